Source: an optimization exercise on an open RTL-to-GDS flow (aim: small area, a short achievable clock period and few clock cycles). Production flows keep margins and buffers that such runs may drop. In this exercise RTL edits were held to simulation tests only and were not proved equivalent to the original. Runs are listed by start time; runs that overlapped did not see each other's results, and the first one shown may already differ from the original design. Not every run is shown, and edits may drop behaviour that the tests do not exercise. Power and IR drop assume default switching activity.

**flow/config.mk**
```make
export PLATFORM = sky130hd
export DESIGN_NAME = doom_fpga
export DESIGN_NICKNAME = doom_fpga
export VERILOG_FILES = /design/flow/design.v
export SDC_FILE = /design/flow/constraint.sdc
export NUM_CORES = 4
export LEC_CHECK = 0
export CAP_MARGIN = 20
export CORE_MARGIN = 2
export CORE_UTILIZATION = 40
export SLEW_MARGIN = 20
export SYNTH_MEMORY_MAX_BITS = 8192
```
**flow/constraint.sdc**
```tcl
create_clock -name core_clock -period 8.0 [get_ports {clk}]
set_input_delay 1.6000 -clock core_clock [delete_from_list [all_inputs] [get_ports {clk}]]
set_output_delay 1.6000 -clock core_clock [all_outputs]
set_load 0.01 [all_outputs]
```
**flow/design.v**
```verilog
`timescale 1ns/1ns
`default_nettype none
package doom_pkg;
  localparam int ADDR_W      = 32;
  localparam int MEM_DATA_W  = 8;
  localparam int VGA_DATA_W  = 16;
  localparam int HOST_DATA_W = 32;
  localparam int HPS_ADDR_W  = 3;
  localparam int NUM_PARAMS  = 8;
  localparam int PAL_ENTRIES = 256;
  localparam int PAL_BYTES   = 768;
  localparam int PAL_IDX_W   = 8;
  localparam int PAL_BYTE_W  = 10;   
  localparam int COLOR_W     = 24;
  localparam int COUNT_W     = 16;   
  localparam logic [7:0] PHASE_STEP  = 8'd205;
  localparam logic [7:0] PHASE_START = 8'd153;
  localparam int FIFO_AW     = 3;    
  localparam int FIFO_DEPTH  = 8;    
  localparam int PARAM_SRC   = 1;
  localparam int PARAM_COUNT = 2;
  typedef enum logic [1:0] {
    WAITING,
    PALETTE,
    UPDATE,
    RESET
  } state_t;
  typedef enum logic [31:0] {
    CMD_SET_PALETTE   = 32'd1,
    CMD_FINISH_UPDATE = 32'd2,
    CMD_RESET         = 32'd3
  } cmd_t;
endpackage
`default_nettype wire
`timescale 1ns/1ns
`default_nettype none
module palette_ram (
  input  logic                             clk,
  input  logic                             wr0,
  input  logic                             wr1,
  input  logic [doom_pkg::VGA_DATA_W-1:0]  wdata,
  input  logic [doom_pkg::PAL_IDX_W-1:0]   raddr,
  output logic [doom_pkg::VGA_DATA_W-1:0]  rdata
);
  localparam int W = doom_pkg::VGA_DATA_W;
  localparam int N = doom_pkg::PAL_ENTRIES;
  logic [N*W-1:0] ring;
  logic [N*W-1:0] perm;
  always_ff @(posedge clk) begin
    ring <= {ring[(N-1)*W-1:0], ring[N*W-1:(N-1)*W]};
    if (wr0) ring[0 +: W]       <= wdata;
    if (wr1) ring[(N/2)*W +: W] <= wdata;
  end
  for (genvar j = 0; j < N; j++) begin : g_perm
    assign perm[j*W +: W] = ring[(((N - ((5 * j) % N)) % N) * W) +: W];
  end
  assign rdata = perm[raddr*W +: W];
endmodule
`default_nettype wire
`timescale 1ns/1ns
`default_nettype none
module palette_loader (
  input  logic                               clk,
  input  logic                               rst,
  input  logic                               start,
  input  logic                               rd_done,
  input  logic [doom_pkg::MEM_DATA_W-1:0]    rdata,
  input  logic [doom_pkg::PAL_IDX_W-1:0]     phase,    
  output logic                               wr0,
  output logic                               wr1,
  output logic [doom_pkg::VGA_DATA_W-1:0]    wdata,
  output logic                               done,
  output logic                               rd_ok     
);
  logic [1:0]                       ph;      
  logic [4:0]                       red;
  logic [5:0]                       green;
  logic                             pv;      
  logic [doom_pkg::PAL_IDX_W-1:0]   entry;   
  logic [doom_pkg::PAL_IDX_W-1:0]   phase1;
  logic                             wr, m0;
  logic [1:0]                       ph_n;
  assign wr     = pv && (phase[6:0] == entry[6:0]);
  assign wr0    = wr && (phase[7] == entry[7]);
  assign wr1    = wr && (phase[7] != entry[7]);
  assign done   = wr && (entry == '1);
  assign phase1 = phase + doom_pkg::PHASE_STEP;
  assign m0     = (phase1[6:0] == entry[6:0]);
  assign ph_n   = rd_done ? ((ph == 2'd2) ? 2'd0 : ph + 2'd1) : ph;
  assign rd_ok  = (ph_n != 2'd2) || !pv || wr || m0;
  always_ff @(posedge clk) begin
    if (rst) begin
      pv <= 1'b0;
    end else if (start) begin
      pv <= 1'b0;
    end else begin
      pv <= (rd_done && ph == 2'd2) || (pv && !wr);
    end
  end
  always_ff @(posedge clk) begin
    if (start) begin
      ph    <= 2'd0;
      entry <= '0;
    end else begin
      ph <= ph_n;
      if (wr) entry <= entry + 1'b1;
    end
    if (rd_done && ph == 2'd0) red   <= rdata[7:3];
    if (rd_done && ph == 2'd1) green <= rdata[7:2];
    if (rd_done && ph == 2'd2) wdata <= {red, green, rdata[7:3]};
  end
endmodule
`default_nettype wire
`timescale 1ns/1ns
`default_nettype none
module frame_updater (
  input  logic                               clk,
  input  logic                               rst,
  input  logic                               start,
  input  logic                               push,
  input  logic [doom_pkg::MEM_DATA_W-1:0]    rdata,
  input  logic [doom_pkg::PAL_IDX_W-1:0]     phase,    
  input  logic [doom_pkg::COUNT_W-1:0]       count,
  output logic                               rd_ok,    
  output logic                               done,     
  output logic [doom_pkg::PAL_IDX_W-1:0]     pal_raddr,
  input  logic [doom_pkg::VGA_DATA_W-1:0]    pal_rdata,
  input  logic                               vga_waitrequest,
  output logic                               vga_write,
  output logic [doom_pkg::VGA_DATA_W-1:0]    vga_writedata,
  output logic [doom_pkg::COUNT_W-1:0]       w_idx
);
  localparam int D  = doom_pkg::FIFO_DEPTH;
  localparam int PW = doom_pkg::FIFO_AW;
  logic [doom_pkg::PAL_IDX_W-1:0] fifo [D];
  logic [PW-1:0]                  wp, rp;
  logic [PW:0]                    n, n_n;
  logic                           jv, out_free, wr_done, adv, pop;
  logic [doom_pkg::COUNT_W-1:0]   w_inc;
  assign out_free = !vga_write || !vga_waitrequest;
  assign wr_done  = vga_write && !vga_waitrequest;
  assign adv      = jv && out_free;
  assign pop      = (n != '0) && (!jv || adv);
  assign n_n      = n + (PW+1)'(push) - (PW+1)'(pop);
  assign rd_ok    = (n_n < (PW+1)'(D));
  assign w_inc    = w_idx + 1'b1;
  assign done     = wr_done && (w_inc == count);
  always_ff @(posedge clk) begin
    if (push) fifo[wp] <= rdata;
  end
  always_ff @(posedge clk) begin
    if (rst) begin
      wp        <= '0;
      rp        <= '0;
      n         <= '0;
      jv        <= 1'b0;
      vga_write <= 1'b0;
    end else begin
      if (push) wp <= wp + 1'b1;
      if (pop)  rp <= rp + 1'b1;
      n         <= n_n;
      jv        <= pop || (jv && !adv);
      vga_write <= adv || (vga_write && !wr_done);
    end
  end
  always_ff @(posedge clk) begin
    pal_raddr <= pop ? fifo[rp] - phase : pal_raddr - doom_pkg::PHASE_STEP;
    if (adv) vga_writedata <= pal_rdata;
    if (start) w_idx <= '0;
    else if (wr_done) w_idx <= w_inc;
  end
endmodule
`default_nettype wire
`timescale 1ns/1ns
`default_nettype none
module doom_fpga (
  input  logic                                clk,
  input  logic                                main_rst,
  output logic [doom_pkg::ADDR_W-1:0]         mem_address,
  output logic                                mem_read,
  output logic                                mem_write,
  output logic [doom_pkg::MEM_DATA_W-1:0]     mem_writedata,
  input  logic [doom_pkg::MEM_DATA_W-1:0]     mem_readdata,
  input  logic                                mem_waitrequest,
  output logic [doom_pkg::ADDR_W-1:0]         vga_address,
  output logic                                vga_write,
  output logic [doom_pkg::VGA_DATA_W-1:0]     vga_writedata,
  input  logic                                vga_waitrequest,
  input  logic [doom_pkg::HPS_ADDR_W-1:0]     hps_address,
  input  logic                                hps_read,
  input  logic                                hps_write,
  input  logic [doom_pkg::HOST_DATA_W-1:0]    hps_writedata,
  output logic [doom_pkg::HOST_DATA_W-1:0]    hps_readdata,
  output logic                                hps_waitrequest
);
  logic [doom_pkg::HOST_DATA_W-1:0] params [doom_pkg::NUM_PARAMS];
  logic                             rst;       
  logic                             busy;      
  logic                             upd;       
  logic                             rd;        
  logic [doom_pkg::COUNT_W-1:0]     f_idx;     
  logic [doom_pkg::PAL_IDX_W-1:0]   phase;     
  logic                             acc, go_pal, go_upd, rd_done;
  logic [doom_pkg::COUNT_W-1:0]     count, lim, f_inc;
  logic                             more;
  logic                             pal_wr0, pal_wr1, pal_done, pal_ok;
  logic [doom_pkg::VGA_DATA_W-1:0]  pal_wdata;
  logic [doom_pkg::PAL_IDX_W-1:0]   pal_raddr;
  logic [doom_pkg::VGA_DATA_W-1:0]  pal_rdata;
  logic                             upd_done, upd_ok;
  logic [doom_pkg::COUNT_W-1:0]     w_idx;
  assign rst    = main_rst || (hps_write && hps_address == '0 && hps_writedata == doom_pkg::CMD_RESET);
  assign acc    = hps_write && !busy;
  assign go_pal = !rst && acc && hps_address == '0 && hps_writedata == doom_pkg::CMD_SET_PALETTE;
  assign go_upd = !rst && acc && hps_address == '0 && hps_writedata == doom_pkg::CMD_FINISH_UPDATE;
  assign hps_waitrequest = busy;
  assign hps_readdata    = params[hps_address];    
  always_ff @(posedge clk) begin
    if (acc) params[hps_address] <= hps_writedata;
  end
  assign count         = params[doom_pkg::PARAM_COUNT][doom_pkg::COUNT_W-1:0];
  assign rd_done       = rd && !mem_waitrequest;
  assign mem_read      = rd;
  assign mem_address   = params[doom_pkg::PARAM_SRC] + doom_pkg::ADDR_W'(f_idx);
  assign mem_write     = 1'b0;
  assign mem_writedata = '0;
  assign lim   = upd ? count : doom_pkg::COUNT_W'(doom_pkg::PAL_BYTES);
  assign f_inc = f_idx + 1'b1;
  assign more  = rd_done ? (f_inc != lim) : (f_idx != lim);
  always_ff @(posedge clk) begin
    if (rst) begin
      busy <= 1'b0;
      rd   <= 1'b0;
    end else if (go_pal || go_upd) begin
      busy <= 1'b1;
      rd   <= go_pal || (count != '0);
    end else if (busy) begin
      if (upd ? (count == '0 || upd_done) : pal_done) begin
        busy <= 1'b0;
        rd   <= 1'b0;
      end else begin
        rd   <= more && (upd ? upd_ok : pal_ok);
      end
    end
  end
  always_ff @(posedge clk) begin
    if (go_pal || go_upd) begin
      upd   <= go_upd;
      f_idx <= '0;
    end else if (rd_done) begin
      f_idx <= f_inc;
    end
  end
  always_ff @(posedge clk) begin
    if (go_pal) phase <= doom_pkg::PHASE_START;
    else        phase <= phase + doom_pkg::PHASE_STEP;
  end
  palette_loader palette_loader_i (
    .clk      (clk),
    .rst      (rst),
    .start    (go_pal),
    .rd_done  (rd_done && !upd),
    .rdata    (mem_readdata),
    .phase    (phase),
    .wr0      (pal_wr0),
    .wr1      (pal_wr1),
    .wdata    (pal_wdata),
    .done     (pal_done),
    .rd_ok    (pal_ok)
  );
  frame_updater frame_updater_i (
    .clk             (clk),
    .rst             (rst),
    .start           (go_upd),
    .push            (rd_done && upd),
    .rdata           (mem_readdata),
    .phase           (phase),
    .count           (count),
    .rd_ok           (upd_ok),
    .done            (upd_done),
    .pal_raddr       (pal_raddr),
    .pal_rdata       (pal_rdata),
    .vga_waitrequest (vga_waitrequest),
    .vga_write       (vga_write),
    .vga_writedata   (vga_writedata),
    .w_idx           (w_idx)
  );
  assign vga_address = doom_pkg::ADDR_W'(w_idx);
  palette_ram palette_ram_i (
    .clk   (clk),
    .wr0   (pal_wr0),
    .wr1   (pal_wr1),
    .wdata (pal_wdata),
    .raddr (pal_raddr),
    .rdata (pal_rdata)
  );
endmodule
`default_nettype wire
```
**flow/run.sh**
```bash
#!/bin/bash
# synth_recipe.tcl (not shown) runs the flow's synth.tcl, then flattens the netlist and writes it again
# the make line also repeats each setting of config.mk as NAME=value (left out here)
make -C /OpenROAD-flow-scripts/flow DESIGN_CONFIG=/design/flow/config.mk WORK_HOME=/design/flow/orfs CLKGATE_MAP_FILE= SYNTH_SCRIPT=/design/flow/synth_recipe.tcl finish
```
==> qor.tcl, run 1 <==
set qor(run_status) {no timing/DRC/antenna violations}
set qor(cts_buffers) 430
set qor(drt_pre_antenna_iters) 8
set qor(synth_compound_area_share_pct) 6.99
set qor(cts_tree) {done}
set qor(post_route_cells_drive_above_1_share_pct) 15.7
set qor(power_switching_share_pct) 30.0
set qor(die_h_um) 585
set qor(clock_insertion_delay_worst_skew_ps) 960
set qor(timing.slew.headroom_pct) 22.6
set qor(drt_iter0_markers) 5599
set qor(synthesis.area_mm2) 0.135
set qor(fin_crit_sh_pct) 80.1
set qor(worstPathCellList) {clkdlybuf4s50_1, nand2_1, nor2_2, buf_4, a22oi_1, nand4_1, clkdlybuf4s50_1}
set qor(min_period_ps) 6410
set qor(start_kind) {input port}
set qor(critPathMaxFanout) 18
set qor(timing.clock.skew_ps) 68.2
set qor(layout.filler_cells) 28991
set qor(number_of_buffer_and_inverter_instances_along_the_worst_setup_path) 3
set qor(syn-instance-count) 8901
set qor(p_switching_mw) 16.9
set qor(grt_pass1_vias) 77454
set qor(p_per_area_mw_per_mm2) 363
set qor(postSynthAreaPerCell_um2) 15.2
set qor(grt_start_max_net_pins) 140
set qor(synthXorXnorAreaFrac_pct) 0.855
set qor(cts_buffer_depth) 4
set qor(critPathMostFrequentCell) {sky130_fd_sc_hd__clkdlybuf4s50_1}
set qor(share_clk_of_total_power_pct) 37.0
set qor(dominant_combinational_cell_family_by_area_after_synthesis) {multiplexers}
set qor(fmax_ghz) 0.156
set qor(syn2layout_area_growth_pct) 15.2
set qor(finalSetupTns_ps) 0
set qor(gr-total-overflow) 0
set qor(initial_utilization_pct) 40.2
set qor(synth_enable_flop_cells) 364
set qor(fp.coreArea_mm2) 0.337
set qor(dp_hpwl_mm) 190
set qor(endpoint_kind) {output pin}
set qor(cts.sink_count) 4536
set qor(yosys-top-cells-count) {sky130_fd_sc_hd__dfxtp_1, sky130_fd_sc_hd__mux2i_1, sky130_fd_sc_hd__mux4_2}
set qor(regArea_mm2) 0.0945
set qor(leakagePower_nw) 58.1
set qor(p_seq_share_pct) 41.6
set qor(worst_setup_hold_path_clk_slew_ps) 60
set qor(row_count) 213
set qor(yosysWarnings) 4
set qor(dr_total_vias) 74009
set qor(place_congestion) 0.797
set qor(io_buffers) 146
set qor(post_cts_buffers) 0
set qor(drc) 0
set qor(critical_path_class) {input port to output pin}
set qor(die_footprint_mm2) 0.343
set qor(first_pass_grt_wire_length_mm) 487
set qor(timing.critical_path.slowest_stage_cell) {sky130_fd_sc_hd__nor2_2}
set qor(postSynthRegisterBits) 4536
set qor(number_of_pins_exceeding_their_max_slew_limit_in_the_final_report) 0
set qor(synth_fa_ha_area_share_pct) 0.368
set qor(postLayoutCellArea_mm2) 0.156
set qor(multi_input_area_mm2) 0.0380
set qor(worst_ir_drop_vdd_mv) 0.447
set qor(number_of_nets_in_the_final_layout) 9141
set qor(required_ps) 6400
set qor(worst-endpoint-arrival_ps) 4810
set qor(synth_top_area_cell) {sky130_fd_sc_hd__dfxtp_1}
set qor(clock-root-buffer) {sky130_fd_sc_hd__clkbuf_16}
set qor(cts-resized-gates) 0
set qor(worst_hold_slack_ps) 307
set qor(final_hold_viol_count) 0
set qor(detailed_place.area_mm2) 0.141
set qor(die_width_um) 585
set qor(final-setup-viol-count) 0
set qor(viasPerCell) 5.31
set qor(post_synth_mux_area_share_pct) 17.1
set qor(power.internal_mw) 39.6
set qor(rsz0062_at_grt) {false}
set qor(cts_hold_buffers) 0
set qor(max_cap_viol_count) 0
set qor(layout.core_utilization_pct) 46.3
set qor(synth_cell_types) 76
set qor(route.detailed.wl_per_inst_um) 23.1
set qor(cts_max_level) 5
set qor(path_delay_family) {buffers and inverters}
set qor(combinational_fraction_of_design_power_pct) 21.4
set qor(place_inst) 13136
set qor(ports) 173
set qor(synth.top_cells.by_area) {sky130_fd_sc_hd__dfxtp_1, sky130_fd_sc_hd__mux4_2, sky130_fd_sc_hd__edfxtp_1}
set qor(final_antenna_net_count) 0
set qor(antenna_found_initial) 16
set qor(worst_path_largest_cell_delay_ps) 840
set qor(finalWirelength_mm) 323
set qor(netlist.area_leader.share_pct) 61.8
set qor(globalRouteTotalUtil_pct) 18.4
set qor(synth_simple_gate_area_share_pct) 2.57
set qor(holdCritPathClass) {register to register}
set qor(tightest_slew_ps) 1160
set qor(ys_dominant_reg_cell) {sky130_fd_sc_hd__dfxtp_1}
set qor(most_common_cell_in_the_synthesized_netlist) {sky130_fd_sc_hd__dfxtp_1}
set qor(postSynth.asyncResetShare_pct) 0
set qor(layout.cells.non_filler) 13945
set qor(synth.yosys.seq_area_share_pct) 69.8
[sequential cells by signal, indices dropped and copies added, names as in the netlist, 5 cells and up, named ones only]
signal,count
palette_ram_i.ring,4096
frame_updater_i.pal_raddr,8
palette_loader_i.entry,8
palette_loader_i.red,5
frame_updater_i.w_idx,16
frame_updater_i.fifo,64
f_idx,16
params,256
palette_loader_i.wdata,16
palette_loader_i.green,6
frame_updater_i.vga_writedata,16
phase,8
[power groups by stage]
| stage | sequential [mW] | clock, mW | combinational, mW |
|---|---|---|---|
| final | 23.5 | 20.9 | 12.1 |
| after global routing | 23.5 | 22.2 | 12.8 |
| after CTS | 23.5 | 21.3 | 12.1 |
| after detailed placement | 24.0 | 0 | 12.1 |
| after global placement | 24.0 | 0 | 12.1 |
| after floorplan | 23.6 | 0 | 8.61 |
[placed cells by master, fill, tap and decap left out, drive strengths merged, types with 7 or more instances in the layout]
master / n
dfxtp: 4172
mux2i: 960
clkbuf: 628
mux4: 582
o221ai: 458
edfxtp: 364
a21oi: 280
o22ai: 241
nor3: 224
nor2: 152
clkdlybuf4s50: 146
a22oi: 129
o21ai: 108
buf: 100
clkinv: 98
nand2: 86
xnor2: 84
nand4: 59
xor2: 48
inv: 48
bufinv: 40
mux2: 38
ha: 35
nand3: 33
nand2b: 26
conb: 25
nor4: 24
o31a: 20
clkinvlp: 20
a31oi: 19
a21o: 15
or3: 14
and3: 14
nor2b: 13
diode: 12
o211ai: 10
o32a: 10
o31ai: 9
o21a: 7
[cell families after synthesis]
| group | count (synthesis) |
|---|---|
| compound gates | 1342 |
| mux | 1580 |
| fa+ha+maj | 38 |
| xor+xnor | 132 |
| flops | 4536 |
| other cells | 1 |
| buf+inv | 587 |
| simple gates | 685 |
[layer usage]
metal / up-vias / share of wire (%) / GRT usage (%)
li1: 33659 / - / -
met1: 37837 / 47 / 26.8
met2: 2031 / 45 / 28.5
met3: 476 / 5.5 / 3.04
met4: 6 / 2.2 / 4.91
met5: - / 0.014 / 0
[final cells by class]
class	instances	share of cell area, %
antenna	12	0.0193
clock buffer	628	8.19
clock inverter	168	1.37
inverter	38	0.104
multi-input combinational	3802	24.4
sequential	4536	60.7
tap	4515	3.63
timing repair buffer	246	1.63
[worst paths after layout]
check                                       startpoint                                         end  slack [ps]  cells after the start
setup / recovery                        hps_address[2]                            hps_readdata[27]        1590                      7
hold reg to reg       palette_ram_i.ring[3315]$_DFF_P_            palette_ram_i.ring[3331]$_DFF_P_         310                      0
setup reg to reg  frame_updater_i.pal_raddr[3]$_DFF_P_  frame_updater_i.vga_writedata[5]$_DFFE_PP_        3750                      8
hold / removal        palette_ram_i.ring[3315]$_DFF_P_            palette_ram_i.ring[3331]$_DFF_P_         310                      0
[stage by stage]
stage               power [mW]  worst slack [ps]
floorplan                 32.2              2550
global placement          36.1              1760
detailed placement        36.1              1680
CTS                       56.9              1580
global route              58.6              1420
finish                    56.5              1590
Testbench counts, summed over its fixed seeds: cycles 1,346,434.
==> inputs of run 2 (changes only) <==
--- a/flow/design.v
+++ b/flow/design.v
@@ -14,6 +14,6 @@
   localparam int COLOR_W     = 24;
   localparam int COUNT_W     = 16;   
-  localparam logic [7:0] PHASE_STEP  = 8'd205;
-  localparam logic [7:0] PHASE_START = 8'd153;
+  localparam logic [7:0] PHASE_STEP  = 8'd1;
+  localparam logic [7:0] PHASE_START = 8'd249;
   localparam int FIFO_AW     = 3;    
   localparam int FIFO_DEPTH  = 8;    
@@ -53,7 +53,20 @@
   end
   for (genvar j = 0; j < N; j++) begin : g_perm
-    assign perm[j*W +: W] = ring[(((N - ((5 * j) % N)) % N) * W) +: W];
+    assign perm[j*W +: W] = ring[(((N - j) % N) * W) +: W];
+  end
+  logic [15:0] sel_lo, sel_hi;
+  logic [16*W-1:0] grp;
+  for (genvar k = 0; k < 16; k++) begin : g_sel
+    assign sel_lo[k] = (raddr[3:0] == k[3:0]);
+    assign sel_hi[k] = (raddr[7:4] == k[3:0]);
+  end
+  always_comb begin
+    grp = '0;
+    for (int g = 0; g < 16; g++)
+      for (int k = 0; k < 16; k++)
+        grp[g*W +: W] = grp[g*W +: W] | (perm[(16*g+k)*W +: W] & {W{sel_lo[k]}});
+    rdata = '0;
+    for (int g = 0; g < 16; g++) rdata = rdata | (grp[g*W +: W] & {W{sel_hi[g]}});
   end
-  assign rdata = perm[raddr*W +: W];
 endmodule
 `default_nettype wire
@@ -78,13 +91,14 @@
   logic                             pv;      
   logic [doom_pkg::PAL_IDX_W-1:0]   entry;   
-  logic [doom_pkg::PAL_IDX_W-1:0]   phase1;
+  logic [doom_pkg::PAL_IDX_W-1:0]   phase1, tslot;
   logic                             wr, m0;
   logic [1:0]                       ph_n;
-  assign wr     = pv && (phase[6:0] == entry[6:0]);
-  assign wr0    = wr && (phase[7] == entry[7]);
-  assign wr1    = wr && (phase[7] != entry[7]);
+  assign tslot  = {entry[5:0], entry[7:6]};
+  assign wr     = pv && (phase[6:0] == tslot[6:0]);
+  assign wr0    = wr && (phase[7] == tslot[7]);
+  assign wr1    = wr && (phase[7] != tslot[7]);
   assign done   = wr && (entry == '1);
   assign phase1 = phase + doom_pkg::PHASE_STEP;
-  assign m0     = (phase1[6:0] == entry[6:0]);
+  assign m0     = (phase1[6:0] == tslot[6:0]);
   assign ph_n   = rd_done ? ((ph == 2'd2) ? 2'd0 : ph + 2'd1) : ph;
   assign rd_ok  = (ph_n != 2'd2) || !pv || wr || m0;
@@ -165,5 +179,5 @@
   end
   always_ff @(posedge clk) begin
-    pal_raddr <= pop ? fifo[rp] - phase : pal_raddr - doom_pkg::PHASE_STEP;
+    pal_raddr <= pop ? {fifo[rp][5:0], fifo[rp][7:6]} - phase : pal_raddr - doom_pkg::PHASE_STEP;
     if (adv) vga_writedata <= pal_rdata;
     if (start) w_idx <= '0;
@@ -199,8 +213,9 @@
   logic                             upd;       
   logic                             rd;        
-  logic [doom_pkg::COUNT_W-1:0]     f_idx;     
+  logic [doom_pkg::COUNT_W-1:0]     f_left;    
+  logic [doom_pkg::ADDR_W-1:0]      addr;      
   logic [doom_pkg::PAL_IDX_W-1:0]   phase;     
   logic                             acc, go_pal, go_upd, rd_done;
-  logic [doom_pkg::COUNT_W-1:0]     count, lim, f_inc;
+  logic [doom_pkg::COUNT_W-1:0]     count, f_dec;
   logic                             more;
   logic                             pal_wr0, pal_wr1, pal_done, pal_ok;
@@ -222,10 +237,9 @@
   assign rd_done       = rd && !mem_waitrequest;
   assign mem_read      = rd;
-  assign mem_address   = params[doom_pkg::PARAM_SRC] + doom_pkg::ADDR_W'(f_idx);
+  assign mem_address   = addr;
   assign mem_write     = 1'b0;
   assign mem_writedata = '0;
-  assign lim   = upd ? count : doom_pkg::COUNT_W'(doom_pkg::PAL_BYTES);
-  assign f_inc = f_idx + 1'b1;
-  assign more  = rd_done ? (f_inc != lim) : (f_idx != lim);
+  assign f_dec = f_left - 1'b1;
+  assign more  = rd_done ? (f_dec != '0) : (f_left != '0);
   always_ff @(posedge clk) begin
     if (rst) begin
@@ -246,8 +260,10 @@
   always_ff @(posedge clk) begin
     if (go_pal || go_upd) begin
-      upd   <= go_upd;
-      f_idx <= '0;
+      upd    <= go_upd;
+      f_left <= go_pal ? doom_pkg::COUNT_W'(doom_pkg::PAL_BYTES) : count;
+      addr   <= params[doom_pkg::PARAM_SRC];
     end else if (rd_done) begin
-      f_idx <= f_inc;
+      f_left <= f_dec;
+      addr   <= addr + 1'b1;
     end
   end
--- a/flow/config.mk
+++ b/flow/config.mk
@@ -6,7 +6,11 @@
 export NUM_CORES = 4
 export LEC_CHECK = 0
+export ABC_CLOCK_PERIOD_IN_PS = 4500
 export CAP_MARGIN = 20
 export CORE_MARGIN = 2
-export CORE_UTILIZATION = 40
+export CORE_UTILIZATION = 55
+export CTS_CLUSTER_DIAMETER = 120
+export CTS_CLUSTER_SIZE = 25
+export SETUP_SLACK_MARGIN = 3.8
 export SLEW_MARGIN = 20
 export SYNTH_MEMORY_MAX_BITS = 8192
==> run 2 against run 1 <==
  * Via count grew 12%
  * Maximum frequency rose by 45%
  * Sequential share of layout area is 6.9 points higher
  * Critical path depth is 1 higher
  * Global-route usage rose by 16 points
  * Worst setup slack improved by 2000 ps
  * Wire length rose by 31%
  * Register-to-register slack better by 50 ps
  * Sequential power hardly changed
  * Core utilization up 14 points
  * Critical path type unchanged
  * Largest power group unchanged
==> qor.tcl, run 2 <==
set qor(p_seq_share_pct) 52.0
set qor(power.internal_mw) 29.6
set qor(postLayoutCellArea_mm2) 0.142
set qor(route.detailed.wl_per_inst_um) 33.3
set qor(timing.slew.headroom_pct) 18.1
set qor(critPathMaxFanout) 8
set qor(die_width_um) 489
set qor(syn2layout_area_growth_pct) 9.59
set qor(worst-endpoint-arrival_ps) 2830
set qor(r2r-end) {frame_updater_i.vga_writedata[5]$_DFFE_PP_}
set qor(most_common_cell_in_the_synthesized_netlist) {sky130_fd_sc_hd__dfxtp_1}
set qor(totalPowerFinal_mw) 45.0
set qor(synth_cell_types) 84
set qor(hold_path.startpoint) {palette_ram_i.ring[2376]$_DFF_P_}
set qor(gr-total-overflow) 0
set qor(endpoint_kind) {output pin}
set qor(power_switching_share_pct) 34.2
set qor(synth_compound_area_share_pct) 15.4
set qor(post_route_cells_drive_above_1_share_pct) 8.81
set qor(synth_top_area_cell) {sky130_fd_sc_hd__dfxtp_1}
set qor(die_h_um) 489
set qor(timing.clock.skew_ps) 41.4
set qor(final_hold_viol_count) 0
set qor(drt_pre_antenna_iters) 7
set qor(dominant_combinational_cell_family_by_area_after_synthesis) {compound AO/OA/AOI/OAI gates}
set qor(synth_enable_flop_cells) 412
set qor(cts_tree) {done}
set qor(cts.sink_count) 4568
set qor(cts_buffer_depth) 3
set qor(dp_hpwl_mm) 233
set qor(layout.cells.non_filler) 12692
set qor(finalWirelength_mm) 423
set qor(globalRouteTotalUtil_pct) 34.6
set qor(drt_iter0_markers) 10912
set qor(timing.rr.start) {frame_updater_i.pal_raddr[3]$_DFF_P_}
set qor(postSynth.asyncResetShare_pct) 0
set qor(die_footprint_mm2) 0.239
set qor(synthXorXnorAreaFrac_pct) 0.780
set qor(ys_dominant_reg_cell) {sky130_fd_sc_hd__dfxtp_1}
set qor(reg2reg_setup_slack_ps) 3800
set qor(grt_start_max_net_pins) 113
set qor(first_pass_grt_wire_length_mm) 596
set qor(fp.coreArea_mm2) 0.233
set qor(fin_crit_sh_pct) 55.4
set qor(leakagePower_nw) 50.6
set qor(place_inst) 12314
set qor(start_kind) {input port}
set qor(rsz0062_at_grt) {true}
set qor(reg2reg_depth) 9
set qor(dr_total_vias) 82620
set qor(worst_slack_after_detailed_placement_ps) 1810
set qor(synth_fa_ha_area_share_pct) 0.273
set qor(run_status) {no timing/DRC/antenna violations}
set qor(netlist.area_leader.share_pct) 64.4
set qor(ports) 173
set qor(final.setup.worst_slack_ps) 3570
set qor(synthesis.area_mm2) 0.129
set qor(finalSetupTns_ps) 0
set qor(row_count) 177
set qor(min_delay_path_depth) 0
set qor(largest_register_ff_count) 4096
set qor(cp-startpoint) {hps_address[1]}
set qor(critical_path_class) {input port to output pin}
set qor(post_synth_mux_area_share_pct) 2.85
set qor(yosysWarnings) 4
set qor(initial_utilization_pct) 55.4
set qor(clock-root-buffer) {sky130_fd_sc_hd__clkbuf_16}
set qor(largest_registers) {palette_ram_i.ring (4096), params (256), frame_updater_i.fifo (64)}
set qor(synth.yosys.seq_area_share_pct) 74.0
set qor(leading_cell_type_in_the_layout_fill_and_taps_excluded) {sky130_fd_sc_hd__dfxtp_1}
set qor(worst_setup_hold_path_clk_slew_ps) 90
set qor(holdCritPathClass) {register to register}
set qor(required_ps) 6400
set qor(share_clk_of_total_power_pct) 25.6
set qor(grt_pass1_vias) 80917
set qor(postSynthRegisterBits) 4568
set qor(cts_max_level) 4
set qor(max_cap_viol_count) 0
set qor(postSynthAreaPerCell_um2) 13.7
set qor(syn-instance-count) 9462
set qor(synth_simple_gate_area_share_pct) 4.46
set qor(final_antenna_net_count) 0
set qor(detailed_place.area_mm2) 0.134
set qor(io_buffers) 146
set qor(tightest_slew_ps) 1230
set qor(viasPerCell) 6.51
set qor(largest_register_by_flop_count) {palette_ram_i.ring}
set qor(number_of_nets_in_the_final_layout) 9560
set qor(p_per_area_mw_per_mm2) 318
set qor(combinational_fraction_of_design_power_pct) 22.4
set qor(cts_buffers) 200
set qor(layout_common_cells) {sky130_fd_sc_hd__dfxtp_1, sky130_fd_sc_hd__a22oi_1, sky130_fd_sc_hd__edfxtp_1, sky130_fd_sc_hd__nand2_1, sky130_fd_sc_hd__a22o_1}
set qor(yosys-top-cells-count) {sky130_fd_sc_hd__dfxtp_1, sky130_fd_sc_hd__a22oi_1, sky130_fd_sc_hd__edfxtp_1}
set qor(clock_insertion_delay_worst_skew_ps) 920
set qor(p_switching_mw) 15.4
set qor(hold_path_sink) {palette_ram_i.ring[2392]$_DFF_P_}
set qor(fmax_ghz) 0.226
set qor(synth.top_cells.by_area) {sky130_fd_sc_hd__dfxtp_1, sky130_fd_sc_hd__edfxtp_1, sky130_fd_sc_hd__a22oi_1}
set qor(antenna_found_initial) 37
set qor(drc) 0
set qor(place_congestion) 0.858
set qor(worst_ir_drop_vdd_mv) 0.324
set qor(number_of_pins_exceeding_their_max_slew_limit_in_the_final_report) 0
set qor(final-setup-viol-count) 0
set qor(min_period_ps) 4430
[run 2: area by class of cell]
type / instances / area, um^2
multi-input cells: 4249 / 31800
flip-flops and latches: 4568 / 95600
well taps: 3132 / 3920
inverters: 46 / 188
repair buffers: 419 / 4660
fillers: 18099 / 91400
diodes: 17 / 42.5
clock inverters: 11 / 119
clock buffers: 250 / 5240
[run 2: worst max-delay path, cell delays in order]
cell	delay, ps
sky130_fd_sc_hd__buf_16	120
sky130_fd_sc_hd__nor3b_4	150
sky130_fd_sc_hd__buf_4	130
sky130_fd_sc_hd__buf_8	130
sky130_fd_sc_hd__buf_16	160
sky130_fd_sc_hd__a22oi_2	150
sky130_fd_sc_hd__nand4_1	180
sky130_fd_sc_hd__buf_2	200
[run 2: routing by layer]
layer	share of wire (%)	GRT usage, %
met1	42	49.3
met2	44	52.8
met3	9.6	6.32
met4	4.0	12.6
met5	0.026	0
[run 2: how the worst max path moves through the flow]
stage          slack [ps]  cells past startpoint                      to
2_1_floorplan        3410                      3  params[3][0]$_DFFE_PP_
3_3_place_gp         1840                      7        hps_readdata[16]
3_5_place_dp         1810                      7        hps_readdata[16]
4_1_cts              3630                      8         hps_readdata[6]
5_1_grt              3560                      8        hps_readdata[12]
6_report             3570                      8        hps_readdata[30]
[run 2: repair_timing]
| item | in CTS | in global routing |
|---|---|---|
| resized for setup | 331 | 20 |
| setup buffers | 63 | 8 |
| pin swaps | 84 | 26 |
| hold buffers | 0 | 0 |
| endpoints found under the hold margin | 0 | 0 |
| setup endpoints to repair | 117 | 93 |
| gates cloned | 27 | 2 |
[run 2: kinds of logic after synthesis]
logic type      after synthesis
flops                      4568
compound gates             2589
simple gates               1159
buf+inv                     679
mux                         324
xor+xnor                    115
fa+ha+maj                    27
other cells                   1
[run 2: through the flow]
step | util [%] | hold slack [ps]
finish | 60.8 | 326
global route | 60.7 | 332
CTS | 60.7 | 325
detailed placement | 57.6 | 330
global placement | 57.5 | 328
floorplan | - | 323
[run 2: power by group through the flow]
stage               combinational, mW  clock, mW  sequential [mW]
finish                           10.1       11.5             23.4
detailed placement               9.26          0             24.0
floorplan                        3.96          0             23.8
global route                     9.92       12.4             23.4
global placement                 9.22          0             24.0
CTS                              9.67       11.6             23.4
Testbench counts for the RTL of run 2, summed over its fixed seeds: cycles 1,344,832.
==> inputs of run 3 (changes only) <==
--- a/flow/config.mk
+++ b/flow/config.mk
@@ -12,5 +12,5 @@
 export CTS_CLUSTER_DIAMETER = 120
 export CTS_CLUSTER_SIZE = 25
-export SETUP_SLACK_MARGIN = 3.8
+export SETUP_SLACK_MARGIN = 4.3
 export SLEW_MARGIN = 20
 export SYNTH_MEMORY_MAX_BITS = 8192
==> run 3 against run 2 <==
  * Largest power group unchanged
  * Maximum frequency down 1.6%
  * Flip-flop and latch count unchanged
  * Still clean
  * Non-clock buffer count grew 135
  * Critical path depth is 1 higher
==> qor.tcl, run 3 <==
set qor(run_status) {no timing/DRC/antenna violations}
set qor(row_count) 177
set qor(finalSetupTns_ps) 0
set qor(timing.clock.skew_ps) 50.8
set qor(leakagePower_nw) 52.0
set qor(number_of_nets_in_the_final_layout) 9698
set qor(combinational_fraction_of_design_power_pct) 25.4
set qor(holdCritPathClass) {register to register}
set qor(postSynthRegisterBits) 4568
set qor(ports) 173
set qor(start_kind) {input port}
set qor(dp_hpwl_mm) 239
set qor(min_delay_path_depth) 0
set qor(synth_cell_types) 84
set qor(antenna_found_initial) 48
set qor(io_buffers) 146
set qor(grt.busiest_layer) {met2}
set qor(ys_dominant_reg_cell) {sky130_fd_sc_hd__dfxtp_1}
set qor(die_width_um) 489
set qor(synth.top_cells.by_area) {sky130_fd_sc_hd__dfxtp_1, sky130_fd_sc_hd__edfxtp_1, sky130_fd_sc_hd__a22oi_1}
set qor(critPathMaxFanout) 8
set qor(critical_path_class) {input port to output pin}
set qor(worst-endpoint-arrival_ps) 2900
set qor(layout_common_cells) {sky130_fd_sc_hd__dfxtp_1, sky130_fd_sc_hd__a22oi_1, sky130_fd_sc_hd__edfxtp_1, sky130_fd_sc_hd__nand2_1, sky130_fd_sc_hd__a22o_1}
set qor(postLayoutCellArea_mm2) 0.144
set qor(largest_registers) {palette_ram_i.ring (4096), params (256), frame_updater_i.fifo (64)}
set qor(clock-root-buffer) {sky130_fd_sc_hd__clkbuf_16}
set qor(endpoint_kind) {output pin}
set qor(min_period_ps) 4500
set qor(viasPerCell) 6.64
set qor(p_per_area_mw_per_mm2) 325
set qor(globalRouteTotalUtil_pct) 36.5
set qor(grt_start_max_net_pins) 91
set qor(die_footprint_mm2) 0.239
set qor(timing.rr.start) {frame_updater_i.pal_raddr[0]$_DFF_P_}
set qor(cp-startpoint) {hps_address[2]}
set qor(p_switching_mw) 16.4
set qor(cts.sink_count) 4568
set qor(power_switching_share_pct) 35.0
set qor(syn-instance-count) 9462
set qor(cts_buffer_depth) 3
set qor(route.detailed.wl_per_inst_um) 35.5
set qor(reg2reg_setup_slack_ps) 4210
set qor(synthesis.area_mm2) 0.129
set qor(layout.filler_cells) 17910
set qor(postSynthAreaPerCell_um2) 13.7
set qor(drc) 0
set qor(cts_buffers) 200
set qor(initial_utilization_pct) 55.4
set qor(leading_cell_type_in_the_layout_fill_and_taps_excluded) {sky130_fd_sc_hd__dfxtp_1}
set qor(fin_crit_sh_pct) 56.3
set qor(global_route.usage.met3_pct) 7.58
set qor(finalWirelength_mm) 456
set qor(cts_max_level) 4
set qor(synth_top_area_cell) {sky130_fd_sc_hd__dfxtp_1}
set qor(synth_enable_flop_cells) 412
set qor(drt_iter0_markers) 12716
set qor(cts_hold_buffers) 0
set qor(syn2layout_area_growth_pct) 11.8
set qor(rsz0062_at_grt) {true}
set qor(drt_pre_antenna_iters) 9
set qor(grtUsageMet1_pct) 51.4
set qor(dr_total_vias) 85278
set qor(largest_register_by_flop_count) {palette_ram_i.ring}
set qor(cts_tree) {done}
set qor(postSynth.asyncResetShare_pct) 0
set qor(grt_pass1_vias) 81859
set qor(worst_ir_drop_vdd_mv) 0.359
set qor(yosysWarnings) 4
set qor(fp.coreArea_mm2) 0.233
set qor(tightest_slew_ps) 1210
set qor(fmax_ghz) 0.222
set qor(die_h_um) 489
set qor(share_clk_of_total_power_pct) 24.8
set qor(largest_register_ff_count) 4096
set qor(max_cap_viol_count) 0
set qor(first_pass_grt_wire_length_mm) 622
set qor(place_congestion) 0.861
set qor(met2_usage_pct) 54.9
set qor(worst_hold_slack_ps) 306
set qor(reg2reg_depth) 10
set qor(yosys-top-cells-count) {sky130_fd_sc_hd__dfxtp_1, sky130_fd_sc_hd__a22oi_1, sky130_fd_sc_hd__edfxtp_1}
set qor(final-setup-viol-count) 0
set qor(timing.slew.headroom_pct) 19.3
set qor(most_common_cell_in_the_synthesized_netlist) {sky130_fd_sc_hd__dfxtp_1}
set qor(detailed_place.area_mm2) 0.134
set qor(netlist.area_leader.share_pct) 64.4
set qor(final_hold_viol_count) 0
set qor(final_antenna_net_count) 0
set qor(gr-total-overflow) 0
set qor(post_route_cells_drive_above_1_share_pct) 10.8
set qor(p_seq_share_pct) 49.8
set qor(power.internal_mw) 30.6
set qor(worst_setup_hold_path_clk_slew_ps) 100
set qor(required_ps) 6400
set qor(synth.yosys.seq_area_share_pct) 74.0
set qor(clock_insertion_delay_worst_skew_ps) 920
set qor(number_of_pins_exceeding_their_max_slew_limit_in_the_final_report) 0
set qor(hold_path.startpoint) {palette_ram_i.ring[3901]$_DFF_P_}
==> run 3: cell counts after synthesis <==
Identical to the previous run, type by type.
==> run 3: per-stage QoR <==
step | power, mW | cells | util [%] | worst slack (ps)
after floorplan | 27.7 | 9486 | - | 3500
after global placement | 33.3 | 12321 | 57.6 | 1750
after detailed placement | 33.3 | 12322 | 57.6 | 1630
after CTS | 46.0 | 12762 | 61.5 | 3540
after global routing | 47.5 | 12825 | 62.0 | 3480
final | 47.0 | 12840 | 62.0 | 3500
==> run 3: kinds of logic after synthesis <==
kind of cell               Yosys count  synth area share, %
xor gates and xnor gates           115                0.780
adders and majority gates           27                0.273
AOI/OAI and AO/OA                 2589                 15.4
and+or+nand+nor                   1159                 4.46
buffers and inverters              679                 2.24
DFF                               4568                 74.0
other                                1              0.00290
muxes                              324                 2.85
==> run 3: what timing repair did <==
item | CTS | global route
cloned | 53 | 17
pin swaps | 86 | 52
gates resized for setup | 443 | 130
setup buffers | 125 | 35
setup endpoints to repair | 247 | 116
==> run 3: power groups by stage <==
| stage | Clock (mW) | Combinational [mW] | Sequential (mW) |
|---|---|---|---|
| floorplan | 0 | 3.97 | 23.8 |
| global placement | 0 | 9.28 | 24.0 |
| detailed placement | 0 | 9.30 | 24.0 |
| CTS | 11.7 | 10.9 | 23.4 |
| global route | 12.5 | 11.6 | 23.4 |
| finish | 11.7 | 11.9 | 23.4 |
==> run 3: path summary, 6_finish.rpt <==
kind / to
worst max register to register: frame_updater_i.vga_writedata[10]$_DFFE_PP_
worst max-delay path: hps_readdata[17]
worst min register to register: palette_ram_i.ring[3917]$_DFF_P_
worst min-delay path: palette_ram_i.ring[3917]$_DFF_P_
==> run 3: worst max-delay path, cell delays in order <==
cell	delay (ps)
sky130_fd_sc_hd__buf_12	110
sky130_fd_sc_hd__buf_8	130
sky130_fd_sc_hd__nor3_4	210
sky130_fd_sc_hd__buf_6	160
sky130_fd_sc_hd__buf_12	130
sky130_fd_sc_hd__buf_12	150
sky130_fd_sc_hd__a22oi_2	90
sky130_fd_sc_hd__nand4_1	140
sky130_fd_sc_hd__buf_2	160
==> run 3: final cells by class <==
cell class / instances / area [um^2] / area share (%)
clock inverter: 8 / 114 / 0.0788
timing repair inverter: 1 / 7.51 / 0.00520
inverter: 46 / 205 / 0.142
clock buffer: 254 / 5310 / 3.68
tap: 3132 / 3920 / 2.71
sequential: 4568 / 95600 / 66.2
timing repair buffer: 554 / 7090 / 4.91
antenna: 26 / 65.1 / 0.0450
multi-input combinational: 4251 / 32200 / 22.3
==> run 3: metal layers <==
metal	vias to the layer above	share of wire, %
li1	35674	-
met1	43381	41
met2	5312	44
met3	883	11
met4	28	4.6
met5	-	0.043
==> inputs of run 4 (changes only) <==
--- a/flow/design.v
+++ b/flow/design.v
@@ -55,17 +55,20 @@
     assign perm[j*W +: W] = ring[(((N - j) % N) * W) +: W];
   end
-  logic [15:0] sel_lo, sel_hi;
-  logic [16*W-1:0] grp;
-  for (genvar k = 0; k < 16; k++) begin : g_sel
-    assign sel_lo[k] = (raddr[3:0] == k[3:0]);
-    assign sel_hi[k] = (raddr[7:4] == k[3:0]);
+  logic [7:0] sel_lo;
+  logic [31:0] sel_hi;
+  logic [32*W-1:0] grp;
+  for (genvar k = 0; k < 8; k++) begin : g_sel_lo
+    assign sel_lo[k] = (raddr[2:0] == k[2:0]);
+  end
+  for (genvar k = 0; k < 32; k++) begin : g_sel_hi
+    assign sel_hi[k] = (raddr[7:3] == k[4:0]);
   end
   always_comb begin
     grp = '0;
-    for (int g = 0; g < 16; g++)
-      for (int k = 0; k < 16; k++)
-        grp[g*W +: W] = grp[g*W +: W] | (perm[(16*g+k)*W +: W] & {W{sel_lo[k]}});
+    for (int g = 0; g < 32; g++)
+      for (int k = 0; k < 8; k++)
+        grp[g*W +: W] = grp[g*W +: W] | (perm[(8*g+k)*W +: W] & {W{sel_lo[k]}});
     rdata = '0;
-    for (int g = 0; g < 16; g++) rdata = rdata | (grp[g*W +: W] & {W{sel_hi[g]}});
+    for (int g = 0; g < 32; g++) rdata = rdata | (grp[g*W +: W] & {W{sel_hi[g]}});
   end
 endmodule
--- a/flow/config.mk
+++ b/flow/config.mk
@@ -12,5 +12,5 @@
 export CTS_CLUSTER_DIAMETER = 120
 export CTS_CLUSTER_SIZE = 25
-export SETUP_SLACK_MARGIN = 4.3
+export SETUP_SLACK_MARGIN = 3.8
 export SLEW_MARGIN = 20
 export SYNTH_MEMORY_MAX_BITS = 8192
==> run 4 against run 3 <==
  * Still clean on timing, DRC and antenna
  * Synthesized area decreased by 1.8%
  * First-iteration DRC count fell by 37%
  * Critical path depth did not move
  * Synthesized cell count fell by 6.1%
  * Sequential power barely moved
  * Combinational power shrank 43%
  * Cell count decreased by 6.9%
  * Flip-flop and latch count is the same
  * Largest power group unchanged
  * Non-clock buffer count shrank 233
  * Maximum frequency rose by 1.8%
  * Clock power barely moved
==> qor.tcl, run 4 <==
set qor(cts_buffer_depth) 3
set qor(drt_pre_antenna_iters) 6
set qor(place_congestion) 0.796
set qor(synth.top_cells.by_area) {sky130_fd_sc_hd__dfxtp_1, sky130_fd_sc_hd__edfxtp_1, sky130_fd_sc_hd__a22oi_1}
set qor(max_cap_viol_count) 0
set qor(worst_slack_after_detailed_placement_ps) 1690
set qor(synth_cell_types) 72
set qor(drc) 0
set qor(yosysWarnings) 4
set qor(dominant_combinational_cell_family_by_area_after_synthesis) {compound AO/OA/AOI/OAI gates}
set qor(multi_input_area_mm2) 0.0298
set qor(worst_setup_hold_path_clk_slew_ps) 90
set qor(post_route_cells_drive_above_1_share_pct) 11.3
set qor(postSynthRegisterBits) 4568
set qor(timing.critical_path.slowest_stage_cell) {sky130_fd_sc_hd__nand4_1}
set qor(leading_cell_type_in_the_layout_fill_and_taps_excluded) {sky130_fd_sc_hd__dfxtp_1}
set qor(cts_hold_buffers) 0
set qor(timing.slew.headroom_pct) 22.9
set qor(route.detailed.wl_per_inst_um) 29.3
set qor(cts_buffers) 200
set qor(most_common_cell_in_the_synthesized_netlist) {sky130_fd_sc_hd__dfxtp_1}
set qor(synth_fa_ha_area_share_pct) 0.278
set qor(worstPathCellList) {buf_12, nand2_8, nor2_4, buf_8, buf_16, buf_6, a22oi_2, nand4_1, buf_2}
set qor(holdCritPathClass) {register to register}
set qor(netlist.area_leader.share_pct) 65.6
set qor(fp.coreArea_mm2) 0.230
set qor(required_ps) 6400
set qor(dp_hpwl_mm) 185
set qor(final_antenna_net_count) 0
set qor(finalWirelength_mm) 350
set qor(cts_max_level) 4
set qor(p_per_area_mw_per_mm2) 300
set qor(min_period_ps) 4420
set qor(layout.cells.non_filler) 11948
set qor(synth_enable_flop_cells) 412
set qor(tightest_slew_ps) 1150
set qor(finalSetupTns_ps) 0
set qor(layout_common_cells) {sky130_fd_sc_hd__dfxtp_1, sky130_fd_sc_hd__a22oi_1, sky130_fd_sc_hd__edfxtp_1, sky130_fd_sc_hd__a31oi_1, sky130_fd_sc_hd__mux2_2}
set qor(final-setup-viol-count) 0
set qor(regArea_mm2) 0.0956
set qor(grt_pass1_vias) 75800
set qor(number_of_nets_in_the_final_layout) 8925
set qor(start_kind) {input port}
set qor(final.setup.worst_slack_ps) 3580
set qor(antenna_found_initial) 23
set qor(highest_routed_metal_layer) {met5}
set qor(synth_top_area_cell) {sky130_fd_sc_hd__dfxtp_1}
set qor(synthXorXnorAreaFrac_pct) 0.808
set qor(synth_simple_gate_area_share_pct) 2.67
set qor(postSynth.asyncResetShare_pct) 0
set qor(met2WireLength_mm) 161
set qor(first_pass_grt_wire_length_mm) 511
set qor(largest_register_by_flop_count) {palette_ram_i.ring}
set qor(clock-root-buffer) {sky130_fd_sc_hd__clkbuf_16}
set qor(timing.clock.skew_ps) 31.0
set qor(io_buffers) 146
set qor(dr_total_vias) 75440
set qor(drt_iter0_markers) 8012
set qor(syn2layout_area_growth_pct) 9.17
set qor(place_inst) 11600
set qor(post_synth_mux_area_share_pct) 3.64
set qor(grt_start_max_net_pins) 126
set qor(row_count) 176
set qor(synth_compound_area_share_pct) 15.3
set qor(postLayoutCellArea_mm2) 0.138
set qor(ys_dominant_reg_cell) {sky130_fd_sc_hd__dfxtp_1}
set qor(worst_path_largest_cell_delay_ps) 220
set qor(cts.sink_count) 4568
set qor(leakagePower_nw) 47.5
set qor(die_h_um) 484
set qor(die_width_um) 484
set qor(largest_registers) {palette_ram_i.ring (4096), params (256), frame_updater_i.fifo (64)}
set qor(ports) 173
set qor(rsz0062_at_grt) {true}
set qor(critPathMaxFanout) 6
set qor(layout.core_utilization_pct) 60.3
set qor(initial_utilization_pct) 55.2
set qor(final_hold_viol_count) 0
set qor(worst-endpoint-arrival_ps) 2820
set qor(postSynthAreaPerCell_um2) 14.3
set qor(endpoint_kind) {output pin}
set qor(die_footprint_mm2) 0.235
set qor(syn-instance-count) 8881
set qor(clock_insertion_delay_worst_skew_ps) 880
set qor(met3_length_mm) 23.2
set qor(fin_crit_sh_pct) 55.3
set qor(gr-total-overflow) 0
set qor(detailed_place.area_mm2) 0.131
set qor(fmax_ghz) 0.226
set qor(critical_path_class) {input port to output pin}
set qor(cts_tree) {done}
set qor(yosys-top-cells-count) {sky130_fd_sc_hd__dfxtp_1, sky130_fd_sc_hd__a22oi_1, sky130_fd_sc_hd__edfxtp_1}
set qor(synthesis.area_mm2) 0.127
set qor(globalRouteTotalUtil_pct) 28.8
set qor(worst_ir_drop_vdd_mv) 0.324
set qor(route.layer.met1.wl_mm) 157
set qor(viasPerCell) 6.31
set qor(layout.filler_cells) 17484
set qor(run_status) {no timing/DRC/antenna violations}
set qor(synth.yosys.seq_area_share_pct) 75.3
set qor(largest_register_ff_count) 4096
set qor(number_of_pins_exceeding_their_max_slew_limit_in_the_final_report) 0
[run 4: metrics by stage]
step           hold WS [ps]  power [mW]
2_1_floorplan           326        27.0
3_3_place_gp            327        30.3
3_5_place_dp            331        30.2
4_1_cts                 337        41.6
5_1_grt                 338        42.7
6_report                335        41.6
[run 4: metal layers]
metal	vias up	GRT usage (%)
met4	8	7.85
met3	453	4.44
met2	2671	45.6
met5	-	0
li1	33519	-
met1	38789	41.3
[run 4: path summary, 6_finish.rpt]
check / start / endpoint / slack (ps) / depth (start not counted)
max: hps_address[1] / hps_readdata[25] / 3580 / 9
min: palette_ram_i.ring[2721]$_DFF_P_ / palette_ram_i.ring[2737]$_DFF_P_ / 330 / 0
max reg2reg: frame_updater_i.pal_raddr[1]$_DFF_P_ / frame_updater_i.vga_writedata[14]$_DFFE_PP_ / 3790 / 10
min reg2reg: palette_ram_i.ring[2721]$_DFF_P_ / palette_ram_i.ring[2737]$_DFF_P_ / 330 / 0
[run 4: report_power, final]
group	internal [mW]	total (mW)	switching [mW]	leakage, nW
Clock	4.69	11.5	6.79	2.63
Sequential	23.2	23.3	0.186	37.2
Combinational	1.24	6.78	5.54	7.69
Total	29.1	41.6	12.5	47.5
[run 4: kinds of logic (layout without fill, tap and decap cells)]
logic type / count (synthesis) / in the layout
multiplexers: 395 / 395
other: 1 / 38
buffers and inverters: 616 / 610
AO/OA/AOI/OAI: 2530 / 2530
AND/OR/NAND/NOR: 627 / 637
XOR/XNOR: 117 / 117
flip-flops: 4568 / 4568
adder cells (fa/ha/maj): 27 / 27
[run 4: area by class of cell]
class | count | share of cell area [%]
inverters | 26 | 0.0750
clock inverters | 9 | 0.0759
repair inverters | 1 | 0.00542
well taps | 3026 | 2.73
repair buffers | 321 | 2.72
multi-input cells | 3731 | 21.5
diodes | 13 | 0.0235
flip-flops and latches | 4568 | 69.0
clock buffers | 253 | 3.83
[run 4: what timing repair did]
| item | 4_1_cts | 5_1_grt |
|---|---|---|
| resized for setup | 287 | 54 |
| setup buffers | 33 | 8 |
| pin swaps | 61 | 41 |
| endpoints found under the hold margin | 0 | 0 |
| cloned | 28 | 4 |
| endpoints found under the setup margin | 136 | 118 |
[run 4: critical path, delay by kind of cell]
family	cells	cell delay, ps
compound gates	1	150
buf+inv	5	740
simple gates	3	330
Testbench counts for the RTL of run 4, summed over its fixed seeds: cycles 1,344,832.
==> inputs of run 5 (changes only) <==
--- a/flow/config.mk
+++ b/flow/config.mk
@@ -9,5 +9,5 @@
 export CAP_MARGIN = 20
 export CORE_MARGIN = 2
-export CORE_UTILIZATION = 55
+export CORE_UTILIZATION = 62
 export CTS_CLUSTER_DIAMETER = 120
 export CTS_CLUSTER_SIZE = 25
==> run 5 against run 4 <==
  * Synthesized area stayed put
  * Cell count is 2.9% lower
  * Final area is 0.50% lower
  * Die area shrank 11%
  * Wire length shrank 3.4%
  * Clock-buffer cell count up 9
  * Worst setup slack better by 15 ps
  * Maximum frequency up 0.35%
  * Flip-flop and latch count is the same
  * Sequential power about the same
  * Critical endpoint is now hps_readdata[13]
  * Hold slack got worse by 7.9 ps
==> qor.tcl, run 5 <==
set qor(worst_path_largest_cell_delay_ps) 180
set qor(layout_common_cells) {sky130_fd_sc_hd__dfxtp_1, sky130_fd_sc_hd__a22oi_1, sky130_fd_sc_hd__edfxtp_1, sky130_fd_sc_hd__a31oi_1, sky130_fd_sc_hd__mux2_2}
set qor(start_kind) {input port}
set qor(worst_slack_after_detailed_placement_ps) 1770
set qor(number_of_buffer_and_inverter_instances_along_the_worst_setup_path) 5
set qor(postSynthRegisterBits) 4568
set qor(viasPerCell) 6.50
set qor(dp_hpwl_mm) 182
set qor(p_seq_share_pct) 56.3
set qor(cts_buffer_depth) 3
set qor(ports) 173
set qor(p_per_area_mw_per_mm2) 300
set qor(worst_ir_drop_vdd_mv) 0.384
set qor(tightest_slew_ps) 1220
set qor(grt_pass1_vias) 76064
set qor(cts.sink_count) 4568
set qor(synthesis.area_mm2) 0.127
set qor(postSynth.asyncResetShare_pct) 0
set qor(power_switching_share_pct) 29.6
set qor(antenna_found_initial) 34
set qor(die_width_um) 456
set qor(netlist.area_leader.share_pct) 65.6
set qor(cts_max_level) 4
set qor(share_clk_of_total_power_pct) 27.9
set qor(clock_insertion_delay_worst_skew_ps) 890
set qor(final_antenna_net_count) 0
set qor(syn2layout_area_growth_pct) 8.62
set qor(final.setup.worst_slack_ps) 3590
set qor(leading_cell_type_in_the_layout_fill_and_taps_excluded) {sky130_fd_sc_hd__dfxtp_1}
set qor(final-setup-viol-count) 0
set qor(totalPowerFinal_mw) 41.4
set qor(yosysWarnings) 4
set qor(path_delay_family) {buffers and inverters}
set qor(globalRouteTotalUtil_pct) 31.7
set qor(run_status) {no timing/DRC/antenna violations}
set qor(timing.critical_path.slowest_stage_cell) {sky130_fd_sc_hd__buf_2}
set qor(fmax_ghz) 0.227
set qor(critPathMaxFanout) 7
set qor(leakagePower_nw) 47.4
set qor(die_footprint_mm2) 0.208
set qor(holdCritPathClass) {register to register}
set qor(ys_dominant_reg_cell) {sky130_fd_sc_hd__dfxtp_1}
set qor(postSynthAreaPerCell_um2) 14.3
set qor(layout.filler_cells) 14358
set qor(largest_registers) {palette_ram_i.ring (4096), params (256), frame_updater_i.fifo (64)}
set qor(required_ps) 6400
set qor(first_pass_grt_wire_length_mm) 500
set qor(max_cap_viol_count) 0
set qor(cts_buffers) 200
set qor(drt_iter0_markers) 8531
set qor(worst_setup_hold_path_clk_slew_ps) 90
set qor(largest_register_ff_count) 4096
set qor(gr-total-overflow) 0
set qor(synth_top_area_cell) {sky130_fd_sc_hd__dfxtp_1}
set qor(rsz0062_at_grt) {true}
set qor(finalWirelength_mm) 338
set qor(initial_utilization_pct) 62.2
set qor(row_count) 166
set qor(route.detailed.wl_per_inst_um) 29.1
set qor(worstPathCellList) {buf_16, nor3b_4, buf_12, buf_8, buf_16, a22oi_2, nand4_1, buf_2}
set qor(synth.top_cells.by_area) {sky130_fd_sc_hd__dfxtp_1, sky130_fd_sc_hd__edfxtp_1, sky130_fd_sc_hd__a22oi_1}
set qor(finalSetupTns_ps) 0
set qor(number_of_pins_exceeding_their_max_slew_limit_in_the_final_report) 0
set qor(synth_enable_flop_cells) 412
set qor(layout.core_utilization_pct) 67.6
set qor(clock-root-buffer) {sky130_fd_sc_hd__clkbuf_16}
set qor(power.internal_mw) 29.1
set qor(fp.coreArea_mm2) 0.204
set qor(worst_hold_slack_ps) 327
set qor(cts_tree) {done}
set qor(yosys-top-cells-count) {sky130_fd_sc_hd__dfxtp_1, sky130_fd_sc_hd__a22oi_1, sky130_fd_sc_hd__edfxtp_1}
set qor(worst-endpoint-arrival_ps) 2810
set qor(io_buffers) 146
set qor(drt_pre_antenna_iters) 9
set qor(endpoint_kind) {output pin}
set qor(die_h_um) 456
set qor(synth.yosys.seq_area_share_pct) 75.3
set qor(dr_total_vias) 75490
set qor(post_route_cells_drive_above_1_share_pct) 11.1
set qor(p_switching_mw) 12.3
set qor(min_period_ps) 4410
set qor(syn-instance-count) 8881
set qor(combinational_fraction_of_design_power_pct) 15.8
set qor(grt_start_max_net_pins) 157
set qor(number_of_nets_in_the_final_layout) 8919
set qor(final_hold_viol_count) 0
set qor(drc) 0
set qor(critical_path_class) {input port to output pin}
set qor(critPathMostFrequentCell) {sky130_fd_sc_hd__buf_16}
set qor(place_congestion) 0.820
set qor(most_common_cell_in_the_synthesized_netlist) {sky130_fd_sc_hd__dfxtp_1}
set qor(largest_register_by_flop_count) {palette_ram_i.ring}
set qor(fin_crit_sh_pct) 55.1
set qor(timing.clock.skew_ps) 39.4
set qor(synth_cell_types) 72
set qor(timing.slew.headroom_pct) 18.5
run 5: cell count changes in the layout (fill, tap and decap cells not counted), moves of 5 or more:
cell | before | now
sky130_fd_sc_hd__nor4_1 | 133 | 139
sky130_fd_sc_hd__clkbuf_1 | 48 | 53
sky130_fd_sc_hd__nand2_4 | 8 | 3
sky130_fd_sc_hd__a22oi_2 | 77 | 70
sky130_fd_sc_hd__buf_6 | 26 | 14
sky130_fd_sc_hd__buf_4 | 84 | 98
sky130_fd_sc_hd__nand2_2 | 26 | 31
sky130_fd_sc_hd__a22oi_1 | 1243 | 1250
sky130_fd_sc_hd__nor4_2 | 13 | 7
run 5: what timing repair did:
action | CTS | global route
hold buffers | 0 | 0
pin swaps | 50 | 27
cloned | 25 | 2
endpoints found under the setup margin | 108 | 86
setup buffers | 30 | 4
gates resized for setup | 272 | 38
run 5: metrics by stage:
stage	cells	instance area, um^2
detailed placement	11268	131000
floorplan	8905	127000
CTS	11591	138000
finish	11606	138000
global placement	11268	131000
global route	11599	138000
run 5: power by group through the flow:
stage               Clock (mW)  Combinational, mW  Sequential [mW]
floorplan                    0               3.24             23.7
CTS                       11.6               6.42             23.3
global placement             0               6.28             23.8
global route              12.4               6.65             23.3
detailed placement           0               6.27             23.8
finish                    11.5               6.53             23.3
run 5: kinds of logic after synthesis:
logic type / Yosys count / share of synthesized area [%]
xor+xnor: 117 / 0.808
compound gates: 2530 / 15.3
mux: 395 / 3.64
other cells: 1 / 0.00296
fa+ha+maj: 27 / 0.278
simple gates: 627 / 2.67
flops: 4568 / 75.3
buf+inv: 616 / 1.99
run 5: area by class of cell:
class / count / area, um^2 / share of cell area, %
Tap cell: 2688 / 3360 / 2.44
Clock buffer: 262 / 5430 / 3.94
Timing Repair Buffer: 316 / 3510 / 2.55
Clock inverter: 6 / 92.6 / 0.0672
Inverter: 26 / 103 / 0.0745
Multi-Input combinational cell: 3731 / 29700 / 21.6
Antenna cell: 9 / 22.5 / 0.0163
Sequential cell: 4568 / 95600 / 69.4
run 5: final timing paths:
check	startpoint	endpoint	slack (ps)	cells past startpoint
setup / recovery	hps_address[0]	hps_readdata[13]	3590	8
hold / removal	palette_ram_i.ring[2390]$_DFF_P_	palette_ram_i.ring[2406]$_DFF_P_	330	0
setup reg to reg	frame_updater_i.pal_raddr[0]$_DFF_P_	frame_updater_i.vga_writedata[12]$_DFFE_PP_	3800	10
hold reg to reg	palette_ram_i.ring[2390]$_DFF_P_	palette_ram_i.ring[2406]$_DFF_P_	330	0
run 5: metal layers:
metal  global-route usage (%)  share of wire (%)  vias to the layer above
li1                         -                  -                    33520
met1                     45.2                 44                    38332
met2                     49.9                 46                     3110
met3                     4.58                7.3                      520
met4                     10.6                3.2                        8
met5                        0              0.015                        -
==> inputs of run 6 (changes only) <==
--- a/flow/config.mk
+++ b/flow/config.mk
@@ -6,11 +6,10 @@
 export NUM_CORES = 4
 export LEC_CHECK = 0
-export ABC_CLOCK_PERIOD_IN_PS = 4500
 export CAP_MARGIN = 20
 export CORE_MARGIN = 2
-export CORE_UTILIZATION = 62
+export CORE_UTILIZATION = 55
 export CTS_CLUSTER_DIAMETER = 120
 export CTS_CLUSTER_SIZE = 25
-export SETUP_SLACK_MARGIN = 3.8
+export SETUP_SLACK_MARGIN = 3.65
 export SLEW_MARGIN = 20
 export SYNTH_MEMORY_MAX_BITS = 8192
==> run 6 against run 5 <==
  * First-iteration DRC count decreased by 14%
  * Largest power group unchanged
  * Clock skew shrank 11 ps
  * Critical endpoint is now hps_readdata[3]
  * Maximum frequency up 0.20%
  * Non-clock buffer count is 22 lower
  * Largest cell class unchanged
  * Wire length up 1.5%
  * Sequential share of layout area increased by 0.16 points
  * Register-to-register slack worse by 30 ps
  * Cell count increased by 2.7%
==> qor.tcl, run 6 <==
set qor(run_status) {no timing/DRC/antenna violations}
set qor(worst-endpoint-arrival_ps) 2800
set qor(combinational_fraction_of_design_power_pct) 15.8
set qor(p_switching_mw) 12.4
set qor(clock_insertion_delay_worst_skew_ps) 900
set qor(final.setup.worst_slack_ps) 3600
set qor(first_pass_grt_wire_length_mm) 502
set qor(largest_registers) {palette_ram_i.ring (4096), params (256), frame_updater_i.fifo (64)}
set qor(holdCritPathClass) {register to register}
set qor(synth.yosys.seq_area_share_pct) 75.3
set qor(start_kind) {input port}
set qor(most_common_cell_in_the_synthesized_netlist) {sky130_fd_sc_hd__dfxtp_1}
set qor(cp-startpoint) {hps_address[0]}
set qor(place_congestion) 0.815
set qor(ports) 173
set qor(cts_tree) {done}
set qor(synth.top_cells.by_area) {sky130_fd_sc_hd__dfxtp_1, sky130_fd_sc_hd__edfxtp_1, sky130_fd_sc_hd__a22oi_1}
set qor(largest_register_ff_count) 4096
set qor(endpoint_kind) {output pin}
set qor(postSynth.asyncResetShare_pct) 0
set qor(worst_setup_hold_path_clk_slew_ps) 90
set qor(die_h_um) 484
set qor(worst_ir_drop_vdd_mv) 0.347
set qor(hold_path.startpoint) {palette_ram_i.ring[1960]$_DFF_P_}
set qor(layout.cells.non_filler) 11916
set qor(p_seq_share_pct) 56.4
set qor(largest_register_by_flop_count) {palette_ram_i.ring}
set qor(synthesis.area_mm2) 0.127
set qor(rsz0062_at_grt) {true}
set qor(die_width_um) 484
set qor(cts_max_level) 4
set qor(cts_buffers) 200
set qor(critical_path_class) {input port to output pin}
set qor(post_route_cells_drive_above_1_share_pct) 10.3
set qor(die_footprint_mm2) 0.235
set qor(final_hold_viol_count) 0
set qor(ys_dominant_reg_cell) {sky130_fd_sc_hd__dfxtp_1}
set qor(power_switching_share_pct) 30.0
set qor(fp.coreArea_mm2) 0.230
set qor(postSynthRegisterBits) 4568
set qor(yosysWarnings) 4
set qor(leakagePower_nw) 47.2
set qor(synth_top_area_cell) {sky130_fd_sc_hd__dfxtp_1}
set qor(final_antenna_net_count) 0
set qor(max_cap_viol_count) 0
set qor(grt_start_max_net_pins) 154
set qor(totalPowerFinal_mw) 41.3
set qor(dr_total_vias) 74612
set qor(yosys-top-cells-count) {sky130_fd_sc_hd__dfxtp_1, sky130_fd_sc_hd__a22oi_1, sky130_fd_sc_hd__edfxtp_1}
set qor(globalRouteTotalUtil_pct) 28.3
set qor(tightest_slew_ps) 1160
set qor(row_count) 176
set qor(syn2layout_area_growth_pct) 8.37
set qor(timing.slew.headroom_pct) 22.1
set qor(io_buffers) 146
set qor(min_period_ps) 4400
set qor(critPathMaxFanout) 12
set qor(cts.sink_count) 4568
set qor(p_per_area_mw_per_mm2) 301
set qor(share_clk_of_total_power_pct) 27.7
set qor(layout_common_cells) {sky130_fd_sc_hd__dfxtp_1, sky130_fd_sc_hd__a22oi_1, sky130_fd_sc_hd__edfxtp_1, sky130_fd_sc_hd__a31oi_1, sky130_fd_sc_hd__mux2_2}
set qor(postSynthAreaPerCell_um2) 14.3
set qor(finalWirelength_mm) 343
set qor(route.detailed.wl_per_inst_um) 28.8
set qor(netlist.area_leader.share_pct) 65.6
set qor(synth_cell_types) 72
set qor(number_of_pins_exceeding_their_max_slew_limit_in_the_final_report) 0
set qor(power.internal_mw) 28.9
set qor(drt_pre_antenna_iters) 6
set qor(fmax_ghz) 0.227
set qor(final-setup-viol-count) 0
set qor(drt_iter0_markers) 7308
set qor(fin_crit_sh_pct) 55.0
set qor(syn-instance-count) 8881
set qor(clock-root-buffer) {sky130_fd_sc_hd__clkbuf_16}
set qor(antenna_found_initial) 27
set qor(synth_enable_flop_cells) 412
set qor(viasPerCell) 6.26
set qor(required_ps) 6400
set qor(cts_hold_buffers) 0
set qor(place_inst) 11594
set qor(leading_cell_type_in_the_layout_fill_and_taps_excluded) {sky130_fd_sc_hd__dfxtp_1}
set qor(worst_slack_after_detailed_placement_ps) 1440
set qor(timing.clock.skew_ps) 28.0
set qor(initial_utilization_pct) 55.2
set qor(dp_hpwl_mm) 183
set qor(grt_pass1_vias) 75543
set qor(drc) 0
set qor(gr-total-overflow) 0
set qor(cts_buffer_depth) 3
set qor(timing.rr.start) {frame_updater_i.pal_raddr[1]$_DFF_P_}
set qor(number_of_nets_in_the_final_layout) 8892
set qor(finalSetupTns_ps) 0
[run 6: changes by cell type in the layout (fill, tap and decap cells not counted), sizes merged]
cell / change
buf: -25
clkbuf: -12
inv: +7
diode: +5
and2: -2
and3: -2
clkinv: +2
nor2b: -2
nand2: +1
[run 6: what timing repair did]
action,in CTS,in global routing
setup endpoints to repair,151,72
gates resized for setup,207,31
pin swaps,22,16
setup buffers,27,6
gates cloned,7,5
hold endpoints to repair,0,0
[run 6: per-layer routing]
layer  global-route usage (%)  routed length [um]
met1                     40.7              155000
met2                     44.7              157000
met3                     4.01               21300
met4                     7.92                9170
met5                        0                   0
[run 6: worst max-delay path: stages]
cell,delay (ps)
sky130_fd_sc_hd__buf_12,140
sky130_fd_sc_hd__nand2_8,70
sky130_fd_sc_hd__nor2_4,40
sky130_fd_sc_hd__buf_6,120
sky130_fd_sc_hd__buf_12,120
sky130_fd_sc_hd__buf_6,130
sky130_fd_sc_hd__a22oi_1,140
sky130_fd_sc_hd__nand4_1,220
sky130_fd_sc_hd__buf_2,210
[run 6: per-stage QoR]
stage	area, um^2	utilization, %	hold slack [ps]
2_1_floorplan	127000	-	326
3_3_place_gp	131000	57.1	327
4_1_cts	137000	59.7	340
6_report	137000	59.9	339
5_1_grt	137000	59.8	341
3_5_place_dp	131000	57.1	331
[run 6: final cells by class]
type,instances,area (um^2)
sequential,4568,95600
clock inverter,15,206
antenna,14,35.0
timing repair buffer,294,3160
fill,17785,92200
clock buffer,247,5200
inverter,26,103
tap,3026,3790
multi-input combinational,3726,29400
[run 6: worst paths after layout]
path | end | slack [ps] | depth (start not counted)
max | hps_readdata[3] | 3600 | 9
max reg2reg | frame_updater_i.vga_writedata[14]$_DFFE_PP_ | 3770 | 11
min | palette_ram_i.ring[1976]$_DFF_P_ | 340 | 0
min reg2reg | palette_ram_i.ring[1976]$_DFF_P_ | 340 | 0
[run 6: power by group through the flow]
| stage | registers [mW] | logic [mW] | clock network (mW) |
|---|---|---|---|
| 4_1_cts | 23.3 | 6.38 | 11.6 |
| 5_1_grt | 23.4 | 6.69 | 12.5 |
| 2_1_floorplan | 23.7 | 3.24 | 0 |
| 3_3_place_gp | 23.9 | 6.35 | 0 |
| 3_5_place_dp | 23.9 | 6.35 | 0 |
| 6_report | 23.3 | 6.55 | 11.5 |
[run 6: cells by family (layout without fill, tap and decap cells)]
group	count (synthesis)	after routing	share of synthesized area, %
compound gates	2530	2530	15.3
mux	395	395	3.64
xor+xnor	117	117	0.808
fa+ha+maj	27	27	0.278
buf+inv	616	582	1.99
other cells	1	39	0.00296
flops	4568	4568	75.3
simple gates	627	632	2.67
==> inputs of run 7 (changes only) <==
==> flow/flow/run.sh (new file) <==
#!/bin/bash
set -euo pipefail
export BUFFER_PORTS_ARGS="-buffer_cell sky130_fd_sc_hd__buf_1"
export CTS_ARGS="-sink_clustering_enable -repair_clock_nets -sink_clustering_size 25 -sink_clustering_max_diameter 120 -dont_use_dummy_load"
bash standard.sh > flow_make.log 2>&1
==> flow/standard.sh (new file) <==
#!/bin/bash
# synth_recipe.tcl (not shown) runs the flow's synth.tcl, then flattens the netlist and writes it again
# the make line also repeats each setting of config.mk as NAME=value (left out here)
make -C /OpenROAD-flow-scripts/flow DESIGN_CONFIG=/design/flow/config.mk WORK_HOME=/design/flow/orfs CLKGATE_MAP_FILE= SYNTH_SCRIPT=/design/flow/synth_recipe.tcl "${@:-finish}"
removed: flow/run.sh
==> run 7 against run 6 <==
  * Worst setup slack improved by 13 ps
  * Final area decreased by 0.96%
  * Non-clock buffer count increased by 2
  * Still clean
==> qor.tcl, run 7 <==
set qor(run_status) {no timing/DRC/antenna violations}
set qor(finalSetupTns_ps) 0
set qor(final_antenna_net_count) 0
set qor(cts_hold_buffers) 0
set qor(place_congestion) 0.809
set qor(postSynth.asyncResetShare_pct) 0
set qor(global_route.usage.met3_pct) 4.35
set qor(timing.rr.start) {frame_updater_i.pal_raddr[2]$_DFF_P_}
set qor(grt_start_max_net_pins) 144
set qor(cts_max_level) 4
set qor(fmax_ghz) 0.228
set qor(yosys-top-cells-count) {sky130_fd_sc_hd__dfxtp_1, sky130_fd_sc_hd__a22oi_1, sky130_fd_sc_hd__edfxtp_1}
set qor(gr-total-overflow) 0
set qor(io_buffers) 146
set qor(yosysWarnings) 4
set qor(drt_iter0_markers) 7963
set qor(p_per_area_mw_per_mm2) 300
set qor(timing.clock.skew_ps) 51.6
set qor(viasPerCell) 6.32
set qor(cts_buffers) 200
set qor(synth.yosys.seq_area_share_pct) 75.3
set qor(rsz0062_at_grt) {true}
set qor(layout.cells.non_filler) 11856
set qor(cts_tree) {done}
set qor(critical_path_class) {input port to output pin}
set qor(synth_top_area_cell) {sky130_fd_sc_hd__dfxtp_1}
set qor(required_ps) 6400
set qor(globalRouteTotalUtil_pct) 28.4
set qor(drc) 0
set qor(endpoint_kind) {output pin}
set qor(leakagePower_nw) 46.6
set qor(initial_utilization_pct) 55.2
set qor(hold_path.startpoint) {palette_ram_i.ring[1719]$_DFF_P_}
set qor(postSynthRegisterBits) 4568
set qor(final_hold_viol_count) 0
set qor(ys_dominant_reg_cell) {sky130_fd_sc_hd__dfxtp_1}
set qor(die_footprint_mm2) 0.235
set qor(largest_registers) {palette_ram_i.ring (4096), params (256), frame_updater_i.fifo (64)}
set qor(final.setup.worst_slack_ps) 3620
set qor(cts.sink_count) 4568
set qor(reg2reg_depth) 8
set qor(leading_cell_type_in_the_layout_fill_and_taps_excluded) {sky130_fd_sc_hd__dfxtp_1}
set qor(place_inst) 11610
set qor(row_count) 176
set qor(worst_setup_hold_path_clk_slew_ps) 100
set qor(ports) 173
set qor(die_h_um) 484
set qor(route.detailed.wl_per_inst_um) 29.0
set qor(worst_ir_drop_vdd_mv) 0.365
set qor(met2_usage_pct) 44.3
set qor(layout_common_cells) {sky130_fd_sc_hd__dfxtp_1, sky130_fd_sc_hd__a22oi_1, sky130_fd_sc_hd__edfxtp_1, sky130_fd_sc_hd__a31oi_1, sky130_fd_sc_hd__mux2_2}
set qor(tightest_slew_ps) 1190
set qor(most_common_cell_in_the_synthesized_netlist) {sky130_fd_sc_hd__dfxtp_1}
set qor(totalPowerFinal_mw) 40.9
set qor(grt_pass1_vias) 75201
set qor(post_route_cells_drive_above_1_share_pct) 9.95
set qor(final-setup-viol-count) 0
set qor(holdCritPathClass) {register to register}
set qor(synth_cell_types) 72
set qor(largest_register_ff_count) 4096
set qor(worst-endpoint-arrival_ps) 2780
set qor(drt_pre_antenna_iters) 6
set qor(clock-root-buffer) {sky130_fd_sc_hd__clkbuf_16}
set qor(number_of_pins_exceeding_their_max_slew_limit_in_the_final_report) 0
set qor(dp_hpwl_mm) 187
set qor(detailed_place.area_mm2) 0.130
set qor(worst_hold_slack_ps) 306
set qor(fin_crit_sh_pct) 54.8
set qor(antenna_found_initial) 39
set qor(finalWirelength_mm) 344
set qor(max_cap_viol_count) 0
set qor(postSynthAreaPerCell_um2) 14.3
set qor(postLayoutCellArea_mm2) 0.136
set qor(timing.slew.headroom_pct) 20.7
set qor(worst_slack_after_detailed_placement_ps) 2430
set qor(critPathMaxFanout) 12
set qor(grt.busiest_layer) {met2}
set qor(reg2reg_setup_slack_ps) 3670
set qor(layout.core_utilization_pct) 59.3
set qor(synth.top_cells.by_area) {sky130_fd_sc_hd__dfxtp_1, sky130_fd_sc_hd__edfxtp_1, sky130_fd_sc_hd__a22oi_1}
set qor(syn2layout_area_growth_pct) 7.33
set qor(syn-instance-count) 8881
set qor(fp.coreArea_mm2) 0.230
set qor(min_period_ps) 4380
set qor(r2r-end) {frame_updater_i.vga_writedata[4]$_DFFE_PP_}
set qor(cts_buffer_depth) 3
set qor(start_kind) {input port}
set qor(first_pass_grt_wire_length_mm) 502
set qor(min_delay_path_depth) 0
set qor(synthesis.area_mm2) 0.127
set qor(die_width_um) 484
set qor(grtUsageMet1_pct) 41.1
set qor(netlist.area_leader.share_pct) 65.6
set qor(number_of_nets_in_the_final_layout) 8895
set qor(dr_total_vias) 74950
set qor(clock_insertion_delay_worst_skew_ps) 870
set qor(largest_register_by_flop_count) {palette_ram_i.ring}
set qor(hold_path_sink) {palette_ram_i.ring[1735]$_DFF_P_}
set qor(synth_enable_flop_cells) 412
-- run 7: cell families after synthesis --
group | synth area share, %
flip-flops | 75.3
AO/OA/AOI/OAI | 15.3
other | 0.00296
multiplexers | 3.64
AND/OR/NAND/NOR | 2.67
adder cells (fa/ha/maj) | 0.278
XOR/XNOR | 0.808
buffers and inverters | 1.99
-- run 7: worst max-delay path by stage --
stage                                                     from                                    endpoint  slack [ps]
after floorplan                                 hps_address[2]                            hps_readdata[11]        3630
after global placement                          hps_address[2]                             hps_readdata[1]        2480
after detailed placement                        hps_address[0]                             hps_readdata[0]        2430
after CTS                 frame_updater_i.pal_raddr[2]$_DFF_P_  frame_updater_i.vga_writedata[6]$_DFFE_PP_        3610
after global routing                            hps_address[2]                            hps_readdata[26]        3590
final                                           hps_address[2]                            hps_readdata[26]        3620
-- run 7: power by group --
group | switching (mW) | total (mW) | internal, mW
clock network | 6.64 | 11.1 | 4.47
logic | 5.40 | 6.47 | 1.07
registers | 0.180 | 23.3 | 23.2
-- run 7: metal layers --
| metal | wire length [um] | share of wire [%] | up-vias |
|---|---|---|---|
| li1 | - | - | 33364 |
| met2 | 155000 | 45 | 2826 |
| met5 | 13 | 0.0038 | - |
| met3 | 25000 | 7.3 | 463 |
| met1 | 155000 | 45 | 38295 |
| met4 | 9090 | 2.6 | 2 |
-- run 7: timing repair --
action                                  CTS  global route
setup buffers                            12             5
gates cloned                              9             6
pin swaps                                 6             7
gates resized for setup                  47            54
endpoints found under the setup margin   43            40
-- run 7: area by class of cell --
class	instances	area [um^2]
antenna	13	32.5
inverter	26	97.6
tap	3026	3790
sequential	4568	95600
fill	17756	93500
clock buffer	200	5000
multi-input combinational	3727	29300
timing repair buffer	296	2380
-- run 7: worst max-delay path: stages --
cell and delay [ps]:
sky130_fd_sc_hd__buf_8 140, sky130_fd_sc_hd__nor3b_4 170, sky130_fd_sc_hd__buf_6 140, sky130_fd_sc_hd__clkbuf_16 170, sky130_fd_sc_hd__a22oi_1 190, sky130_fd_sc_hd__nand4_1 190
sky130_fd_sc_hd__buf_1 180
==> inputs of run 8 (changes only) <==
==> flow/flow/run.sh (replaced) <==
#!/bin/bash
set -euo pipefail
export BUFFER_PORTS_ARGS="-buffer_cell sky130_fd_sc_hd__buf_1"
export CTS_ARGS="-sink_clustering_enable -repair_clock_nets -sink_clustering_size 25 -sink_clustering_max_diameter 120 -dont_use_dummy_load"
export PRE_IO_PLACEMENT_TCL="$(pwd)/flow/io.tcl"
bash standard.sh > flow_make.log 2>&1
==> flow/flow/io.tcl (new file) <==
set_io_pin_constraint -group -order -region top:* -pin_names {hps_writedata[0] hps_readdata[0] hps_writedata[1] hps_readdata[1] hps_writedata[2] hps_readdata[2] hps_writedata[3] hps_readdata[3] hps_writedata[4] hps_readdata[4] hps_writedata[5] hps_readdata[5] hps_writedata[6] hps_readdata[6] hps_writedata[7] hps_readdata[7] hps_writedata[8] hps_readdata[8] hps_writedata[9] hps_readdata[9] hps_writedata[10] hps_readdata[10] hps_writedata[11] hps_readdata[11] hps_writedata[12] hps_readdata[12] hps_writedata[13] hps_readdata[13] hps_writedata[14] hps_readdata[14] hps_writedata[15] hps_readdata[15] hps_address[0] hps_address[1] hps_address[2] hps_write hps_read hps_writedata[16] hps_readdata[16] hps_writedata[17] hps_readdata[17] hps_writedata[18] hps_readdata[18] hps_writedata[19] hps_readdata[19] hps_writedata[20] hps_readdata[20] hps_writedata[21] hps_readdata[21] hps_writedata[22] hps_readdata[22] hps_writedata[23] hps_readdata[23] hps_writedata[24] hps_readdata[24] hps_writedata[25] hps_readdata[25] hps_writedata[26] hps_readdata[26] hps_writedata[27] hps_readdata[27] hps_writedata[28] hps_readdata[28] hps_writedata[29] hps_readdata[29] hps_writedata[30] hps_readdata[30] hps_writedata[31] hps_readdata[31]}
==> run 8 against run 7 <==
  * Synthesized area unchanged
  * Core utilization up 0.071 points
  * Clock skew fell by 2.5 ps
  * Hold slack improved by 13 ps
  * Critical endpoint is now hps_readdata[21]
  * Power increased by 0.32%
  * Synthesized cell count did not move
==> qor.tcl, run 8 <==
set qor(run_status) {no timing/DRC/antenna violations}
set qor(timing.slew.headroom_pct) 15.0
set qor(drt_iter0_markers) 8656
set qor(timing.rr.start) {frame_updater_i.pal_raddr[2]$_DFF_P_}
set qor(grt_start_max_net_pins) 134
set qor(dr_total_vias) 75690
set qor(finalSetupTns_ps) 0
set qor(synthesis.area_mm2) 0.127
set qor(fin_crit_sh_pct) 55.6
set qor(synth_top_area_cell) {sky130_fd_sc_hd__dfxtp_1}
set qor(power.internal_mw) 28.7
set qor(finalWirelength_mm) 365
set qor(worst_setup_hold_path_clk_slew_ps) 100
set qor(cts_buffer_depth) 3
set qor(drc) 0
set qor(die_width_um) 484
set qor(leading_cell_type_in_the_layout_fill_and_taps_excluded) {sky130_fd_sc_hd__dfxtp_1}
set qor(fp.coreArea_mm2) 0.230
set qor(final.setup.worst_slack_ps) 3550
set qor(number_of_nets_in_the_final_layout) 8899
set qor(share_clk_of_total_power_pct) 27.1
set qor(netlist.area_leader.share_pct) 65.6
set qor(die_footprint_mm2) 0.235
set qor(leakagePower_nw) 46.8
set qor(grt_pass1_vias) 75730
set qor(post_route_cells_drive_above_1_share_pct) 10.1
set qor(antenna_found_initial) 34
set qor(most_common_cell_in_the_synthesized_netlist) {sky130_fd_sc_hd__dfxtp_1}
set qor(p_per_area_mw_per_mm2) 301
set qor(timing.critical_path.slowest_stage_cell) {sky130_fd_sc_hd__and3b_2}
set qor(rsz0062_at_grt) {true}
set qor(postSynthAreaPerCell_um2) 14.3
set qor(cts_buffers) 200
set qor(clock-root-buffer) {sky130_fd_sc_hd__clkbuf_16}
set qor(endpoint_kind) {output pin}
set qor(viasPerCell) 6.38
set qor(worst_slack_after_detailed_placement_ps) 2330
set qor(row_count) 176
set qor(path_delay_family) {buffers and inverters}
set qor(largest_register_by_flop_count) {palette_ram_i.ring}
set qor(holdCritPathClass) {register to register}
set qor(synth.yosys.seq_area_share_pct) 75.3
set qor(final_antenna_net_count) 0
set qor(synth.top_cells.by_area) {sky130_fd_sc_hd__dfxtp_1, sky130_fd_sc_hd__edfxtp_1, sky130_fd_sc_hd__a22oi_1}
set qor(critPathMaxFanout) 8
set qor(worst_path_largest_cell_delay_ps) 300
set qor(cts_tree) {done}
set qor(yosysWarnings) 4
set qor(die_h_um) 484
set qor(final_hold_viol_count) 0
set qor(synth_cell_types) 72
set qor(number_of_buffer_and_inverter_instances_along_the_worst_setup_path) 3
set qor(yosys-top-cells-count) {sky130_fd_sc_hd__dfxtp_1, sky130_fd_sc_hd__a22oi_1, sky130_fd_sc_hd__edfxtp_1}
set qor(largest_register_ff_count) 4096
set qor(syn-instance-count) 8881
set qor(dp_hpwl_mm) 206
set qor(timing.clock.skew_ps) 49.1
set qor(worstPathCellList) {buf_16, and3b_2, clkbuf_16, a22oi_2, nand4_1, buf_2}
set qor(layout_common_cells) {sky130_fd_sc_hd__dfxtp_1, sky130_fd_sc_hd__a22oi_1, sky130_fd_sc_hd__edfxtp_1, sky130_fd_sc_hd__a31oi_1, sky130_fd_sc_hd__mux2_2}
set qor(cp-startpoint) {hps_address[2]}
set qor(ports) 173
set qor(fmax_ghz) 0.225
set qor(largest_registers) {palette_ram_i.ring (4096), params (256), frame_updater_i.fifo (64)}
set qor(postSynth.asyncResetShare_pct) 0
set qor(initial_utilization_pct) 55.2
set qor(cts_max_level) 4
set qor(worst_ir_drop_vdd_mv) 0.323
set qor(place_congestion) 0.817
set qor(required_ps) 6400
set qor(start_kind) {input port}
set qor(first_pass_grt_wire_length_mm) 524
set qor(drt_pre_antenna_iters) 9
set qor(gr-total-overflow) 0
set qor(io_buffers) 146
set qor(critical_path_class) {input port to output pin}
set qor(syn2layout_area_growth_pct) 7.45
set qor(clock_insertion_delay_worst_skew_ps) 880
set qor(p_seq_share_pct) 56.9
set qor(postSynthRegisterBits) 4568
set qor(number_of_pins_exceeding_their_max_slew_limit_in_the_final_report) 0
set qor(cts.sink_count) 4568
set qor(min_period_ps) 4450
set qor(globalRouteTotalUtil_pct) 30.0
set qor(combinational_fraction_of_design_power_pct) 16.0
set qor(synth_enable_flop_cells) 412
set qor(max_cap_viol_count) 0
set qor(route.detailed.wl_per_inst_um) 30.8
set qor(p_switching_mw) 12.3
set qor(ys_dominant_reg_cell) {sky130_fd_sc_hd__dfxtp_1}
set qor(worst-endpoint-arrival_ps) 2850
set qor(power_switching_share_pct) 30.1
set qor(hold_path.startpoint) {palette_ram_i.ring[2408]$_DFF_P_}
set qor(tightest_slew_ps) 1270
set qor(final-setup-viol-count) 0
set qor(cts_hold_buffers) 0
==> run 8: cell counts after synthesis <==
Identical to the previous run, type by type.
==> run 8: path summary, 6_finish.rpt <==
path / cells after the start / to / slack, ps
worst max-delay path: 6 / hps_readdata[21] / 3550
worst min-delay path: 0 / palette_ram_i.ring[2424]$_DFF_P_ / 320
worst max register to register: 9 / frame_updater_i.vga_writedata[7]$_DFFE_PP_ / 3790
worst min register to register: 0 / palette_ram_i.ring[2424]$_DFF_P_ / 320
==> run 8: metal layers <==
metal | GRT usage, % | vias to the layer above | wire, um
li1 | - | 33359 | -
met1 | 41.7 | 38947 | 158000
met2 | 47.4 | 2833 | 166000
met3 | 3.77 | 551 | 23400
met4 | 12.9 | 0 | 16900
met5 | 0 | - | 0
==> run 8: power by group through the flow <==
stage / Sequential [mW] / Clock [mW] / Combinational (mW)
2_1_floorplan: 23.7 / 0 / 3.24
3_3_place_gp: 23.9 / 0 / 6.37
3_5_place_dp: 23.9 / 0 / 6.37
4_1_cts: 23.4 / 11.3 / 6.40
5_1_grt: 23.4 / 12.1 / 6.65
6_report: 23.3 / 11.1 / 6.56
==> run 8: worst reg2reg max path, stage by stage (launching register included) <==
cell and delay [ps]:
sky130_fd_sc_hd__dfxtp_4 760, sky130_fd_sc_hd__buf_4 640, sky130_fd_sc_hd__and2_4 670, sky130_fd_sc_hd__buf_12 730, sky130_fd_sc_hd__a22o_1 290, sky130_fd_sc_hd__a221oi_1 50
sky130_fd_sc_hd__a31oi_1 390, sky130_fd_sc_hd__nor4_1 140, sky130_fd_sc_hd__nand4_1 110, sky130_fd_sc_hd__or2_1 250
==> run 8: cells by family (layout without fill, tap and decap cells) <==
logic type | after synthesis | count (layout) | synth area share [%]
buf+inv | 616 | 529 | 1.99
other cells | 1 | 46 | 0.00296
fa+ha+maj | 27 | 27 | 0.278
simple gates | 627 | 630 | 2.67
xor+xnor | 117 | 117 | 0.808
flops | 4568 | 4568 | 75.3
compound gates | 2530 | 2530 | 15.3
mux | 395 | 395 | 3.64
==> run 8: metrics by stage <==
stage               utilization (%)  instance area (um^2)  hold slack, ps  std cells  power [mW]
CTS                            59.1                136000             315      11824        41.0
floorplan                         -                127000             326       8905        27.0
global placement               56.8                130000             326      11608        30.2
detailed placement             56.8                130000             331      11608        30.3
global route                   59.3                136000             327      11856        42.1
finish                         59.4                136000             319      11868        41.0
==> run 8: area by class of cell <==
class,instances,area [um^2]
Sequential cell,4568,95600
Fill cell,17882,93400
Multi-Input combinational cell,3724,29300
Clock buffer,200,5000
Tap cell,3026,3790
Timing Repair Buffer,303,2460
Inverter,26,97.6
Antenna cell,21,52.6
==> run 8: repair_timing <==
item | 4_1_cts | 5_1_grt
pin swaps | 14 | 28
resized for setup | 52 | 57
gates cloned | 5 | 10
setup buffers | 11 | 13
endpoints found under the setup margin | 124 | 46
==> inputs of run 9 (changes only) <==
--- a/flow/config.mk
+++ b/flow/config.mk
@@ -11,5 +11,5 @@
 export CTS_CLUSTER_DIAMETER = 120
 export CTS_CLUSTER_SIZE = 25
-export SETUP_SLACK_MARGIN = 3.65
+export SETUP_SLACK_MARGIN = 3.75
 export SLEW_MARGIN = 20
 export SYNTH_MEMORY_MAX_BITS = 8192
==> run 9 against run 8 <==
  * Critical path type unchanged
  * Sequential share of layout area fell by 0.16 points
  * Global-route usage grew 0.11 points
  * Clock power about the same
  * Maximum frequency is 1.4% lower
  * Wire length barely moved
  * Core utilization grew 0.13 points
  * Flip-flop and latch count is the same
  * Synthesized cell count unchanged
  * Final area increased by 0.22%
  * Clock-buffer cell count unchanged
  * Via count about the same
  * Synthesized area unchanged
==> qor.tcl, run 9 <==
set qor(number_of_nets_in_the_final_layout) 8920
set qor(largest_registers) {palette_ram_i.ring (4096), params (256), frame_updater_i.fifo (64)}
set qor(postSynth.asyncResetShare_pct) 0
set qor(r2r-end) {frame_updater_i.vga_writedata[0]$_DFFE_PP_}
set qor(power_switching_share_pct) 30.0
set qor(synthesis.area_mm2) 0.127
set qor(synth.yosys.seq_area_share_pct) 75.3
set qor(p_seq_share_pct) 56.9
set qor(min_delay_path_depth) 0
set qor(die_h_um) 484
set qor(worst_ir_drop_vdd_mv) 0.377
set qor(gr-total-overflow) 0
set qor(synth.top_cells.by_area) {sky130_fd_sc_hd__dfxtp_1, sky130_fd_sc_hd__edfxtp_1, sky130_fd_sc_hd__a22oi_1}
set qor(ys_dominant_reg_cell) {sky130_fd_sc_hd__dfxtp_1}
set qor(yosysWarnings) 4
set qor(timing.clock.skew_ps) 80.5
set qor(endpoint_kind) {output pin}
set qor(die_footprint_mm2) 0.235
set qor(first_pass_grt_wire_length_mm) 525
set qor(final-setup-viol-count) 0
set qor(dr_total_vias) 75632
set qor(grt_pass1_vias) 76015
set qor(fp.coreArea_mm2) 0.230
set qor(clock_insertion_delay_worst_skew_ps) 880
set qor(number_of_pins_exceeding_their_max_slew_limit_in_the_final_report) 0
set qor(globalRouteTotalUtil_pct) 30.1
set qor(timing.slew.headroom_pct) 22.4
set qor(fin_crit_sh_pct) 56.4
set qor(drt_iter0_markers) 7673
set qor(finalWirelength_mm) 365
set qor(syn-instance-count) 8881
set qor(p_per_area_mw_per_mm2) 300
set qor(ports) 173
set qor(min_period_ps) 4510
set qor(layout_common_cells) {sky130_fd_sc_hd__dfxtp_1, sky130_fd_sc_hd__a22oi_1, sky130_fd_sc_hd__edfxtp_1, sky130_fd_sc_hd__a31oi_1, sky130_fd_sc_hd__mux2_2}
set qor(timing.rr.start) {frame_updater_i.pal_raddr[1]$_DFF_P_}
set qor(holdCritPathClass) {register to register}
set qor(leakagePower_nw) 46.8
set qor(drc) 0
set qor(cts_buffer_depth) 3
set qor(postSynthRegisterBits) 4568
set qor(row_count) 176
set qor(combinational_fraction_of_design_power_pct) 16.0
set qor(required_ps) 6400
set qor(reg2reg_depth) 11
set qor(postSynthAreaPerCell_um2) 14.3
set qor(synth_top_area_cell) {sky130_fd_sc_hd__dfxtp_1}
set qor(run_status) {no timing/DRC/antenna violations}
set qor(die_width_um) 484
set qor(fmax_ghz) 0.222
set qor(critical_path.endpoint) {hps_readdata[8]}
set qor(viasPerCell) 6.36
set qor(final_antenna_net_count) 0
set qor(most_common_cell_in_the_synthesized_netlist) {sky130_fd_sc_hd__dfxtp_1}
set qor(drt_pre_antenna_iters) 8
set qor(critical_path_class) {input port to output pin}
set qor(synth_cell_types) 72
set qor(largest_register_by_flop_count) {palette_ram_i.ring}
set qor(synth_enable_flop_cells) 412
set qor(rsz0062_at_grt) {true}
set qor(hold_path.startpoint) {palette_ram_i.ring[340]$_DFF_P_}
set qor(worst-endpoint-arrival_ps) 2910
set qor(antenna_found_initial) 27
set qor(cts_buffers) 200
set qor(max_cap_viol_count) 0
set qor(clock-root-buffer) {sky130_fd_sc_hd__clkbuf_16}
set qor(tightest_slew_ps) 1160
set qor(cp-startpoint) {hps_address[2]}
set qor(power.internal_mw) 28.7
set qor(dp_hpwl_mm) 206
set qor(p_switching_mw) 12.3
set qor(reg2reg_setup_slack_ps) 3810
set qor(final_hold_viol_count) 0
set qor(initial_utilization_pct) 55.2
set qor(cts_max_level) 4
set qor(leading_cell_type_in_the_layout_fill_and_taps_excluded) {sky130_fd_sc_hd__dfxtp_1}
set qor(share_clk_of_total_power_pct) 27.1
set qor(largest_register_ff_count) 4096
set qor(place_congestion) 0.826
set qor(syn2layout_area_growth_pct) 7.69
set qor(cts_tree) {done}
set qor(cts.sink_count) 4568
set qor(critPathMaxFanout) 8
set qor(worst_hold_slack_ps) 314
set qor(worst_setup_hold_path_clk_slew_ps) 100
set qor(grt_start_max_net_pins) 133
set qor(post_route_cells_drive_above_1_share_pct) 10.6
set qor(route.detailed.wl_per_inst_um) 30.7
set qor(start_kind) {input port}
set qor(netlist.area_leader.share_pct) 65.6
set qor(io_buffers) 146
set qor(yosys-top-cells-count) {sky130_fd_sc_hd__dfxtp_1, sky130_fd_sc_hd__a22oi_1, sky130_fd_sc_hd__edfxtp_1}
set qor(finalSetupTns_ps) 0
## run 9: cell families (layout without fill, tap and decap cells)
group,count (synthesis),after routing,share of synthesized area (%)
and+or+nand+nor,627,633,2.67
adders and majority gates,27,27,0.278
DFF,4568,4568,75.3
AOI/OAI and AO/OA,2530,2530,15.3
muxes,395,395,3.64
other,1,42,0.00296
xor gates and xnor gates,117,117,0.808
buffers and inverters,616,547,1.99
## run 9: how the worst min path moves through the flow
stage and endpoint:
2_1_floorplan palette_ram_i.ring[1071]$_DFF_P_, 3_3_place_gp palette_ram_i.ring[2393]$_DFF_P_, 3_5_place_dp palette_ram_i.ring[3117]$_DFF_P_, 4_1_cts palette_ram_i.ring[100]$_DFF_P_, 5_1_grt palette_ram_i.ring[356]$_DFF_P_, 6_report palette_ram_i.ring[356]$_DFF_P_
## run 9: timing repair
action	CTS	global route
setup buffers	24	7
pin swaps	44	15
gates cloned	14	4
endpoints found under the setup margin	130	38
resized for setup	116	22
hold buffers	0	0
## run 9: cell type report
class | count | area [um^2]
clock buffer | 200 | 5000
fill | 17720 | 93100
multi-input combinational | 3727 | 29400
sequential | 4568 | 95600
inverter | 26 | 97.6
antenna | 17 | 42.5
tap | 3026 | 3790
timing repair buffer | 321 | 2680
## run 9: layer usage
metal  share of wire, %  GRT usage [%]  vias to the layer above
met1                 44           41.3                    38977
met2                 46           48.0                     2632
met4                4.7           13.3                       10
met5              0.019              0                        -
li1                   -              -                    33418
met3                5.7           3.89                      595
## run 9: power by group through the flow
stage | sequential [mW] | clock, mW | combinational (mW)
after floorplan | 23.7 | 0 | 3.24
after global placement | 23.9 | 0 | 6.39
after detailed placement | 23.9 | 0 | 6.40
after CTS | 23.4 | 11.3 | 6.46
after global routing | 23.4 | 12.1 | 6.66
final | 23.4 | 11.1 | 6.56
## run 9: stage by stage
step                area, um^2  setup slack (ps)  total power [mW]  utilization, %  std cells
floorplan               127000              3730              27.0               -       8905
global route            137000              3480              42.1            59.5      11874
finish                  137000              3490              41.1            59.5      11885
CTS                     136000              3550              41.1            59.4      11856
global placement        130000              2340              30.3            56.8      11618
detailed placement      130000              2290              30.3            56.8      11618
## run 9: critical path, stage by stage
cell and delay, ps:
sky130_fd_sc_hd__buf_16 120, sky130_fd_sc_hd__buf_4 140, sky130_fd_sc_hd__nor3_4 220, sky130_fd_sc_hd__buf_6 150, sky130_fd_sc_hd__buf_6 120, sky130_fd_sc_hd__buf_16 150
sky130_fd_sc_hd__a22oi_2 80, sky130_fd_sc_hd__nand4_1 150, sky130_fd_sc_hd__buf_2 170

## re-timing with driven ports
Ports are ideal in the flow. The routed layouts listed here were re-timed in OpenROAD. Step 1 assumes that a clkbuf_16 drives the clock port and a buf_2 every other input. Step 2 also shifts input and output timing later by t, the mid clock arrival at the registers, as if the neighbouring blocks saw the same clock. Slacks: no drivers / after step 1 / after step 2; pairs: no drivers / after step 1.
run	t, ns	setup slack, ns	hold WS [ns]	worst setup path at the end	worst slew at a driven data input, ns
run 1	1.038	1.595 / 1.545 / 1.570	0.307 / 0.307 / 0.307	input to output	0.08
run 2	0.984	3.571 / 3.441 / 3.062	0.326 / 0.326 / 0.326	input to register	0.17
run 3	1.008	3.500 / 3.394 / 3.394	0.306 / 0.306 / 0.306	input to output	0.14
run 4	0.960	3.579 / 3.465 / 3.062	0.335 / 0.335 / 0.335	input to register	0.15
run 5	0.957	3.594 / 3.428 / 2.966	0.327 / 0.327 / 0.327	input to register	0.18
run 6	0.970	3.603 / 3.517 / 2.907	0.339 / 0.339 / 0.339	input to register	0.15
run 7	0.938	3.616 / 3.564 / 2.843	0.306 / 0.306 / 0.306	input to register	0.19
run 8	0.949	3.552 / 3.456 / 3.032	0.319 / 0.319 / 0.319	input to register	0.33
run 9	0.935	3.491 / 3.408 / 2.918	0.314 / 0.314 / 0.314	input to register	0.36
After both steps every run listed still meets setup and hold. For run 7, which loses most, drivers alone change the setup slack by -0.052 ns; drivers and shift together by -0.773 ns.
